This design comes from an exercise in tuning for a short achievable clock period and few clock cycles on the open sky130 flow, not from production work. The RTL was checked by simulation tests, not by an equivalence proof against the original design. Order is by start time. A run may have started before the one above it ended, and the first run may already hold edits. The series may have gaps, and a smaller design here may also do less where the tests do not look.

==> design.v <==
package v810_pkg;
    typedef enum logic [3:0] {
        ALU_MOV = 4'b0000,
        ALU_ADD = 4'b0001,
        ALU_SUB = 4'b0010,
        ALU_SHL = 4'b0100,
        ALU_SHR = 4'b0101,
        ALU_SAR = 4'b0111,
        ALU_OR  = 4'b1100,
        ALU_AND = 4'b1101,
        ALU_XOR = 4'b1110,
        ALU_NOT = 4'b1111
    } alu_op_e;
    typedef enum logic [1:0] {
        SRC1_REG,
        SRC1_IMM5,
        SRC1_PC
    } alu_src1_e;
    typedef enum logic [1:0] {
        SRC2_REG,
        SRC2_DISP16,
        SRC2_DISP9
    } alu_src2_e;
    typedef enum logic {
        FETCH_LO,
        FETCH_HI
    } fetch_state_e;
    typedef struct packed {
        logic carry;
        logic over;
        logic sign;
        logic zero;
    } flags_t;
    typedef struct packed {
        logic [32-1:0] pc;
        logic [32-1:0] imm5;
        logic [32-1:0] disp9;
        logic [32-1:0] disp16;
        logic [32-1:0] rd1;
        logic [32-1:0] rd2;
        logic [5-1:0] wa;
        alu_op_e               alu_op;
        alu_src1_e             src1;
        alu_src2_e             src2;
        logic                  branch;
        logic [3:0]            cond;
        logic                  mem_read;
        logic                  mem_write;
        logic [3:0]            flag_mask;
        logic                  reg_write;
        logic                  mem_to_reg;
    } idex_t;
    typedef struct packed {
        logic [32-1:0] result;
        flags_t                flags;
        logic [32-1:0] st_data;
        logic [5-1:0] wa;
        logic                  mem_read;
        logic                  mem_write;
        logic [3:0]            flag_mask;
        logic                  reg_write;
        logic                  mem_to_reg;
    } exmem_t;
endpackage
`timescale 1ns/1ps
module v810_fetch (
    input  logic                  CLK,
    input  logic                  arst_n,
    output logic [32-1:0] ia,
    input  logic [31:0]           id,
    output logic [32-1:0] ifid_pc,
    output logic [31:0]           ifid_ir,
    input  logic                  stall,
    input  logic                  redirect,
    input  logic [32-1:0] redirect_pc
);
    logic [32-1:0] pc;
    logic [32-1:0] pc_step;
    logic [32-1:0] fetch_addr;
    v810_pkg::fetch_state_e state;
    logic [31:0]           pd;
    logic [31:0]           ir;
    logic                  ins32;
    logic                  wrap;
    logic                  pc_inc;
    function automatic logic is_ins32(input logic [15:0] ins);
        casez (ins[15:10])
            6'b101???,
            6'b110?0?, 6'b110?11,
            6'b1110??, 6'b11110?,
            6'b111111: is_ins32 = 1'b1;
            default:   is_ins32 = 1'b0;
        endcase
    endfunction
    assign pc_step    = pc + (ins32 ? 32'(4) : 32'(2));
    assign fetch_addr = (state == v810_pkg::FETCH_HI) ? pc_step : pc;
    assign ia         = {fetch_addr[32-1:2], 2'b00};  
    always_comb begin
        if (state == v810_pkg::FETCH_HI)
            pd = {id[15:0], ifid_ir[31:16]};  
        else if (pc[1])
            pd = {id[15:0], id[31:16]};
        else
            pd = id;
    end
    assign ins32  = is_ins32(pd[15:0]);
    assign wrap   = ins32 & pc[1];
    assign pc_inc = !(wrap && state == v810_pkg::FETCH_LO);  
    always_comb begin
        ir = pd;
        if (!pc_inc)
            ir = {pd[15:0], 16'h0000};
    end
    always_ff @(posedge CLK or negedge arst_n) begin
        if (!arst_n) begin
            pc    <= '0;
            state <= v810_pkg::FETCH_LO;
        end else if (redirect) begin
            pc    <= redirect_pc;
            state <= v810_pkg::FETCH_LO;
        end else if (!stall) begin
            if (pc_inc)
                pc <= pc_step;
            state <= (wrap && state == v810_pkg::FETCH_LO) ? v810_pkg::FETCH_HI : v810_pkg::FETCH_LO;
        end
    end
    always_ff @(posedge CLK or negedge arst_n) begin
        if (!arst_n)
            ifid_ir <= '0;
        else if (redirect)
            ifid_ir <= '0;            
        else if (!stall)
            ifid_ir <= ir;
    end
    always_ff @(posedge CLK) begin
        if (redirect || !stall)
            ifid_pc <= pc;
    end
endmodule
`timescale 1ns/1ps
module v810_decode (
    input  logic                  CLK,
    input  logic                  arst_n,
    input  logic [32-1:0] ifid_pc,
    input  logic [31:0]           ifid_ir,
    output logic                  stall,
    input  logic [5-1:0] ex_wa,
    input  logic                  ex_we,
    input  logic                  ex_flag_wr,
    input  logic [5-1:0] mem_wa,
    input  logic                  mem_we,
    input  logic                  wb_we,
    input  logic [5-1:0] wb_wa,
    input  logic [32-1:0] wb_wd,
    input  logic                  redirect_in,
    output v810_pkg::idex_t       idex
);
    logic [32-1:0] rf [32];
    logic [5-1:0] ra1;
    logic [5-1:0] ra2;
    logic [32-1:0] rd1;
    logic [32-1:0] rd2;
    logic [31:0]           ir;
    v810_pkg::idex_t       dec;
    v810_pkg::idex_t       idex_next;
    logic                  haz_data;
    logic                  haz_flag;
    function automatic logic src_hit(
        input logic [5-1:0] wa,
        input logic                  we,
        input logic [5-1:0] a1,
        input logic [5-1:0] a2
    );
        src_hit = we && (wa != '0) && (wa == a1 || wa == a2);
    endfunction
    assign ir = ifid_ir;
    always_comb begin
        ra1 = '0;
        ra2 = '0;
        dec = '0;
        casez (ir[15:10])
            6'b0?0_00?, 6'b000_010, 6'b0?0_10?, 6'b0?0_111,
            6'b001_10?, 6'b001_110, 6'b001_111: begin    
                if (!(ir[13:10] == v810_pkg::ALU_MOV || ir[14:10] == 5'b01111))
                    ra2 = ir[9:5];
                if (ir[14])
                    dec.src1 = v810_pkg::SRC1_IMM5;
                else
                    ra1 = ir[4:0];
                dec.wa        = ir[9:5];
                dec.alu_op    = v810_pkg::alu_op_e'(ir[13:10]);
                dec.reg_write = 1'b1;
            end
            6'b0?0_011: begin                            
                ra2 = ir[9:5];
                if (ir[14])
                    dec.src1 = v810_pkg::SRC1_IMM5;
                else
                    ra1 = ir[4:0];
                dec.alu_op    = v810_pkg::ALU_SUB;
                dec.flag_mask = 4'b1111;
            end
            6'b100_???: begin                            
                dec.src1   = v810_pkg::SRC1_PC;
                dec.src2   = v810_pkg::SRC2_DISP9;
                dec.alu_op = v810_pkg::ALU_ADD;
                dec.branch = 1'b1;
                dec.cond   = ir[12:9];
            end
            6'b110_0??: begin                            
                ra1            = ir[4:0];
                dec.wa         = ir[9:5];
                dec.src2       = v810_pkg::SRC2_DISP16;
                dec.alu_op     = v810_pkg::ALU_ADD;
                dec.mem_read   = 1'b1;
                dec.mem_to_reg = 1'b1;
                dec.reg_write  = 1'b1;
            end
            6'b110_1??: begin                            
                ra1           = ir[4:0];
                ra2           = ir[9:5];
                dec.src2      = v810_pkg::SRC2_DISP16;
                dec.alu_op    = v810_pkg::ALU_ADD;
                dec.mem_write = 1'b1;
            end
            default: ;
        endcase
    end
    assign rd1 = (ra1 == '0) ? '0 : rf[ra1];
    assign rd2 = (ra2 == '0) ? '0 : rf[ra2];
    always_ff @(posedge CLK) begin
        if (wb_we)
            rf[wb_wa] <= wb_wd;
    end
    assign haz_data = src_hit(ex_wa, ex_we, ra1, ra2)
                    | src_hit(mem_wa, mem_we, ra1, ra2)
                    | src_hit(wb_wa, wb_we, ra1, ra2);
    assign haz_flag = ex_flag_wr & dec.branch;    
    assign stall    = haz_data | haz_flag;
    always_comb begin
        idex_next        = dec;
        idex_next.pc     = ifid_pc;
        idex_next.imm5   = 32'($signed(ir[4:0]));
        idex_next.disp9  = 32'($signed(ir[8:0]));
        idex_next.disp16 = 32'($signed(ir[31:16]));
        idex_next.rd1    = rd1;
        idex_next.rd2    = rd2;
    end
    always_ff @(posedge CLK or negedge arst_n) begin
        if (!arst_n)
            idex <= '0;
        else if (stall || redirect_in)
            idex <= '0;                     
        else
            idex <= idex_next;
    end
endmodule
`timescale 1ns/1ps
module v810_execute (
    input  logic                  CLK,
    input  logic                  arst_n,
    input  v810_pkg::idex_t       idex,
    input  v810_pkg::flags_t      psw,
    output logic                  redirect,
    output logic [32-1:0] redirect_pc,
    output logic [5-1:0] ex_wa,
    output logic                  ex_we,
    output logic                  ex_flag_wr,
    output v810_pkg::exmem_t      exmem
);
    logic [32-1:0] in1;
    logic [32-1:0] in2;
    logic [32-1:0] alu_out;
    v810_pkg::flags_t      alu_fl;
    logic                  cond_match;
    always_comb begin
        case (idex.src1)
            v810_pkg::SRC1_IMM5: in1 = idex.imm5;
            v810_pkg::SRC1_PC:   in1 = idex.pc;
            default:   in1 = idex.rd1;
        endcase
        case (idex.src2)
            v810_pkg::SRC2_DISP16: in2 = idex.disp16;
            v810_pkg::SRC2_DISP9:  in2 = idex.disp9;
            default:     in2 = idex.rd2;
        endcase
    end
    always_comb begin
        alu_fl  = '0;
        alu_out = in1;
        case (idex.alu_op)
            v810_pkg::ALU_MOV: alu_out = in1;
            v810_pkg::ALU_ADD: begin
                {alu_fl.carry, alu_out} = {1'b0, in2} + {1'b0, in1};
                alu_fl.over = (in1[32-1] == in2[32-1])
                            & (in2[32-1] != alu_out[32-1]);
            end
            v810_pkg::ALU_SUB: begin
                {alu_fl.carry, alu_out} = {1'b0, in2} - {1'b0, in1};  
                alu_fl.over = (in1[32-1] != in2[32-1])
                            & (in2[32-1] != alu_out[32-1]);
            end
            v810_pkg::ALU_SHL: alu_out = in2 << in1[4:0];
            v810_pkg::ALU_SHR: alu_out = in2 >> in1[4:0];
            v810_pkg::ALU_SAR: alu_out = $signed(in2) >>> in1[4:0];
            v810_pkg::ALU_OR:  alu_out = in1 | in2;
            v810_pkg::ALU_AND: alu_out = in1 & in2;
            v810_pkg::ALU_XOR: alu_out = in1 ^ in2;
            v810_pkg::ALU_NOT: alu_out = ~in1;
            default: alu_out = in1;
        endcase
        alu_fl.zero = ~|alu_out;
        alu_fl.sign = alu_out[32-1];
    end
    always_comb begin
        case (idex.cond[2:0])
            3'b000: cond_match = psw.over;
            3'b001: cond_match = psw.carry;                           
            3'b010: cond_match = psw.zero;                            
            3'b011: cond_match = psw.carry | psw.zero;                
            3'b100: cond_match = psw.sign;
            3'b101: cond_match = 1'b1;                                
            3'b110: cond_match = psw.sign ^ psw.over;                 
            default: cond_match = (psw.sign ^ psw.over) | psw.zero;
        endcase
        cond_match = cond_match ^ idex.cond[3];   
    end
    assign redirect    = idex.branch & cond_match;
    assign redirect_pc = alu_out;        
    assign ex_wa      = idex.wa;
    assign ex_we      = idex.reg_write;
    assign ex_flag_wr = |idex.flag_mask;
    always_ff @(posedge CLK or negedge arst_n) begin
        if (!arst_n) begin
            exmem <= '0;
        end else begin
            exmem.result     <= alu_out;
            exmem.flags      <= alu_fl;
            exmem.st_data    <= idex.rd2;
            exmem.wa         <= idex.wa;
            exmem.mem_read   <= idex.mem_read;
            exmem.mem_write  <= idex.mem_write;
            exmem.flag_mask  <= idex.flag_mask;
            exmem.reg_write  <= idex.reg_write;
            exmem.mem_to_reg <= idex.mem_to_reg;
        end
    end
endmodule
`timescale 1ns/1ps
module v810_memory (
    input  logic                  CLK,
    input  logic                  arst_n,
    input  v810_pkg::exmem_t      exmem,
    output logic [32-1:0] da,
    output logic [32-1:0] dd_o,
    input  logic [32-1:0] dd_i,
    output logic                  mrq_n,
    output logic                  rw,
    output v810_pkg::flags_t      psw,
    output logic [5-1:0] mem_wa,
    output logic                  mem_we,
    output logic                  wb_we,
    output logic [5-1:0] wb_wa,
    output logic [32-1:0] wb_wd
);
    logic                  memwb_we;
    logic                  memwb_m2r;
    logic [32-1:0] memwb_result;
    logic [32-1:0] memwb_load;
    assign da    = exmem.result;
    assign dd_o  = exmem.st_data;
    assign mrq_n = ~(exmem.mem_read | exmem.mem_write);
    assign rw    = mrq_n | exmem.mem_read;   
    assign mem_wa = exmem.wa;
    assign mem_we = exmem.reg_write;
    always_ff @(posedge CLK or negedge arst_n) begin
        if (!arst_n) begin
            psw       <= '0;
            memwb_we  <= 1'b0;
            wb_wa     <= '0;
            memwb_m2r <= 1'b0;
        end else begin
            psw       <= v810_pkg::flags_t'((psw & ~exmem.flag_mask) | (exmem.flags & exmem.flag_mask));
            memwb_we  <= exmem.reg_write;
            wb_wa     <= exmem.wa;
            memwb_m2r <= exmem.mem_to_reg;
        end
    end
    always_ff @(posedge CLK) begin
        memwb_result <= exmem.result;
        memwb_load   <= dd_i;            
    end
    assign wb_we = memwb_we & |wb_wa;    
    assign wb_wd = memwb_m2r ? memwb_load : memwb_result;
endmodule
`timescale 1ns/1ps
module v810_core (
    input  logic                  CLK,
    input  logic                  arst_n,
    output logic [32-1:0] ia,
    input  logic [31:0]           id,
    output logic [32-1:0] da,
    input  logic [32-1:0] dd_i,
    output logic [32-1:0] dd_o,
    output logic                  mrq_n,
    output logic                  rw
);
    v810_pkg::idex_t       idex;
    v810_pkg::exmem_t      exmem;
    v810_pkg::flags_t      psw;
    logic [32-1:0] ifid_pc;
    logic [31:0]           ifid_ir;
    logic                  stall;
    logic                  redirect;
    logic [32-1:0] redirect_pc;
    logic [5-1:0] ex_wa;
    logic                  ex_we;
    logic                  ex_flag_wr;
    logic [5-1:0] mem_wa;
    logic                  mem_we;
    logic                  wb_we;
    logic [5-1:0] wb_wa;
    logic [32-1:0] wb_wd;
    v810_fetch u_fetch (
        .CLK      (CLK),
        .arst_n   (arst_n),
        .ia       (ia),
        .id       (id),
        .ifid_pc     (ifid_pc),
        .ifid_ir     (ifid_ir),
        .stall       (stall),
        .redirect    (redirect),
        .redirect_pc (redirect_pc)
    );
    v810_decode u_decode (
        .CLK         (CLK),
        .arst_n      (arst_n),
        .ifid_pc     (ifid_pc),
        .ifid_ir     (ifid_ir),
        .stall       (stall),
        .ex_wa       (ex_wa),
        .ex_we       (ex_we),
        .ex_flag_wr  (ex_flag_wr),
        .mem_wa      (mem_wa),
        .mem_we      (mem_we),
        .wb_we       (wb_we),
        .wb_wa       (wb_wa),
        .wb_wd       (wb_wd),
        .redirect_in (redirect),    
        .idex        (idex)
    );
    v810_execute u_execute (
        .CLK        (CLK),
        .arst_n     (arst_n),
        .idex       (idex),
        .psw        (psw),
        .redirect   (redirect),
        .redirect_pc (redirect_pc),
        .ex_wa      (ex_wa),
        .ex_we      (ex_we),
        .ex_flag_wr (ex_flag_wr),
        .exmem      (exmem)
    );
    v810_memory u_memory (
        .CLK    (CLK),
        .arst_n (arst_n),
        .exmem  (exmem),
        .da     (da),
        .dd_o   (dd_o),
        .dd_i   (dd_i),
        .mrq_n  (mrq_n),
        .rw     (rw),
        .psw    (psw),
        .mem_wa (mem_wa),
        .mem_we (mem_we),
        .wb_we  (wb_we),
        .wb_wa  (wb_wa),
        .wb_wd  (wb_wd)
    );
endmodule
==> run.sh <==
#!/bin/bash
# synth_recipe.tcl (not shown) runs the flow's synth.tcl, then flattens the netlist and writes it again
# the make line also repeats each setting of config.mk as NAME=value (left out here)
make -C /OpenROAD-flow-scripts/flow DESIGN_CONFIG=/design/flow/config.mk WORK_HOME=/design/flow/orfs CLKGATE_MAP_FILE= SYNTH_SCRIPT=/design/flow/synth_recipe.tcl finish
==> config.mk <==
export PLATFORM = sky130hd
export DESIGN_NAME = v810_core
export DESIGN_NICKNAME = v810_core
export VERILOG_FILES = /design/flow/design.v
export SDC_FILE = /design/flow/constraint.sdc
export NUM_CORES = 4
export LEC_CHECK = 0
export CAP_MARGIN = 20
export CORE_MARGIN = 2
export CORE_UTILIZATION = 40
export SLEW_MARGIN = 20
==> constraint.sdc <==
create_clock -name core_clock -period 10.0 [get_ports {CLK}]
set_input_delay 2.0000 -clock core_clock [delete_from_list [all_inputs] [get_ports {CLK}]]
set_output_delay 2.0000 -clock core_clock [all_outputs]
set_load 0.01 [all_outputs]
==> impl_metrics.env, run 1 <==
export IMPL_status="timing/DRC/antenna clean"
export IMPL_cts_made_buffers=157
export IMPL_crit_required_ps=8000
export IMPL_worstPathArrival_ps=6560
export IMPL_clock_latency_ps=810
export IMPL_cts_resized=0
export IMPL_cp_top_family="simple AND/OR/NAND/NOR gates"
export IMPL_rsz0062_at_grt="false"
export IMPL_ant_nets=0
export IMPL_synthArstFlopShare=0.208
export IMPL_grt_start_max_net_pins=139
export IMPL_synth_area_top_cells="edfxtp_1 (42%), dfrtp_1 (9.7%), mux2i_1 (6.3%)"
export IMPL_clock_sinks=1415
export IMPL_path_max_fanout=5
export IMPL_tightest_slew_ps=1260
export IMPL_cp_slowest_cell="clkdlybuf4s50_1"
export IMPL_die_h_microns=440
export IMPL_root_buffer="clkbuf_16"
export IMPL_syn_inst=6812
export IMPL_fin_skew_ps=46.3
export IMPL_vias=61100
export IMPL_fmax_mhz=117
export IMPL_post_cts_buffers=0
export IMPL_crit_type="in -> out"
export IMPL_period_minus_slack_ps=8560
export IMPL_ys_top_cells_by_count="edfxtp_1 (1056), nor2_1 (715), nand2_1 (479), mux2i_1 (476), a21oi_1 (427)"
export IMPL_path_buf_inv=3
export IMPL_clock_path_buffers=3
export IMPL_ys_types=95
export IMPL_syn_cell_area_sq_um=75900
export IMPL_syn2layout_area_growth_pct=12.0
export IMPL_drt_initial_drc_count=8191
export IMPL_post_drt_wl_per_cell_microns=34.5
export IMPL_htree_levels=4
export IMPL_cp_start_kind="input pin"
export IMPL_worstSetupEndpointType="primary output"
export IMPL_drive_above_1_share=0.117
export IMPL_synth_flop_cell="edfxtp_1"
export IMPL_hold_class="reg -> reg"
export IMPL_port_buffers=161
export IMPL_yosys_area_top_type="edfxtp_1"
export IMPL_nets=6863
export IMPL_vias_per_cell=6.54
export IMPL_syn_avg_cell_area_sq_um=11.1
export IMPL_final_setup_tns_ps=0
export IMPL_yosysMostFrequentCell="edfxtp_1"
export IMPL_hold_viol=0
export IMPL_setup_viol=0
export IMPL_track_usage=0.327
export IMPL_grt_pass1_vias=58500
export IMPL_die_w_microns=440
export IMPL_cpPeakStageDelay_ps=570
export IMPL_maxSlewHeadroom=0.149
export IMPL_worstPathCellList="clkdlybuf4s50_1, mux2i_1, nor2_1, a21oi_1, o21ai_0, o21ai_0, and2_1, inv_1, ha_1, fa_1, nand3_1, nor2_1, and3_1, and3_1, and4_1, and3_1, and4_1, nand2_1, nor2_1, xor2_1, clkdlybuf4s50_1"
export IMPL_wl_mm=322
export IMPL_synth_seq_cells=1415
export IMPL_cts_tree="built"
export IMPL_yosysTopAreaCellShare=0.418
export IMPL_antenna_found_initial=12
export IMPL_yosysSeqAreaShare=0.532
export IMPL_clkTransAtPathRegs_ps=60
export IMPL_start_util=0.403
export IMPL_post_dp_hpwl_mm=206
export IMPL_firstDrtPassIters=6
export IMPL_coreArea_sq_um=188000
export IMPL_drc=0
export IMPL_synth_edf_count=1056
export IMPL_dieArea_sq_um=193000
export IMPL_period_share=0.856
export IMPL_yosysWarnings=4
export IMPL_finalMaxSlewViolations=0
export IMPL_row_count=159
export IMPL_grt_overflow_total=0
export IMPL_grt_pass1_wl_mm=449
export IMPL_gp_congestion=1.02
export IMPL_pin_count=164
export IMPL_maxCapViolCount=0
export IMPL_postCtsHoldBufs=0
==> sequential cells by signal, indices dropped and copies added (netlist names), named ones only <==
| signal | cells |
|---|---|
| u_memory.memwb_load | 32 |
| u_decode.rf | 1024 |
| u_execute.exmem | 76 |
| u_fetch.pc | 32 |
| u_fetch.state | 1 |
| u_memory.wb_wa | 5 |
| u_decode.idex | 143 |
| u_memory.memwb_m2r | 1 |
| u_fetch.ifid_pc | 32 |
| u_fetch.ifid_ir | 32 |
| u_memory.memwb_result | 32 |
| u_memory.memwb_we | 1 |
==> layer usage <==
metal,track usage,up-vias,share of wire
li1,-,25700,-
met3,0.0584,794,0.092
met4,0.170,4,0.060
met5,0,-,0.000071
met2,0.506,3733,0.45
met1,0.439,30900,0.40
==> layout by cell type, fill, tap and decap left out, types with 27 or more instances in the layout <==
cell type,count
edfxtp_1,1056
nor2_1,681
mux2i_1,476
nand2_1,475
a21oi_1,426
o21ai_0,330
dfrtp_1,287
buf_4,176
clkbuf_16,162
nor3_1,161
o211ai_1,160
o22ai_1,160
clkdlybuf4s50_1,160
a211oi_1,146
mux4_2,141
inv_1,135
a221oi_1,127
mux2_2,117
ha_1,102
and2_1,87
o221ai_1,86
xnor2_1,74
nand3_1,72
a31oi_1,64
dfxtp_1,64
a21o_1,54
a221o_1,51
o32ai_1,43
nor2b_1,38
nor2_4,35
conb_1,34
clkinv_2,32
clkinv_1,32
nor4_1,31
a22oi_1,27
==> area by class of cell <==
cell class	count	area (sq um)
Tap cell	2495	3120
Multi-Input combinational cell	4626	32700
Clock buffer	193	4270
Antenna cell	22	55.1
Sequential cell	1415	40400
Timing Repair Buffer	347	3140
Clock inverter	95	866
Inverter	143	539
Fill cell	17400	103000
==> final timing paths <==
kind                                   start                  end  slack, ps  cells after the start
max                                   id[14]               ia[31]       1440                     21
max in group asynchronous             arst_n   u_memory.memwb_m2r       7210                      2
min in group asynchronous             arst_n  u_execute.exmem[68]       1210                      1
min                         u_decode.idex[6]   u_execute.exmem[6]        340                      0
max reg2reg                u_decode.idex[15]  u_execute.exmem[45]       2800                     19
min reg2reg                 u_decode.idex[6]   u_execute.exmem[6]        340                      0
==> kinds of logic after synthesis <==
family,Yosys count,synth area share
and+or+nand+nor,1748,0.102
buffers and inverters,804,0.0460
muxes,734,0.122
xor gates and xnor gates,98,0.0113
adders and majority gates,107,0.0179
other,1,0.0000494
AOI/OAI and AO/OA,1905,0.169
DFF,1415,0.532
==> through the flow <==
step           cells  hold slack (ps)  utilization  setup slack, ps  area [sq um]
2_1_floorplan   6845              331            -             2940         76000
3_3_place_gp    9025              335        0.424             1490         79800
3_5_place_dp    9026              336        0.424             1510         79900
4_1_cts         9314              340        0.452             1490         85000
5_1_grt         9330              344        0.452             1100         85000
6_report        9336              339        0.452             1440         85000
Testbench counts, summed over its fixed seeds: cycles 225,551.
Power of run 1 is not shown: the default activity estimate is doubtful for this run.
==> run 2: changes to the inputs <==
==> design.v (replaced) <==
package v810_pkg;
    typedef enum logic [3:0] {
        ALU_MOV = 4'b0000,
        ALU_ADD = 4'b0001,
        ALU_SUB = 4'b0010,
        ALU_SHL = 4'b0100,
        ALU_SHR = 4'b0101,
        ALU_SAR = 4'b0111,
        ALU_OR  = 4'b1100,
        ALU_AND = 4'b1101,
        ALU_XOR = 4'b1110,
        ALU_NOT = 4'b1111
    } alu_op_e;
    typedef enum logic [1:0] {
        SRC1_REG,
        SRC1_IMM5,
        SRC1_PC
    } alu_src1_e;
    typedef enum logic [1:0] {
        SRC2_REG,
        SRC2_DISP16,
        SRC2_DISP9
    } alu_src2_e;
    typedef enum logic {
        FETCH_LO,
        FETCH_HI
    } fetch_state_e;
    typedef struct packed {
        logic carry;
        logic over;
        logic sign;
        logic zero;
    } flags_t;
    typedef struct packed {
        logic [32-1:0] pc;
        logic [32-1:0] imm5;
        logic [32-1:0] disp9;
        logic [32-1:0] disp16;
        logic [32-1:0] rd1;
        logic [32-1:0] rd2;
        logic [5-1:0] wa;
        alu_op_e               alu_op;
        alu_src1_e             src1;
        alu_src2_e             src2;
        logic                  branch;
        logic [3:0]            cond;
        logic                  mem_read;
        logic                  mem_write;
        logic [3:0]            flag_mask;
        logic                  reg_write;
        logic                  mem_to_reg;
    } idex_t;
    typedef struct packed {
        logic [32-1:0] result;
        flags_t                flags;
        logic [32-1:0] st_data;
        logic [5-1:0] wa;
        logic                  mem_read;
        logic                  mem_write;
        logic [3:0]            flag_mask;
        logic                  reg_write;
        logic                  mem_to_reg;
    } exmem_t;
endpackage
`timescale 1ns/1ps
module v810_core (
    input  logic                  CLK,
    input  logic                  arst_n,
    output logic [32-1:0] ia,
    input  logic [31:0]           id,
    output logic [32-1:0] da,
    input  logic [32-1:0] dd_i,
    output logic [32-1:0] dd_o,
    output logic                  mrq_n,
    output logic                  rw
);
    logic [31:2] fa;               
    logic        fskip;            
    logic [15:0] q0, q1, q2, q3;   
    logic [2:0]  qcnt;
    logic [31:1] qpc;              
    logic        e_we, e_ld, e_cmp;
    logic [3:0]  e_alu;
    logic [4:0]  e_wa;
    logic [31:0] in1, in2;         
    logic [3:0]  psw;              
    logic [31:0] rf [1:31];
    logic        mrq_q, rw_q;
    logic [31:0] da_q, ddo_q;
    logic [31:0] alu_out, wdata;
    logic [3:0]  e_flags;
    logic [32:0] diff;
    assign diff = {1'b0, in2} - {1'b0, in1};
    always_comb begin
        case (e_alu)
            4'b0000: alu_out = in1;
            4'b0001: alu_out = in2 + in1;
            4'b0010: alu_out = diff[31:0];
            4'b0100: alu_out = in2 << in1[4:0];
            4'b0101: alu_out = in2 >> in1[4:0];
            4'b0111: alu_out = $signed(in2) >>> in1[4:0];
            4'b1100: alu_out = in2 | in1;
            4'b1101: alu_out = in2 & in1;
            4'b1110: alu_out = in2 ^ in1;
            4'b1111: alu_out = ~in1;
            default: alu_out = in1;
        endcase
    end
    assign e_flags = {diff[32],
                      (in1[31] != in2[31]) & (in2[31] != diff[31]),
                      diff[31],
                      in2 == in1};
    assign wdata = e_ld ? dd_i : alu_out;
    always_ff @(posedge CLK) begin
        if (e_we)
            rf[e_wa] <= wdata;
    end
    always_ff @(posedge CLK or negedge arst_n) begin
        if (!arst_n)
            psw <= '0;
        else if (e_cmp)
            psw <= e_flags;
    end
    assign ia    = {fa, 2'b00};
    assign da    = da_q;
    assign dd_o  = ddo_q;
    assign mrq_n = mrq_q;
    assign rw    = rw_q;
    logic [5:0]  op;
    logic        d_ins32, d_avail, d_ld, d_st, d_br, d_cmp, d_alu, d_imm;
    logic [4:0]  ra1, ra2;
    logic [31:0] rd1, rd2;
    logic        fwd1, fwd2;
    logic        stall, go, issue, taken, cond_match;
    logic [3:0]  fl;
    logic [31:1] d_tgt;
    logic [1:0]  c;
    assign op  = q0[15:10];
    assign ra1 = q0[4:0];
    assign ra2 = q0[9:5];
    assign d_ins32 = op[5] & op[4];
    assign d_ld    = (op[5:2] == 4'b1100);
    assign d_st    = (op[5:2] == 4'b1101);
    assign d_br    = (op[5:3] == 3'b100);
    assign d_cmp   = !op[5] && !op[3] && (op[2:0] == 3'b011);
    assign d_alu   = !op[5] && !d_cmp;
    assign d_imm   = op[4];
    assign rd1 = (ra1 == 5'd0) ? 32'd0 : rf[ra1];
    assign rd2 = (ra2 == 5'd0) ? 32'd0 : rf[ra2];
    assign fwd1 = e_we && (e_wa == ra1);
    assign fwd2 = e_we && (e_wa == ra2);
    assign d_avail = (qcnt != 3'd0) && (!d_ins32 || qcnt >= 3'd2);
    assign stall   = (d_ld | d_st) & fwd1;
    assign go      = d_avail & !stall;
    assign issue   = go & !d_br;
    assign c       = !go ? 2'd0 : d_ins32 ? 2'd2 : 2'd1;
    assign fl = e_cmp ? e_flags : psw;
    always_comb begin
        case (q0[11:9])
            3'b000: cond_match = fl[2];
            3'b001: cond_match = fl[3];
            3'b010: cond_match = fl[0];
            3'b011: cond_match = fl[3] | fl[0];
            3'b100: cond_match = fl[1];
            3'b101: cond_match = 1'b1;
            3'b110: cond_match = fl[1] ^ fl[2];
            default: cond_match = (fl[1] ^ fl[2]) | fl[0];
        endcase
    end
    assign taken = d_avail & d_br & (cond_match ^ q0[12]);
    assign d_tgt = qpc + {{23{q0[8]}}, q0[8:1]};
    always_ff @(posedge CLK or negedge arst_n) begin
        if (!arst_n) begin
            e_we  <= 1'b0;
            e_ld  <= 1'b0;
            e_cmp <= 1'b0;
            mrq_q <= 1'b1;
            rw_q  <= 1'b1;
        end else begin
            e_we  <= issue & (d_alu | d_ld) & (ra2 != 5'd0);
            e_ld  <= issue & d_ld;
            e_cmp <= issue & d_cmp;
            mrq_q <= !(issue & (d_ld | d_st));
            rw_q  <= !(issue & d_st);
        end
    end
    always_ff @(posedge CLK) begin
        if (issue) begin
            e_alu <= op[3:0];
            e_wa  <= ra2;
            in1   <= d_imm ? {{27{q0[4]}}, q0[4:0]} : fwd1 ? wdata : rd1;
            in2   <= fwd2 ? wdata : rd2;
            da_q  <= rd1 + {{16{q1[15]}}, q1};
            ddo_q <= fwd2 ? wdata : rd2;
        end
    end
    logic [2:0]  r;
    logic        accept;
    logic [15:0] s0, s1, s2, s3;   
    logic [15:0] h0;               
    assign r      = qcnt - {1'b0, c};
    assign accept = (r <= 3'd2);
    assign h0     = fskip ? id[31:16] : id[15:0];
    always_comb begin
        case (c)
            2'd0:    {s0, s1, s2, s3} = {q0, q1, q2, q3};
            2'd1:    {s0, s1, s2, s3} = {q1, q2, q3, 16'h0};
            default: {s0, s1, s2, s3} = {q2, q3, 16'h0, 16'h0};
        endcase
    end
    always_ff @(posedge CLK or negedge arst_n) begin
        if (!arst_n) begin
            fa    <= '0;
            fskip <= 1'b0;
            qcnt  <= '0;
            qpc   <= '0;
        end else if (taken) begin
            fa    <= d_tgt[31:2];
            fskip <= d_tgt[1];
            qcnt  <= '0;
            qpc   <= d_tgt;
        end else begin
            if (accept) begin
                fa    <= fa + 30'd1;
                fskip <= 1'b0;
            end
            qcnt <= !accept ? r : fskip ? r + 3'd1 : r + 3'd2;
            qpc  <= qpc + {29'd0, c};
        end
    end
    always_ff @(posedge CLK) begin
        q0 <= (r == 3'd0) ? h0 : s0;
        q1 <= (r == 3'd0) ? id[31:16] : (r == 3'd1) ? h0 : s1;
        q2 <= (r == 3'd1) ? id[31:16] : (r == 3'd2) ? h0 : s2;
        q3 <= (r == 3'd2) ? id[31:16] : s3;
    end
endmodule
--- a/config.mk
+++ b/config.mk
@@ -7,2 +7,3 @@
 export LEC_CHECK = 0
+export ABC_CLOCK_PERIOD_IN_PS = 3000
 export CAP_MARGIN = 20
@@ -10,2 +11,3 @@
 export CORE_UTILIZATION = 40
+export SETUP_SLACK_MARGIN = 5
 export SLEW_MARGIN = 20
==> impl_metrics.env, run 2 <==
export IMPL_status="failed layout checks"
export IMPL_failed_checks="max-capacitance violations, max-slew violations"
export IMPL_crit_required_ps=10330
export IMPL_yosysWarnings=1
export IMPL_grt_overflow_total=0
export IMPL_ant_nets=0
export IMPL_grt_pass1_vias=47300
export IMPL_yosys_area_top_type="edfxtp_1"
export IMPL_grt_start_max_net_pins=102
export IMPL_worstPathArrival_ps=5510
export IMPL_row_count=153
export IMPL_r2r_start="in1[0]"
export IMPL_startpoint="in1[0]"
export IMPL_final_instance_count_excl_fill=7563
export IMPL_cts_tree="built"
export IMPL_yosysMostFrequentCell="edfxtp_1"
export IMPL_syn_inst=4999
export IMPL_gp_congestion=0.992
export IMPL_layout_common_cells="edfxtp_1 (1161), mux4_2 (616), nor2_1 (347)"
export IMPL_path_max_fanout=53
export IMPL_post_drt_wl_per_cell_microns=32.8
export IMPL_rsz0062_at_grt="true"
export IMPL_syn_avg_cell_area_sq_um=14.0
export IMPL_drc=0
export IMPL_syn2layout_area_growth_pct=14.3
export IMPL_grt_pass1_wl_mm=348
export IMPL_coreArea_sq_um=174000
export IMPL_dp_cells=7261
export IMPL_syn_cell_area_sq_um=70200
export IMPL_hold_class="reg -> reg"
export IMPL_yosysTopAreaCellShare=0.497
export IMPL_clkTransAtPathRegs_ps=70
export IMPL_r2r_setup_slack_ps=4820
export IMPL_drive_above_1_share=0.226
export IMPL_r2r_cells=10
export IMPL_vias_per_cell=6.48
export IMPL_hold_viol=0
export IMPL_dp_slack_ps=3740
export IMPL_top_register="rf"
export IMPL_antenna_found_initial=6
export IMPL_clock_sinks=1245
export IMPL_ys_top_cells_by_count="edfxtp_1 (1161), mux4_2 (616), nor2_1 (381), nand2_1 (322), a21oi_1 (308)"
export IMPL_maxCapViolCount=1
export IMPL_worstHoldStart="psw[3]"
export IMPL_post_dp_cell_area_sq_um=74700
export IMPL_clock_latency_ps=790
export IMPL_ys_types=99
export IMPL_period_share=0.518
export IMPL_firstDrtPassIters=6
export IMPL_worstSetupEndpointType="flip-flop"
export IMPL_hold_path_endpoint="psw[3]"
export IMPL_start_util=0.403
export IMPL_cts_made_buffers=135
export IMPL_die_h_microns=423
export IMPL_reg2reg_to="rf[24][13]"
export IMPL_yosysSeqAreaShare=0.526
export IMPL_cp_start_kind="flip-flop"
export IMPL_synth_edf_count=1161
export IMPL_design_area_sq_um=80200
export IMPL_period_minus_slack_ps=5180
export IMPL_clock_path_buffers=3
export IMPL_setup_viol=0
export IMPL_post_dp_hpwl_mm=152
export IMPL_synth_area_top_cells="edfxtp_1 (50%), mux4_2 (20%), mux2i_1 (3.6%)"
export IMPL_htree_levels=4
export IMPL_synth_seq_cells=1245
export IMPL_final_common_cell="edfxtp_1"
export IMPL_fin_skew_ps=41.7
export IMPL_largest_reg_flops=992
export IMPL_dieArea_sq_um=179000
export IMPL_vias=49000
export IMPL_nets=5374
export IMPL_pin_count=164
export IMPL_setup_ws_ps=4820
export IMPL_crit_type="reg -> reg"
export IMPL_synth_flop_cell="edfxtp_1"
export IMPL_tightest_slew_ps=1770
export IMPL_port_buffers=161
export IMPL_postCtsHoldBufs=0
export IMPL_finalMaxSlewViolations=3
export IMPL_root_buffer="clkbuf_16"
export IMPL_synthArstFlopShare=0.0594
export IMPL_die_w_microns=423
export IMPL_fmax_mhz=193
export IMPL_whs_path_depth=1
export IMPL_track_usage=0.270
export IMPL_final_setup_tns_ps=0
export IMPL_maxSlewHeadroom=-0.194
export IMPL_drt_initial_drc_count=6583
export IMPL_wl_mm=248
[run 2: cell types whose count changed in the layout (fill, tap and decap cells not counted), moves of 131 or more]
cell     previous run  this run
mux4_2            141       616
nor2_1            681       347
mux2i_1           476       236
dfrtp_1           287        71
nand2_1           475       317
o21ai_0           330       199
[run 2: final cells by class]
type	instances	area [sq um]
diodes	3	7.51
clock buffers	175	3610
flip-flops and latches	1245	37000
clock inverters	62	667
repair inverters	5	37.5
fillers	15200	94000
well taps	2325	2910
inverters	150	587
repair buffers	347	3480
multi-input cells	3251	32000
[run 2: critical path, cell delays in order (launching register included)]
cell	delay (ps)
edfxtp_1	350
buf_4	320
buf_6	530
mux4_2	590
o21ai_0	590
nand2_1	110
o211ai_1	180
a21oi_1	230
a211oi_1	570
o2bb2ai_1	490
inv_1	690
[run 2: what timing repair did]
action / CTS / global route
setup endpoints to repair: 491 / 374
resized for setup: 64 / 54
gates cloned: 7 / 6
setup buffers: 34 / 14
pin swaps: 3 / 9
[run 2: per-stage QoR]
step / hold WS [ps] / utilization
final: 518 / 0.460
after floorplan: 424 / -
after detailed placement: 499 / 0.429
after global placement: 494 / 0.429
after CTS: 513 / 0.458
after global routing: 533 / 0.460
[run 2: kinds of logic (layout without fill, tap and decap cells)]
kind of cell,count (synthesis),count (layout),share of synthesized area
XOR/XNOR,133,133,0.0166
AO/OA/AOI/OAI,984,986,0.0901
buffers and inverters,506,739,0.0288
AND/OR/NAND/NOR,1057,1057,0.0683
multiplexers,900,900,0.239
adder cells (fa/ha/maj),173,173,0.0315
flip-flops,1245,1245,0.526
other,1,5,0.0000534
[run 2: routing by layer]
metal | GRT usage | vias to the layer above | part of all wire
met5 | 0 | - | 0.000052
met4 | 0.151 | 2 | 0.065
met3 | 0.0529 | 638 | 0.093
met2 | 0.426 | 2868 | 0.46
met1 | 0.350 | 25300 | 0.38
li1 | - | 20300 | -
[run 2: worst max path at each step]
stage,cells after the start,slack (ps),end
3_5_place_dp,18,3740,da_q[30]
3_3_place_gp,18,3810,da_q[30]
6_report,10,4820,rf[24][13]
2_1_floorplan,17,5010,rf[10][27]
4_1_cts,16,4830,da_q[30]
5_1_grt,20,4730,da_q[30]
Testbench counts for the RTL of run 2, summed over its fixed seeds: cycles 138,700.
Power of run 2 is not shown: the default activity estimate is doubtful for this run.
==> run 3: changes to the inputs <==
==> design.v (replaced) <==
package v810_pkg;
    typedef enum logic [3:0] {
        ALU_MOV = 4'b0000,
        ALU_ADD = 4'b0001,
        ALU_SUB = 4'b0010,
        ALU_SHL = 4'b0100,
        ALU_SHR = 4'b0101,
        ALU_SAR = 4'b0111,
        ALU_OR  = 4'b1100,
        ALU_AND = 4'b1101,
        ALU_XOR = 4'b1110,
        ALU_NOT = 4'b1111
    } alu_op_e;
    typedef enum logic [1:0] {
        SRC1_REG,
        SRC1_IMM5,
        SRC1_PC
    } alu_src1_e;
    typedef enum logic [1:0] {
        SRC2_REG,
        SRC2_DISP16,
        SRC2_DISP9
    } alu_src2_e;
    typedef enum logic {
        FETCH_LO,
        FETCH_HI
    } fetch_state_e;
    typedef struct packed {
        logic carry;
        logic over;
        logic sign;
        logic zero;
    } flags_t;
    typedef struct packed {
        logic [32-1:0] pc;
        logic [32-1:0] imm5;
        logic [32-1:0] disp9;
        logic [32-1:0] disp16;
        logic [32-1:0] rd1;
        logic [32-1:0] rd2;
        logic [5-1:0] wa;
        alu_op_e               alu_op;
        alu_src1_e             src1;
        alu_src2_e             src2;
        logic                  branch;
        logic [3:0]            cond;
        logic                  mem_read;
        logic                  mem_write;
        logic [3:0]            flag_mask;
        logic                  reg_write;
        logic                  mem_to_reg;
    } idex_t;
    typedef struct packed {
        logic [32-1:0] result;
        flags_t                flags;
        logic [32-1:0] st_data;
        logic [5-1:0] wa;
        logic                  mem_read;
        logic                  mem_write;
        logic [3:0]            flag_mask;
        logic                  reg_write;
        logic                  mem_to_reg;
    } exmem_t;
endpackage
`timescale 1ns/1ps
module v810_core (
    input  logic                  CLK,
    input  logic                  arst_n,
    output logic [32-1:0] ia,
    input  logic [31:0]           id,
    output logic [32-1:0] da,
    input  logic [32-1:0] dd_i,
    output logic [32-1:0] dd_o,
    output logic                  mrq_n,
    output logic                  rw
);
    function automatic logic cond_z(input logic [3:0] cond);
        cond_z = (cond[2:0] == 3'b010) || (cond[2:0] == 3'b101);
    endfunction
    function automatic logic cond_true(input logic [3:0] cond, input logic [3:0] f);
        logic m;
        case (cond[2:0])
            3'b000:  m = f[2];
            3'b001:  m = f[3];
            3'b010:  m = f[0];
            3'b011:  m = f[3] | f[0];
            3'b100:  m = f[1];
            3'b101:  m = 1'b1;
            3'b110:  m = f[1] ^ f[2];
            default: m = (f[1] ^ f[2]) | f[0];
        endcase
        cond_true = m ^ cond[3];
    endfunction
    function automatic logic [31:1] add_disp(input logic [31:1] base, input logic [7:0] d);
        logic [8:0]  lo;
        logic [22:0] hi, hip, him;
        logic        sp, sm;
        lo  = {1'b0, base[8:1]} + {1'b0, d};
        hi  = base[31:9];
        hip = hi + 23'd1;
        him = hi - 23'd1;
        sp  = lo[8] & !d[7];
        sm  = !lo[8] & d[7];
        add_disp = {({23{sp}} & hip) | ({23{sm}} & him) | ({23{!sp && !sm}} & hi), lo[7:0]};
    endfunction
    function automatic logic [31:0] alu(input logic [3:0] op, input logic [31:0] a, input logic [31:0] b);
        case (op)
            4'b0000: alu = a;
            4'b0001: alu = b + a;
            4'b0010: alu = b - a;
            4'b0100: alu = b << a[4:0];
            4'b0101: alu = b >> a[4:0];
            4'b0111: alu = $signed(b) >>> a[4:0];
            4'b1100: alu = b | a;
            4'b1101: alu = b & a;
            4'b1110: alu = b ^ a;
            4'b1111: alu = ~a;
            default: alu = a;
        endcase
    endfunction
    function automatic logic [3:0] cmp_flags(input logic [31:0] a, input logic [31:0] b);
        logic [32:0] d;
        d = {1'b0, b} - {1'b0, a};
        cmp_flags = {d[32], (a[31] != b[31]) & (b[31] != d[31]), d[31], b == a};
    endfunction
    logic [31:2] fa;               
    logic        fskip;            
    logic [15:0] q [6];            
    logic [2:0]  qcnt;
    logic [31:1] qpc;              
    logic        pred;             
    logic [31:1] btgt;             
    logic        ea_we, ea_ld, ea_cmp, eb_we, eb_ld, eb_cmp, e_br;
    logic [3:0]  ea_alu, eb_alu;
    logic [4:0]  ea_wa, eb_wa;
    logic [31:0] ea_in1, ea_in2, eb_in1, eb_in2;   
    logic        e_pred;           
    logic [3:0]  e_cond;
    logic [31:1] e_alt;            
    logic [3:0]  psw;              
    logic [31:0] rf [1:31];
    logic        mrq_q, rw_q;
    logic [31:0] da_q, ddo_q;
    logic [31:0] wa_data, wb_data;
    logic        redirect_e, e_z, e_cmp;
    assign wa_data = ea_ld ? dd_i : alu(ea_alu, ea_in1, ea_in2);
    assign wb_data = eb_ld ? dd_i : alu(eb_alu, eb_in1, eb_in2);
    always_ff @(posedge CLK) begin
        for (int i = 1; i < 32; i++) begin
            if (eb_we && eb_wa == 5'(i))
                rf[i] <= wb_data;
            else if (ea_we && ea_wa == 5'(i))
                rf[i] <= wa_data;
        end
    end
    assign e_cmp = ea_cmp | eb_cmp;
    always_ff @(posedge CLK or negedge arst_n) begin
        if (!arst_n)
            psw <= '0;
        else if (eb_cmp)
            psw <= cmp_flags(eb_in1, eb_in2);
        else if (ea_cmp)
            psw <= cmp_flags(ea_in1, ea_in2);
    end
    assign e_z = eb_cmp ? (eb_in1 == eb_in2) : (ea_in1 == ea_in2);
    assign redirect_e = e_br & (cond_true(e_cond, psw) != e_pred);
    assign ia    = {fa, 2'b00};
    assign da    = da_q;
    assign dd_o  = ddo_q;
    assign mrq_n = mrq_q;
    assign rw    = rw_q;
    function automatic logic [31:0] opnd(input logic [4:0] ra, input logic [31:0] rfv,
                                         input logic [31:0] wa_d, input logic [31:0] wb_d);
        if (eb_we && eb_wa == ra)      opnd = wb_d;
        else if (ea_we && ea_wa == ra) opnd = wa_d;
        else                           opnd = rfv;
    endfunction
    function automatic logic e_writes(input logic [4:0] ra);
        e_writes = (ea_we && ea_wa == ra) || (eb_we && eb_wa == ra);
    endfunction
    logic [15:0] ha, hb;
    logic        a_32, a_ld, a_st, a_br, a_cmp, a_alu, a_imm, a_mem, a_wr;
    logic        b_32, b_ld, b_st, b_br, b_cmp, b_alu, b_imm, b_mem, b_wr;
    logic [31:0] rda1, rda2, rdb1, rdb2;
    logic        a_avail, b_avail, a_stall, go_a, go_b, issue_a, issue_b, pair_ok;
    logic        act, redirect_d, br_to_e;
    logic [2:0]  c;
    logic [31:1] qpc1;
    assign ha = q[0];
    assign hb = a_32 ? q[2] : q[1];
    assign a_32  = ha[15] & ha[14];
    assign a_ld  = (ha[15:12] == 4'b1100);
    assign a_st  = (ha[15:12] == 4'b1101);
    assign a_br  = (ha[15:13] == 3'b100);
    assign a_cmp = !ha[15] && !ha[13] && (ha[12:10] == 3'b011);
    assign a_alu = !ha[15] && !a_cmp;
    assign a_imm = ha[14];
    assign a_mem = a_ld | a_st;
    assign a_wr  = (a_alu | a_ld) & (ha[9:5] != 5'd0);
    assign b_32  = hb[15] & hb[14];
    assign b_ld  = (hb[15:12] == 4'b1100);
    assign b_st  = (hb[15:12] == 4'b1101);
    assign b_br  = (hb[15:13] == 3'b100);
    assign b_cmp = !hb[15] && !hb[13] && (hb[12:10] == 3'b011);
    assign b_alu = !hb[15] && !b_cmp;
    assign b_imm = hb[14];
    assign b_mem = b_ld | b_st;
    assign b_wr  = (b_alu | b_ld) & (hb[9:5] != 5'd0);
    assign rda1 = (ha[4:0] == 5'd0) ? 32'd0 : rf[ha[4:0]];
    assign rda2 = (ha[9:5] == 5'd0) ? 32'd0 : rf[ha[9:5]];
    assign rdb1 = (hb[4:0] == 5'd0) ? 32'd0 : rf[hb[4:0]];
    assign rdb2 = (hb[9:5] == 5'd0) ? 32'd0 : rf[hb[9:5]];
    assign qpc1 = qpc + 31'd1;
    assign a_avail = (qcnt != 3'd0) && (!a_32 || qcnt >= 3'd2);
    assign a_stall = a_mem & e_writes(ha[4:0]);
    assign go_a    = a_avail & !a_stall;
    assign issue_a = go_a & !a_br & !redirect_e;
    assign b_avail = a_32 ? (qcnt >= 3'd3) : b_32 ? (qcnt >= 3'd3) : (qcnt >= 3'd2);
    assign pair_ok = !a_br && !b_br && !(a_mem && b_mem)
                   && !(a_wr && ((!b_imm && !b_st && !b_ld && hb[4:0] == ha[9:5])     
                              || ((b_mem) && hb[4:0] == ha[9:5])                    
                              || ((b_cmp || b_st || (b_alu && hb[13:10] != 4'b0000 && hb[13:10] != 4'b1111))
                                  && hb[9:5] == ha[9:5])))                           
                   && !(b_mem && e_writes(hb[4:0]));
    assign go_b    = go_a & b_avail & pair_ok;
    assign issue_b = go_b & !redirect_e;
    assign c = (go_a ? (a_32 ? 3'd2 : 3'd1) : 3'd0) + (go_b ? (b_32 ? 3'd2 : 3'd1) : 3'd0);
    assign act        = cond_true(ha[12:9], e_cmp ? {3'b000, e_z} : psw);
    assign redirect_d = a_avail & a_br & !(e_cmp & !cond_z(ha[12:9])) & (act != pred) & !redirect_e;
    assign br_to_e    = a_avail & a_br &  (e_cmp & !cond_z(ha[12:9])) & !redirect_e;
    always_ff @(posedge CLK or negedge arst_n) begin
        if (!arst_n) begin
            ea_we  <= 1'b0;
            ea_ld  <= 1'b0;
            ea_cmp <= 1'b0;
            eb_we  <= 1'b0;
            eb_ld  <= 1'b0;
            eb_cmp <= 1'b0;
            e_br   <= 1'b0;
            mrq_q  <= 1'b1;
            rw_q   <= 1'b1;
        end else begin
            ea_we  <= issue_a & a_wr;
            ea_ld  <= issue_a & a_ld;
            ea_cmp <= issue_a & a_cmp;
            eb_we  <= issue_b & b_wr;
            eb_ld  <= issue_b & b_ld;
            eb_cmp <= issue_b & b_cmp;
            e_br   <= br_to_e;
            mrq_q  <= !((issue_a & a_mem) | (issue_b & b_mem));
            rw_q   <= !((issue_a & a_st) | (issue_b & b_st));
        end
    end
    always_ff @(posedge CLK) begin
        ea_alu <= ha[13:10];
        ea_wa  <= ha[9:5];
        ea_in1 <= a_imm ? {{27{ha[4]}}, ha[4:0]} : opnd(ha[4:0], rda1, wa_data, wb_data);
        ea_in2 <= opnd(ha[9:5], rda2, wa_data, wb_data);
        eb_alu <= hb[13:10];
        eb_wa  <= hb[9:5];
        eb_in1 <= b_imm ? {{27{hb[4]}}, hb[4:0]} : opnd(hb[4:0], rdb1, wa_data, wb_data);
        eb_in2 <= opnd(hb[9:5], rdb2, wa_data, wb_data);
        da_q   <= a_mem ? rda1 + {{16{q[1][15]}}, q[1]} : rdb1 + {{16{q[2][15]}}, q[2]};
        ddo_q  <= a_mem ? opnd(ha[9:5], rda2, wa_data, wb_data) : opnd(hb[9:5], rdb2, wa_data, wb_data);
        e_pred <= pred;
        e_cond <= ha[12:9];
        e_alt  <= pred ? qpc1 : btgt;
    end
    logic [2:0]  r, cnt_n;
    logic        accept;
    logic [15:0] s [6];            
    logic [15:0] h0;               
    logic [15:0] n0;               
    logic [31:1] pc_n, tgt_n, redir_pc;
    logic        n_br, n_ex, pt;
    logic [31:1] qpcc [4];
    logic [31:1] t_pk, t_h [4], t_q [4];
    assign r      = qcnt - c;
    assign accept = (r <= 3'd4);
    assign h0     = fskip ? id[31:16] : id[15:0];
    assign cnt_n  = !accept ? r : fskip ? r + 3'd1 : r + 3'd2;
    always_comb begin
        for (int i = 0; i < 6; i++)
            s[i] = (i + c < 6) ? q[i + c] : 16'h0;
    end
    assign redir_pc = redirect_e ? e_alt : pred ? qpc1 : btgt;
    assign t_pk = add_disp(btgt, h0[8:1]);
    always_comb begin
        for (int i = 0; i < 4; i++) begin
            qpcc[i] = qpc + 31'(i);
            t_h[i]  = add_disp(qpcc[i], h0[8:1]);
            t_q[i]  = add_disp(qpcc[i], q[i][8:1]);
        end
        t_q[0] = btgt;
    end
    always_comb begin
        if (pred) begin                  
            n0 = h0;  tgt_n = t_pk;
        end else if (qcnt > c) begin
            n0 = q[c[1:0]];  tgt_n = t_q[c[1:0]];
        end else begin
            n0 = h0;  tgt_n = t_h[c[1:0]];
        end
    end
    assign pc_n = pred ? btgt : qpcc[c[1:0]];
    assign n_br = (cnt_n != 3'd0) && (n0[15:13] == 3'b100);
    assign n_ex = !((issue_a & a_cmp) | (issue_b & b_cmp)) & (!e_cmp | cond_z(n0[12:9]));
    assign pt   = n_br & (n_ex ? cond_true(n0[12:9], e_cmp ? {3'b000, e_z} : psw) : n0[8]);
    always_ff @(posedge CLK or negedge arst_n) begin
        if (!arst_n) begin
            fa    <= '0;
            fskip <= 1'b0;
            qcnt  <= '0;
            qpc   <= '0;
            pred  <= 1'b0;
        end else if (redirect_e || redirect_d) begin
            fa    <= redir_pc[31:2];
            fskip <= redir_pc[1];
            qcnt  <= '0;
            qpc   <= redir_pc;
            pred  <= 1'b0;
        end else begin
            qpc  <= pc_n;
            pred <= pt;
            if (pt) begin
                fa    <= tgt_n[31:2];
                fskip <= tgt_n[1];
                qcnt  <= 3'd1;
            end else begin
                if (accept) begin
                    fa    <= fa + 30'd1;
                    fskip <= 1'b0;
                end
                qcnt <= cnt_n;
            end
        end
    end
    always_ff @(posedge CLK) begin
        btgt <= tgt_n;
        for (int i = 0; i < 6; i++) begin
            if (r == 3'(i))
                q[i] <= h0;
            else if (r == 3'(i - 1))
                q[i] <= id[31:16];
            else
                q[i] <= s[i];
        end
    end
endmodule
==> flow/run.sh (new file) <==
#!/bin/bash
set -euo pipefail
bash standard.sh SETUP_SLACK_MARGIN=7 SKIP_GATE_CLONING=1 finish > standard.log 2>&1
==> standard.sh (new file) <==
#!/bin/bash
# synth_recipe.tcl (not shown) runs the flow's synth.tcl, then flattens the netlist and writes it again
# the make line also repeats each setting of config.mk as NAME=value (left out here)
make -C /OpenROAD-flow-scripts/flow DESIGN_CONFIG=/design/flow/config.mk WORK_HOME=/design/flow/orfs CLKGATE_MAP_FILE= SYNTH_SCRIPT=/design/flow/synth_recipe.tcl "${@:-finish}"
--- a/config.mk
+++ b/config.mk
@@ -7,3 +7,2 @@
 export LEC_CHECK = 0
-export ABC_CLOCK_PERIOD_IN_PS = 3000
 export CAP_MARGIN = 20
@@ -11,3 +10,2 @@
 export CORE_UTILIZATION = 40
-export SETUP_SLACK_MARGIN = 5
 export SLEW_MARGIN = 20
removed: run.sh
==> impl_metrics.env, run 3 <==
export IMPL_port_buffers=161
export IMPL_ys_top_cells_by_count="clkbuf_1 (1266), a22oi_1 (1200), nor2_1 (1124), a21oi_1 (1090), edfxtp_1 (1088)"
export IMPL_dp_cells=17900
export IMPL_start_util=0.402
export IMPL_grt_start_max_net_pins=71
export IMPL_root_buffer="clkbuf_16"
export IMPL_postCtsHoldBufs=0
export IMPL_synth_area_top_cells="edfxtp_1 (27%), a22oi_1 (7.3%), mux2i_1 (5.1%)"
export IMPL_htree_levels=4
export IMPL_die_h_microns=559
export IMPL_yosysMostFrequentCell="clkbuf_1"
export IMPL_row_count=203
export IMPL_syn_cell_area_sq_um=123000
export IMPL_synthArstFlopShare=0.0549
export IMPL_gp_congestion=1.10
export IMPL_grt_overflow_total=2
export IMPL_clock_sinks=1440
export IMPL_synth_edf_count=1088
export IMPL_post_dp_hpwl_mm=645
export IMPL_synth_seq_cells=1440
export IMPL_status="stopped before the end"
export IMPL_yosysSeqAreaShare=0.326
export IMPL_cts_made_buffers=180
export IMPL_stop_stage="global routing"
export IMPL_ys_types=106
export IMPL_yosysTopAreaCellShare=0.265
export IMPL_clock_path_buffers=4
export IMPL_yosysWarnings=39
export IMPL_tool_error="[ERROR GRT-0232] Routing congestion too high. Check the congestion heatmap in the GUI."
export IMPL_syn_inst=14400
export IMPL_synth_flop_cell="edfxtp_1"
export IMPL_track_usage=0.705
export IMPL_yosys_area_top_type="edfxtp_1"
export IMPL_syn_avg_cell_area_sq_um=8.53
export IMPL_die_w_microns=559
export IMPL_pin_count=164
## run 3: changes by cell type after synthesis, sizes merged, moves of 739 or more
| cell | previous run | this run |
|---|---|---|
| a21oi | 310 | 1090 |
| a22oi | 9 | 1200 |
| clkbuf | 222 | 1268 |
| nand2 | 322 | 1083 |
| nor2 | 381 | 1124 |
| o21ai | 209 | 948 |
## run 3: metrics by stage
stage	worst slack [ps]	cell area, sq um	hold slack (ps)	utilization
after CTS	4010	169000	533	0.551
after detailed placement	2030	134000	520	0.438
after global placement	2010	134000	521	0.438
after floorplan	4270	127000	345	-
## run 3: worst max path at each step
stage	start	end	slack, ps	cells after the start
detailed placement	id[21]	fa[18]	2030	21
CTS	q[0][15]	fa[30]	4010	29
floorplan	q[0][14]	fa[21]	4270	27
global placement	id[21]	fa[18]	2010	21
## run 3: cell families after synthesis
logic type               count (synthesis)  share of synthesized area
AO/OA/AOI/OAI                         5606                      0.317
AND/OR/NAND/NOR                       4000                      0.155
buffers and inverters                 1821                     0.0561
flip-flops                            1440                      0.326
multiplexers                           819                     0.0792
adder cells (fa/ha/maj)                391                     0.0407
XOR/XNOR                               362                     0.0259
other                                    1                  0.0000304
## run 3: repair_timing
item / CTS
resized for setup: 3623
pin swaps: 723
endpoints found under the setup margin: 2466
setup buffers: 1352
gates cloned: 0
## run 3: routing by layer
layer  overflow  global-route usage
met2          0               0.828
met3          0               0.559
met4          0               0.625
met5          0               0.341
met1          2               0.756
Testbench counts for the RTL of run 3, summed over its fixed seeds: cycles 103,930.
==> run 4: changes to the inputs <==
==> design.v (replaced) <==
package v810_pkg;
    typedef enum logic [3:0] {
        ALU_MOV = 4'b0000,
        ALU_ADD = 4'b0001,
        ALU_SUB = 4'b0010,
        ALU_SHL = 4'b0100,
        ALU_SHR = 4'b0101,
        ALU_SAR = 4'b0111,
        ALU_OR  = 4'b1100,
        ALU_AND = 4'b1101,
        ALU_XOR = 4'b1110,
        ALU_NOT = 4'b1111
    } alu_op_e;
    typedef enum logic [1:0] {
        SRC1_REG,
        SRC1_IMM5,
        SRC1_PC
    } alu_src1_e;
    typedef enum logic [1:0] {
        SRC2_REG,
        SRC2_DISP16,
        SRC2_DISP9
    } alu_src2_e;
    typedef enum logic {
        FETCH_LO,
        FETCH_HI
    } fetch_state_e;
    typedef struct packed {
        logic carry;
        logic over;
        logic sign;
        logic zero;
    } flags_t;
    typedef struct packed {
        logic [32-1:0] pc;
        logic [32-1:0] imm5;
        logic [32-1:0] disp9;
        logic [32-1:0] disp16;
        logic [32-1:0] rd1;
        logic [32-1:0] rd2;
        logic [5-1:0] wa;
        alu_op_e               alu_op;
        alu_src1_e             src1;
        alu_src2_e             src2;
        logic                  branch;
        logic [3:0]            cond;
        logic                  mem_read;
        logic                  mem_write;
        logic [3:0]            flag_mask;
        logic                  reg_write;
        logic                  mem_to_reg;
    } idex_t;
    typedef struct packed {
        logic [32-1:0] result;
        flags_t                flags;
        logic [32-1:0] st_data;
        logic [5-1:0] wa;
        logic                  mem_read;
        logic                  mem_write;
        logic [3:0]            flag_mask;
        logic                  reg_write;
        logic                  mem_to_reg;
    } exmem_t;
endpackage
`timescale 1ns/1ps
module v810_core (
    input  logic                  CLK,
    input  logic                  arst_n,
    output logic [32-1:0] ia,
    input  logic [31:0]           id,
    output logic [32-1:0] da,
    input  logic [32-1:0] dd_i,
    output logic [32-1:0] dd_o,
    output logic                  mrq_n,
    output logic                  rw
);
    function automatic logic cond_z(input logic [3:0] cond);
        cond_z = (cond[2:0] == 3'b010) || (cond[2:0] == 3'b101);
    endfunction
    function automatic logic cond_true(input logic [3:0] cond, input logic [3:0] f);
        logic m;
        case (cond[2:0])
            3'b000:  m = f[2];
            3'b001:  m = f[3];
            3'b010:  m = f[0];
            3'b011:  m = f[3] | f[0];
            3'b100:  m = f[1];
            3'b101:  m = 1'b1;
            3'b110:  m = f[1] ^ f[2];
            default: m = (f[1] ^ f[2]) | f[0];
        endcase
        cond_true = m ^ cond[3];
    endfunction
    function automatic logic [31:1] add_disp(input logic [31:1] base, input logic [7:0] d);
        logic [8:0]  lo;
        logic [22:0] hi, hip, him;
        logic        sp, sm;
        lo  = {1'b0, base[8:1]} + {1'b0, d};
        hi  = base[31:9];
        hip = hi + 23'd1;
        him = hi - 23'd1;
        sp  = lo[8] & !d[7];
        sm  = !lo[8] & d[7];
        add_disp = {({23{sp}} & hip) | ({23{sm}} & him) | ({23{!sp && !sm}} & hi), lo[7:0]};
    endfunction
    logic [31:2] fa;               
    logic        fskip;            
    logic [15:0] q0, q1, q2, q3;   
    logic [2:0]  qcnt;
    logic [31:1] qpc;              
    logic        pred;             
    logic [31:1] btgt;             
    logic        e_we, e_ld, e_cmp, e_br;
    logic [3:0]  e_alu;
    logic [4:0]  e_wa;
    logic [31:0] in1, in2;         
    logic        e_pred;           
    logic [3:0]  e_cond;
    logic [31:1] e_alt;            
    logic [3:0]  psw;              
    logic [31:0] rf [1:31];
    logic        mrq_q, rw_q;
    logic [31:0] da_q, ddo_q;
    logic [31:0] alu_out, wdata;
    logic [3:0]  e_flags;
    logic [32:0] diff;
    logic        redirect_e, e_z;
    assign diff = {1'b0, in2} - {1'b0, in1};
    always_comb begin
        case (e_alu)
            4'b0000: alu_out = in1;
            4'b0001: alu_out = in2 + in1;
            4'b0010: alu_out = diff[31:0];
            4'b0100: alu_out = in2 << in1[4:0];
            4'b0101: alu_out = in2 >> in1[4:0];
            4'b0111: alu_out = $signed(in2) >>> in1[4:0];
            4'b1100: alu_out = in2 | in1;
            4'b1101: alu_out = in2 & in1;
            4'b1110: alu_out = in2 ^ in1;
            4'b1111: alu_out = ~in1;
            default: alu_out = in1;
        endcase
    end
    assign e_flags = {diff[32],
                      (in1[31] != in2[31]) & (in2[31] != diff[31]),
                      diff[31],
                      in2 == in1};
    assign wdata = e_ld ? dd_i : alu_out;
    always_ff @(posedge CLK) begin
        if (e_we)
            rf[e_wa] <= wdata;
    end
    always_ff @(posedge CLK or negedge arst_n) begin
        if (!arst_n)
            psw <= '0;
        else if (e_cmp)
            psw <= e_flags;
    end
    assign e_z = (in2 == in1);
    assign redirect_e = e_br & (cond_true(e_cond, psw) != e_pred);
    assign ia    = {fa, 2'b00};
    assign da    = da_q;
    assign dd_o  = ddo_q;
    assign mrq_n = mrq_q;
    assign rw    = rw_q;
    logic [5:0]  op;
    logic        d_ins32, d_avail, d_ld, d_st, d_br, d_cmp, d_alu, d_imm;
    logic [4:0]  ra1, ra2;
    logic [31:0] rd1, rd2;
    logic        fwd1, fwd2;
    logic        stall, go, issue, act, redirect_d, br_to_e, d_late;
    logic [1:0]  c;
    logic [31:1] qpc1, qpc2;
    assign op  = q0[15:10];
    assign ra1 = q0[4:0];
    assign ra2 = q0[9:5];
    assign d_ins32 = op[5] & op[4];
    assign d_ld    = (op[5:2] == 4'b1100);
    assign d_st    = (op[5:2] == 4'b1101);
    assign d_br    = (op[5:3] == 3'b100);
    assign d_cmp   = !op[5] && !op[3] && (op[2:0] == 3'b011);
    assign d_alu   = !op[5] && !d_cmp;
    assign d_imm   = op[4];
    assign rd1 = (ra1 == 5'd0) ? 32'd0 : rf[ra1];
    assign rd2 = (ra2 == 5'd0) ? 32'd0 : rf[ra2];
    assign fwd1 = e_we && (e_wa == ra1);
    assign fwd2 = e_we && (e_wa == ra2);
    assign qpc1 = qpc + 31'd1;
    assign qpc2 = qpc + 31'd2;
    assign d_avail = (qcnt != 3'd0) && (!d_ins32 || qcnt >= 3'd2);
    assign stall   = (d_ld | d_st) & fwd1;
    assign go      = d_avail & !stall;
    assign issue   = go & !d_br & !redirect_e;
    assign c       = !go ? 2'd0 : d_ins32 ? 2'd2 : 2'd1;
    assign d_late     = e_cmp & !cond_z(q0[12:9]);
    assign act        = cond_true(q0[12:9], e_cmp ? {3'b000, e_z} : psw);
    assign redirect_d = d_avail & d_br & !d_late & (act != pred) & !redirect_e;
    assign br_to_e    = d_avail & d_br & d_late & !redirect_e;
    always_ff @(posedge CLK or negedge arst_n) begin
        if (!arst_n) begin
            e_we  <= 1'b0;
            e_ld  <= 1'b0;
            e_cmp <= 1'b0;
            e_br  <= 1'b0;
            mrq_q <= 1'b1;
            rw_q  <= 1'b1;
        end else begin
            e_we  <= issue & (d_alu | d_ld) & (ra2 != 5'd0);
            e_ld  <= issue & d_ld;
            e_cmp <= issue & d_cmp;
            e_br  <= br_to_e;
            mrq_q <= !(issue & (d_ld | d_st));
            rw_q  <= !(issue & d_st);
        end
    end
    always_ff @(posedge CLK) begin
        e_alu  <= op[3:0];
        e_wa   <= ra2;
        in1    <= d_imm ? {{27{q0[4]}}, q0[4:0]} : fwd1 ? wdata : rd1;
        in2    <= fwd2 ? wdata : rd2;
        da_q   <= rd1 + {{16{q1[15]}}, q1};
        ddo_q  <= fwd2 ? wdata : rd2;
        e_pred <= pred;
        e_cond <= q0[12:9];
        e_alt  <= pred ? qpc1 : btgt;
    end
    logic [2:0]  r, cnt_n;
    logic        accept;
    logic [15:0] s0, s1, s2, s3;   
    logic [15:0] h0;               
    logic [15:0] n0;               
    logic [31:1] pc_n, tgt_n, redir_pc;
    logic        n_br, n_ex, pt;
    logic [31:1] t_pk, t_h0, t_q1, t_h1, t_q2, t_h2;
    assign r      = qcnt - {1'b0, c};
    assign accept = (r <= 3'd2);
    assign h0     = fskip ? id[31:16] : id[15:0];
    assign cnt_n  = !accept ? r : fskip ? r + 3'd1 : r + 3'd2;
    always_comb begin
        case (c)
            2'd0:    {s0, s1, s2, s3} = {q0, q1, q2, q3};
            2'd1:    {s0, s1, s2, s3} = {q1, q2, q3, 16'h0};
            default: {s0, s1, s2, s3} = {q2, q3, 16'h0, 16'h0};
        endcase
    end
    assign redir_pc = redirect_e ? e_alt : pred ? qpc1 : btgt;
    assign t_pk = add_disp(btgt, h0[8:1]);
    assign t_h0 = add_disp(qpc,  h0[8:1]);
    assign t_q1 = add_disp(qpc1, q1[8:1]);
    assign t_h1 = add_disp(qpc1, h0[8:1]);
    assign t_q2 = add_disp(qpc2, q2[8:1]);
    assign t_h2 = add_disp(qpc2, h0[8:1]);
    always_comb begin
        if (pred) begin                  
            n0 = h0;  tgt_n = t_pk;
        end else case (c)
            2'd0:    if (qcnt != 3'd0) begin n0 = q0; tgt_n = btgt; end
                     else              begin n0 = h0; tgt_n = t_h0; end
            2'd1:    if (qcnt >= 3'd2) begin n0 = q1; tgt_n = t_q1; end
                     else              begin n0 = h0; tgt_n = t_h1; end
            default: if (qcnt >= 3'd3) begin n0 = q2; tgt_n = t_q2; end
                     else              begin n0 = h0; tgt_n = t_h2; end
        endcase
    end
    assign pc_n = pred ? btgt : qpc + {29'd0, c};
    assign n_br = (cnt_n != 3'd0) && (n0[15:13] == 3'b100);
    assign n_ex = !(issue & d_cmp) & (!e_cmp | cond_z(n0[12:9]));
    assign pt   = n_br & (n_ex ? cond_true(n0[12:9], e_cmp ? {3'b000, e_z} : psw) : n0[8]);
    always_ff @(posedge CLK or negedge arst_n) begin
        if (!arst_n) begin
            fa    <= '0;
            fskip <= 1'b0;
            qcnt  <= '0;
            qpc   <= '0;
            pred  <= 1'b0;
        end else if (redirect_e || redirect_d) begin
            fa    <= redir_pc[31:2];
            fskip <= redir_pc[1];
            qcnt  <= '0;
            qpc   <= redir_pc;
            pred  <= 1'b0;
        end else begin
            qpc  <= pc_n;
            pred <= pt;
            if (pt) begin
                fa    <= tgt_n[31:2];
                fskip <= tgt_n[1];
                qcnt  <= 3'd1;
            end else begin
                if (accept) begin
                    fa    <= fa + 30'd1;
                    fskip <= 1'b0;
                end
                qcnt <= cnt_n;
            end
        end
    end
    always_ff @(posedge CLK) begin
        btgt <= tgt_n;
        q0 <= n0;
        q1 <= (r == 3'd0) ? id[31:16] : (r == 3'd1) ? h0 : s1;
        q2 <= (r == 3'd1) ? id[31:16] : (r == 3'd2) ? h0 : s2;
        q3 <= (r == 3'd2) ? id[31:16] : s3;
    end
endmodule
==> flow/run.sh (replaced) <==
#!/bin/bash
set -euo pipefail
bash standard.sh SETUP_SLACK_MARGIN=6 TNS_END_PERCENT=20 SKIP_GATE_CLONING=1 finish > standard.log 2>&1
==> impl_metrics.env, run 4 <==
export IMPL_synth_seq_cells=1305
export IMPL_row_count=164
export IMPL_synthMuxAreaShare=0.193
export IMPL_worstSetupEndpointType="flip-flop"
export IMPL_ant_nets=0
export IMPL_ys_types=107
export IMPL_synth_xor_area_frac=0.0290
export IMPL_syn_inst=6959
export IMPL_synth_comb_area_leader="multiplexers"
export IMPL_synth_flop_cell="edfxtp_1"
export IMPL_maxSlewHeadroom=0.218
export IMPL_syn_cell_area_sq_um=80700
export IMPL_final_setup_tns_ps=0
export IMPL_tightest_slew_ps=1160
export IMPL_cp_slowest_cell="fa_2"
export IMPL_dp_cells=9425
export IMPL_root_buffer="clkbuf_16"
export IMPL_antenna_found_initial=14
export IMPL_status="timing/DRC/antenna clean"
export IMPL_yosysMostFrequentCell="edfxtp_1"
export IMPL_ys_top_cells_by_count="edfxtp_1 (1048), nor2_1 (630), mux4_2 (587), a21oi_1 (504), nand2_1 (465)"
export IMPL_vias_per_cell=6.70
export IMPL_post_drt_wl_per_cell_microns=33.0
export IMPL_yosysTopAreaCellShare=0.390
export IMPL_nets=7589
export IMPL_port_buffers=161
export IMPL_gp_congestion=1.01
export IMPL_yosysSeqAreaShare=0.458
export IMPL_track_usage=0.314
export IMPL_drt_initial_drc_count=9448
export IMPL_pin_count=164
export IMPL_syn_avg_cell_area_sq_um=11.6
export IMPL_final_common_cell="edfxtp_1"
export IMPL_syn2layout_area_growth_pct=21.3
export IMPL_setup_viol=0
export IMPL_finalMaxSlewViolations=0
export IMPL_start_util=0.403
export IMPL_grt_overflow_total=0
export IMPL_hold_viol=0
export IMPL_yosysWarnings=1
export IMPL_period_minus_slack_ps=5120
export IMPL_design_area_sq_um=97900
export IMPL_synth_area_top_cells="edfxtp_1 (39%), mux4_2 (16%), dfxtp_1 (4.5%)"
export IMPL_final_instance_count_excl_fill=10100
export IMPL_r2r_cells=21
export IMPL_grt_start_max_net_pins=135
export IMPL_r2r_start="qpc[1]"
export IMPL_r2r_setup_slack_ps=5010
export IMPL_cp_num_cells=23
export IMPL_whs_path_depth=2
export IMPL_synth_compound_area_frac=0.139
export IMPL_reg2reg_to="fa[9]"
export IMPL_post_dp_cell_area_sq_um=86000
export IMPL_synth_edf_count=1048
export IMPL_synthAdderAreaFrac=0.0347
export IMPL_synthArstFlopShare=0.0582
export IMPL_drive_above_1_share=0.274
export IMPL_top_register="rf"
export IMPL_worstPathArrival_ps=5850
export IMPL_clock_sinks=1305
export IMPL_crit_required_ps=10720
export IMPL_worstHoldStart="e_alt[25]"
export IMPL_wl_mm=333
export IMPL_hold_path_endpoint="qpc[25]"
export IMPL_clkTransAtPathRegs_ps=60
export IMPL_yosys_area_top_type="edfxtp_1"
export IMPL_rsz0062_at_grt="true"
export IMPL_crit_type="in -> reg"
export IMPL_die_h_microns=453
export IMPL_layout_common_cells="edfxtp_1 (1048), mux4_2 (587), nor2_1 (557)"
export IMPL_hold_class="reg -> reg"
export IMPL_cts_made_buffers=143
export IMPL_largest_reg_flops=992
export IMPL_die_w_microns=453
export IMPL_clock_latency_ps=840
export IMPL_post_dp_hpwl_mm=209
export IMPL_fmax_mhz=195
export IMPL_worstPathCellList="buf_6, mux2_4, ha_4, fa_2, nand2_1, nand2_1, a21oi_2, o21bai_1, a21oi_2, nor2b_1, o21ai_1, nand2b_1, ha_4, buf_6, buf_6, a21o_1, a222oi_1, nor2_1, a211oi_2, o311ai_4, nand3_2, a21oi_2, o22a_1"
export IMPL_htree_levels=4
export IMPL_cp_start_kind="input pin"
export IMPL_dieArea_sq_um=205000
export IMPL_cpPeakStageDelay_ps=350
export IMPL_firstDrtPassIters=8
export IMPL_vias=67500
export IMPL_coreArea_sq_um=200000
export IMPL_drc=0
export IMPL_path_max_fanout=6
export IMPL_grt_pass1_vias=64700
export IMPL_synth_simple_area_share=0.110
export IMPL_cts_tree="built"
export IMPL_clock_path_buffers=3
export IMPL_grt_pass1_wl_mm=467
export IMPL_fin_skew_ps=84.0
export IMPL_cp_top_family="compound AO/OA/AOI/OAI gates"
export IMPL_path_buf_inv=3
export IMPL_period_share=0.512
export IMPL_maxCapViolCount=0
-- run 4: changes by cell type after synthesis, sizes merged, moves of 221 or more --
| cell | previous run | this run |
|---|---|---|
| a21oi | 1090 | 506 |
| a221oi | 451 | 76 |
| a22o | 367 | 7 |
| a22oi | 1200 | 36 |
| clkbuf | 1268 | 418 |
| mux2i | 630 | 195 |
| mux4 | 117 | 587 |
| nand2 | 1083 | 465 |
| nand3 | 377 | 156 |
| nand4 | 350 | 73 |
| nor2 | 1124 | 631 |
| o21ai | 948 | 366 |
-- run 4: tightest hold or removal path: cells and delay by family, from the launching register on --
kind,cells,cell delay (ps)
AND/OR/NAND/NOR,2,130
flip-flops,1,300
-- run 4: per-stage QoR --
step / utilization / hold WS [ps] / setup WS [ps]
global placement: 0.430 / 429 / 2590
global route: 0.489 / 492 / 4720
CTS: 0.478 / 459 / 4970
finish: 0.489 / 459 / 4880
floorplan: - / 329 / 4700
detailed placement: 0.430 / 439 / 2690
-- run 4: timing repair --
item / 4_1_cts / 5_1_grt
setup buffers: 281 / 111
hold buffers: 0 / 0
gates resized for setup: 592 / 261
pin swaps: 169 / 153
setup endpoints to repair: 1263 / 1118
-- run 4: logic make-up (layout without fill, tap and decap cells) --
family          Yosys count  count (layout)
simple gates           1880            1880
xor+xnor                266             266
other cells               1              14
fa+ha+maj               217             217
flops                  1305            1305
buf+inv                 765            1223
compound gates         1710            1710
mux                     815             815
-- run 4: cell type report --
cell class	count	area, sq um
fill	17400	102000
multi-input combinational	4890	44300
sequential	1305	37100
timing repair buffer	752	7640
clock buffer	188	3820
tap	2656	3320
inverter	214	925
clock inverter	69	821
antenna	12	30.0
-- run 4: routing by layer --
layer,part of all wire,vias to the layer above,GRT usage
met4,0.069,10,0.184
met3,0.11,961,0.0738
li1,-,27900,-
met5,0.00019,-,0
met2,0.45,4498,0.478
met1,0.37,34100,0.408
-- run 4: worst max-delay path by stage --
stage / to / startpoint / slack [ps]
2_1_floorplan: fa[27] / id[1] / 4700
3_3_place_gp: fa[17] / id[24] / 2590
3_5_place_dp: fa[17] / id[24] / 2690
4_1_cts: fa[9] / id[1] / 4970
5_1_grt: fa[20] / id[1] / 4720
6_report: fa[20] / id[1] / 4880
Testbench counts for the RTL of run 4, summed over its fixed seeds: cycles 131,246.
Power of run 4 is not shown: the default activity estimate is doubtful for this run.
==> run 5: changes to the inputs <==
--- a/design.v
+++ b/design.v
@@ -116,2 +116,4 @@
     logic [31:0] in1, in2;         
+    logic [4:0]  e_sa;
+    logic [31:0] e_sb, e_c1, e_c2;
     logic        e_pred;           
@@ -127,3 +129,3 @@
     logic        redirect_e, e_z;
-    assign diff = {1'b0, in2} - {1'b0, in1};
+    assign diff = {1'b0, e_c2} - {1'b0, e_c1};
     always_comb begin
@@ -132,6 +134,6 @@
             4'b0001: alu_out = in2 + in1;
-            4'b0010: alu_out = diff[31:0];
-            4'b0100: alu_out = in2 << in1[4:0];
-            4'b0101: alu_out = in2 >> in1[4:0];
-            4'b0111: alu_out = $signed(in2) >>> in1[4:0];
+            4'b0010: alu_out = in2 - in1;
+            4'b0100: alu_out = e_sb << e_sa;
+            4'b0101: alu_out = e_sb >> e_sa;
+            4'b0111: alu_out = $signed(e_sb) >>> e_sa;
             4'b1100: alu_out = in2 | in1;
@@ -144,5 +146,5 @@
     assign e_flags = {diff[32],
-                      (in1[31] != in2[31]) & (in2[31] != diff[31]),
+                      (e_c1[31] != e_c2[31]) & (e_c2[31] != diff[31]),
                       diff[31],
-                      in2 == in1};
+                      e_c2 == e_c1};
     assign wdata = e_ld ? dd_i : alu_out;
@@ -158,3 +160,3 @@
     end
-    assign e_z = (in2 == in1);
+    assign e_z = (e_c2 == e_c1);
     assign redirect_e = e_br & (cond_true(e_cond, psw) != e_pred);
@@ -215,2 +217,7 @@
     end
+    logic [31:0] d_in1, d_in2;
+    logic        d_sh;
+    assign d_in1 = d_imm ? {{27{q0[4]}}, q0[4:0]} : fwd1 ? wdata : rd1;
+    assign d_in2 = fwd2 ? wdata : rd2;
+    assign d_sh  = d_alu && (op[3:2] == 2'b01);      
     always_ff @(posedge CLK) begin
@@ -218,4 +225,8 @@
         e_wa   <= ra2;
-        in1    <= d_imm ? {{27{q0[4]}}, q0[4:0]} : fwd1 ? wdata : rd1;
-        in2    <= fwd2 ? wdata : rd2;
+        in1    <= d_in1;
+        in2    <= d_in2;
+        e_sa   <= d_sh ? d_in1[4:0] : 5'd0;
+        e_sb   <= d_sh ? d_in2 : 32'd0;
+        e_c1   <= d_cmp ? d_in1 : 32'd0;
+        e_c2   <= d_cmp ? d_in2 : 32'd0;
         da_q   <= rd1 + {{16{q1[15]}}, q1};
@@ -246,8 +257,8 @@
     assign redir_pc = redirect_e ? e_alt : pred ? qpc1 : btgt;
-    assign t_pk = add_disp(btgt, h0[8:1]);
-    assign t_h0 = add_disp(qpc,  h0[8:1]);
+    assign t_h0 = fskip ? add_disp({fa, 1'b1}, id[24:17]) : add_disp({fa, 1'b0}, id[8:1]);
+    assign t_pk = t_h0;
+    assign t_h1 = t_h0;
+    assign t_h2 = t_h0;
     assign t_q1 = add_disp(qpc1, q1[8:1]);
-    assign t_h1 = add_disp(qpc1, h0[8:1]);
     assign t_q2 = add_disp(qpc2, q2[8:1]);
-    assign t_h2 = add_disp(qpc2, h0[8:1]);
     always_comb begin
==> impl_metrics.env, run 5 <==
export IMPL_status="timing/DRC/antenna clean"
export IMPL_drive_above_1_share=0.288
export IMPL_ys_top_cells_by_count="edfxtp_1 (1048), mux4_2 (604), nor2_1 (601), a21oi_1 (480), nand2_1 (393)"
export IMPL_syn2layout_area_growth_pct=23.2
export IMPL_fillers=17200
export IMPL_drc=0
export IMPL_layout_common_cells="edfxtp_1 (1048), mux4_2 (604), nor2_1 (525)"
export IMPL_vias_per_cell=6.69
export IMPL_worstHoldStart="e_alt[5]"
export IMPL_syn_inst=6717
export IMPL_seq_area_sq_um=39100
export IMPL_finalMaxSlewViolations=0
export IMPL_worstSetupEndpointType="flip-flop"
export IMPL_yosysTopAreaCellShare=0.388
export IMPL_multi_input_area_sq_um=43100
export IMPL_maxSlewHeadroom=0.201
export IMPL_wl_mm=334
export IMPL_synth_flop_cell="edfxtp_1"
export IMPL_ant_nets=0
export IMPL_largest_reg_flops=992
export IMPL_post_route_util=0.495
export IMPL_die_h_microns=454
export IMPL_cts_tree="built"
export IMPL_holdWs_ps=475
export IMPL_path_max_fanout=20
export IMPL_pin_count=164
export IMPL_clkTransAtPathRegs_ps=60
export IMPL_tightest_slew_ps=1200
export IMPL_antenna_found_initial=22
export IMPL_track_usage=0.312
export IMPL_crit_required_ps=10700
export IMPL_grt_pass1_vias=62800
export IMPL_cp_start_kind="flip-flop"
export IMPL_synth_seq_cells=1406
export IMPL_period_minus_slack_ps=4960
export IMPL_yosys_area_top_type="edfxtp_1"
export IMPL_yosysSeqAreaShare=0.481
export IMPL_clock_latency_ps=850
export IMPL_hold_class="reg -> reg"
export IMPL_synthArstFlopShare=0.0541
export IMPL_period_share=0.496
export IMPL_post_drt_wl_per_cell_microns=33.6
export IMPL_worstPathArrival_ps=5660
export IMPL_syn_cell_area_sq_um=81100
export IMPL_synth_edf_count=1048
export IMPL_synth_area_top_cells="edfxtp_1 (39%), mux4_2 (17%), dfxtp_1 (7.0%)"
export IMPL_syn_avg_cell_area_sq_um=12.1
export IMPL_cts_made_buffers=152
export IMPL_crit_type="reg -> reg"
export IMPL_ys_types=99
export IMPL_grt_pass1_wl_mm=463
export IMPL_setup_viol=0
export IMPL_vias=66500
export IMPL_hold_viol=0
export IMPL_port_buffers=161
export IMPL_post_dp_hpwl_mm=200
export IMPL_dp_slack_ps=3330
export IMPL_firstDrtPassIters=11
export IMPL_final_setup_tns_ps=0
export IMPL_r2r_setup_slack_ps=5040
export IMPL_fin_skew_ps=55.0
export IMPL_nets=7415
export IMPL_start_util=0.402
export IMPL_root_buffer="clkbuf_16"
export IMPL_yosysWarnings=1
export IMPL_row_count=165
export IMPL_gp_congestion=1.03
export IMPL_coreArea_sq_um=202000
export IMPL_clock_sinks=1406
export IMPL_die_w_microns=454
export IMPL_maxCapViolCount=0
export IMPL_fmax_mhz=201
export IMPL_setup_ws_ps=5040
export IMPL_dieArea_sq_um=206000
export IMPL_rsz0062_at_grt="true"
export IMPL_htree_levels=4
export IMPL_final_common_cell="edfxtp_1"
export IMPL_clock_path_buffers=3
export IMPL_yosysMostFrequentCell="edfxtp_1"
export IMPL_postCtsHoldBufs=0
export IMPL_drt_initial_drc_count=9771
export IMPL_top_register="rf"
export IMPL_grt_start_max_net_pins=117
export IMPL_grt_overflow_total=0
-- run 5: cell count changes after synthesis, moves of 41 or more --
cell      delta
xnor2_1     +41
nor3_1      -43
clkbuf_1    -45
dfxtp_1    +101
nand2_1     -72
o21ai_0     -43
-- run 5: timing repair --
| item | 4_1_cts | 5_1_grt |
|---|---|---|
| endpoints found under the setup margin | 1396 | 1097 |
| pin swaps | 262 | 130 |
| resized for setup | 699 | 228 |
| setup buffers | 309 | 110 |
-- run 5: area by class of cell --
type	instances	share of cell area
Tap cell	2672	0.0335
Multi-Input combinational cell	4567	0.432
Clock inverter	70	0.00933
Antenna cell	16	0.000401
Timing Repair Buffer	752	0.0814
Sequential cell	1406	0.392
Inverter	248	0.0104
Clock buffer	208	0.0420
-- run 5: kinds of logic after synthesis --
kind of cell,after synthesis,synth area share
and+or+nand+nor,1681,0.0990
AOI/OAI and AO/OA,1529,0.121
DFF,1406,0.481
muxes,829,0.196
buffers and inverters,745,0.0353
xor gates and xnor gates,304,0.0328
adders and majority gates,222,0.0350
other,1,0.0000462
-- run 5: critical path, stage by stage, from the launching register on --
cell      delay [ps]
dfxtp_4          410
buf_12           140
buf_16           130
buf_4            150
buf_12           210
mux4_2           530
mux4_2           510
mux2i_1          760
nor2_1           110
ha_1             490
a21oi_1          160
nor2b_1          190
a311oi_4         390
o21ai_2          110
a31oi_2          220
o21a_1           140
nor2_1            50
xnor2_1          110
-- run 5: per-layer routing --
metal  GRT usage  vias to the layer above  wire [microns]
li1            -                    27000               -
met1       0.391                    33700          119000
met2       0.484                     4688          151000
met3      0.0748                     1090           37900
met4       0.197                       10           25200
met5           0                        -              61
-- run 5: per-stage QoR --
| stage | area [sq um] | instances |
|---|---|---|
| CTS | 97800 | 9813 |
| finish | 99900 | 9939 |
| global placement | 86500 | 9223 |
| floorplan | 82100 | 6718 |
| detailed placement | 86600 | 9226 |
| global route | 99900 | 9927 |
-- run 5: worst paths after layout --
kind                                  to  depth (start not counted)
worst min-delay path              qpc[5]                          2
worst max register to register  da_q[31]                         17
worst min register to register    qpc[5]                          2
worst max-delay path            da_q[31]                         17
min in group asynchronous        qpc[14]                          1
max in group asynchronous           e_ld                          2
Testbench counts for the RTL of run 5, summed over its fixed seeds: cycles 131,246.
Power of run 5 is not shown: default switching activity piles up to over one toggle a cycle in this logic, so the estimate is an artifact.
==> run 6: changes to the inputs <==
--- a/design.v
+++ b/design.v
@@ -185,4 +185,11 @@
     assign d_imm   = op[4];
-    assign rd1 = (ra1 == 5'd0) ? 32'd0 : rf[ra1];
-    assign rd2 = (ra2 == 5'd0) ? 32'd0 : rf[ra2];
+    logic [31:0] sel1, sel2;
+    always_comb begin
+        rd1 = '0;
+        rd2 = '0;
+        for (int i = 1; i < 32; i++) begin
+            rd1 = rd1 | ({32{sel1[i]}} & rf[i]);
+            rd2 = rd2 | ({32{sel2[i]}} & rf[i]);
+        end
+    end
     assign fwd1 = e_we && (e_wa == ra1);
@@ -311,2 +318,4 @@
         q0 <= n0;
+        sel1 <= 32'd1 << n0[4:0];
+        sel2 <= 32'd1 << n0[9:5];
         q1 <= (r == 3'd0) ? id[31:16] : (r == 3'd1) ? h0 : s1;
==> impl_metrics.env, run 6 <==
export IMPL_status="timing/DRC/antenna clean"
export IMPL_synthArstFlopShare=0.0519
export IMPL_worstPathArrival_ps=5270
export IMPL_rsz0062_at_grt="true"
export IMPL_cts_tree="built"
export IMPL_synth_seq_cells=1463
export IMPL_crit_type="reg -> reg"
export IMPL_antenna_found_initial=18
export IMPL_syn2layout_area_growth_pct=23.7
export IMPL_pin_count=164
export IMPL_htree_levels=4
export IMPL_period_share=0.462
export IMPL_clock_latency_ps=900
export IMPL_post_drt_wl_per_cell_microns=38.2
export IMPL_yosysWarnings=1
export IMPL_cp_slowest_cell="or4_1"
export IMPL_crit_required_ps=10660
export IMPL_dp_cells=9645
export IMPL_largest_reg_flops=992
export IMPL_final_setup_tns_ps=0
export IMPL_ys_top_cells_by_count="edfxtp_1 (1040), nor2_1 (644), nand2_1 (447), a22oi_1 (430), clkbuf_1 (420)"
export IMPL_cts_made_buffers=158
export IMPL_yosysTopAreaCellShare=0.402
export IMPL_multi_input_area_sq_um=38500
export IMPL_port_buffers=161
export IMPL_period_minus_slack_ps=4620
export IMPL_root_buffer="clkbuf_16"
export IMPL_vias=75600
export IMPL_syn_avg_cell_area_sq_um=10.7
export IMPL_layout_common_cells="edfxtp_1 (1040), nor2_1 (580), nand2_1 (435)"
export IMPL_clock_path_buffers=3
export IMPL_coreArea_sq_um=193000
export IMPL_row_count=161
export IMPL_finalMaxSlewViolations=0
export IMPL_worstPathCellList="buf_12, ha_4, nand4_1, buf_4, or3_4, or3_1, a2bb2o_1, or4b_4, or4_1, a31oi_2, a21oi_1, nor3_2, nor4_2, o22ai_2, a21oi_1"
export IMPL_yosys_area_top_type="edfxtp_1"
export IMPL_gp_congestion=1.00
export IMPL_fillers=16900
export IMPL_grt_start_max_net_pins=84
export IMPL_clkTransAtPathRegs_ps=70
export IMPL_hold_viol=0
export IMPL_setup_viol=0
export IMPL_final_instance_count_excl_fill=10400
export IMPL_syn_cell_area_sq_um=77600
export IMPL_grt_pass1_wl_mm=534
export IMPL_synth_flop_cell="edfxtp_1"
export IMPL_grt_overflow_total=0
export IMPL_cpPeakStageDelay_ps=550
export IMPL_fin_skew_ps=111
export IMPL_clock_sinks=1463
export IMPL_top_register="rf"
export IMPL_ant_nets=0
export IMPL_tightest_slew_ps=1240
export IMPL_hold_class="reg -> reg"
export IMPL_cp_start_kind="flip-flop"
export IMPL_die_h_microns=445
export IMPL_drive_above_1_share=0.207
export IMPL_maxSlewHeadroom=0.171
export IMPL_yosysMostFrequentCell="edfxtp_1"
export IMPL_ys_types=107
export IMPL_drc=0
export IMPL_nets=7986
export IMPL_grt_pass1_vias=68700
export IMPL_track_usage=0.380
export IMPL_firstDrtPassIters=13
export IMPL_fmax_mhz=217
export IMPL_final_common_cell="edfxtp_1"
export IMPL_yosysSeqAreaShare=0.516
export IMPL_vias_per_cell=7.29
export IMPL_drt_initial_drc_count=15900
export IMPL_synth_edf_count=1040
export IMPL_seq_area_sq_um=40300
export IMPL_post_dp_hpwl_mm=227
export IMPL_wl_mm=396
export IMPL_synth_area_top_cells="edfxtp_1 (40%), dfxtp_1 (8.9%), a22oi_1 (4.2%)"
export IMPL_maxCapViolCount=0
export IMPL_syn_inst=7289
export IMPL_die_w_microns=445
export IMPL_start_util=0.403
export IMPL_path_max_fanout=12
export IMPL_crit_path_frequent_cell="a21oi_1"
export IMPL_worstSetupEndpointType="flip-flop"
export IMPL_dieArea_sq_um=198000
==> run 6: path summary, 6_finish.rpt <==
check / from / to / slack (ps) / cells after the start
setup / recovery: qpc[2] / fa[31] / 5380 / 15
hold / removal: q0[5] / e_wa[0] / 390 / 0
setup reg to reg: qpc[2] / fa[31] / 5380 / 15
hold reg to reg: q0[5] / e_wa[0] / 390 / 0
max in group asynchronous: arst_n / e_ld / 7600 / 2
min in group asynchronous: arst_n / qpc[6] / 1170 / 1
==> run 6: routing by layer <==
layer / part of all wire / GRT usage / vias to the layer above
li1: - / - / 29400
met1: 0.35 / 0.488 / 36400
met2: 0.39 / 0.524 / 7721
met3: 0.18 / 0.168 / 2030
met4: 0.079 / 0.221 / 34
met5: 0.0020 / 0.0122 / -
==> run 6: layout make-up <==
class	instances	share of cell area
Sequential cell	1463	0.420
Multi-Input combinational cell	5072	0.401
Timing Repair Buffer	761	0.0819
Clock buffer	210	0.0443
Tap cell	2526	0.0329
Clock inverter	75	0.00985
Inverter	241	0.00984
Antenna cell	22	0.000573
==> run 6: logic make-up after synthesis <==
logic type,Yosys count,synth area share
xor gates and xnor gates,273,0.0309
muxes,172,0.0305
AOI/OAI and AO/OA,2356,0.220
buffers and inverters,755,0.0374
adders and majority gates,223,0.0367
and+or+nand+nor,2046,0.129
DFF,1463,0.516
other,1,0.0000483
==> run 6: timing repair <==
action,in CTS,in global routing
gates resized for setup,742,263
pin swaps,206,196
hold buffers,0,0
gates cloned,0,0
endpoints found under the setup margin,1378,980
setup buffers,272,145
==> run 6: through the flow <==
step / area [sq um] / utilization / worst slack [ps] / hold WS [ps]
6_report: 96000 / 0.498 / 5380 / 387
5_1_grt: 96000 / 0.498 / 5260 / 395
4_1_cts: 93500 / 0.485 / 5400 / 385
3_5_place_dp: 82800 / 0.429 / 3600 / 384
3_3_place_gp: 82700 / 0.429 / 3560 / 386
2_1_floorplan: 78300 / - / 5070 / 329
==> run 6: worst max-delay path: cells and delay by family, from the launching register on <==
family / cells / cell delay [ps]
compound gates: 5 / 1050
fa+ha+maj: 1 / 180
simple gates: 7 / 2350
buf+inv: 2 / 360
flops: 1 / 480
Testbench counts for the RTL of run 6, summed over its fixed seeds: cycles 131,246.
Power of run 6 is left out for the same reason.

==> port drivers added, routing unchanged <==
No port has a modelled driver above. Below, the same layouts with a new extraction and two added sets of constraints.
Step 1 sets driving cells, clkbuf_16 on the clock port and buf_2 on the other inputs (assumed; they add their load-dependent delay and slew).
Step 2 adds t to the input delays and takes it off the output delays; t is the mean of the earliest and latest rising clock arrival at the registers after step 1. Input paths then give back, and output paths get back, about the clock's delay inside the block.
Three values: ideal, step 1, step 2; two values: the first two.
run | t, ns | setup slack, ns | hold WS [ns] | pins driven straight from the clock port
run 1 | 0.891 | 1.436 / 1.409 / 1.409 | 0.339 / 0.339 / 0.339 | 1
run 2 | 0.865 | 4.824 / 4.824 / 4.824 | 0.518 / 0.518 / 0.518 | 1
run 4 | 0.891 | 4.875 / 4.920 / 4.029 | 0.459 / 0.459 / 0.459 | 1
run 5 | 0.912 | 5.037 / 5.037 / 4.315 | 0.475 / 0.475 / 0.475 | 1
run 6 | 0.926 | 5.382 / 5.382 / 4.505 | 0.387 / 0.387 / 0.387 | 1
For run 6, which loses most, drivers alone change the setup slack by 0.000 ns; drivers and shift together by -0.877 ns.
